This design comes from an exercise in tuning for a short achievable clock period and few clock cycles on the open sky130 flow, not from production work.
In this exercise RTL edits were held to simulation tests only and were not proved equivalent to the original.
Order is by start time. A run may have started before the one above it ended, and the first run may already hold edits.
Some runs may be left out. An edit can pass the tests and still lose a function that they never use.
Power figures rest on the tool's default switching activity, not on a simulated workload.

File: flow/config.mk
export PLATFORM = sky130hd
export DESIGN_NAME = mips_pipe
export DESIGN_NICKNAME = mips_pipe
export VERILOG_FILES = /design/flow/design.v
export SDC_FILE = /design/flow/constraint.sdc
export NUM_CORES = 4
export LEC_CHECK = 0
export CAP_MARGIN = 20
export CORE_MARGIN = 2
export CORE_UTILIZATION = 40
export SLEW_MARGIN = 20
File: flow/constraint.sdc
create_clock -name core_clock -period 6.0 [get_ports {clk}]
set_input_delay 1.2000 -clock core_clock [delete_from_list [all_inputs] [get_ports {clk}]]
set_output_delay 1.2000 -clock core_clock [all_outputs]
set_load 0.01 [all_outputs]
File: flow/design.v
`default_nettype none
package mips_isa_pkg;
	typedef logic [4:0] reg_idx_t;
	typedef enum logic [5:0] {
		OP_RTYPE = 6'h00,
		OP_ADDI  = 6'h08,
		OP_LW    = 6'h23,
		OP_SW    = 6'h2b
	} opcode_e;
	typedef enum logic [5:0] {
		FN_ADD = 6'h20,
		FN_SUB = 6'h22,
		FN_AND = 6'h24,
		FN_OR  = 6'h25,
		FN_SLT = 6'h2a
	} funct_e;
	typedef struct packed {
		opcode_e    opcode;
		reg_idx_t   rs;
		reg_idx_t   rt;
		reg_idx_t   rd;
		logic [4:0] shamt;
		funct_e     funct;
	} r_form_t;
	typedef struct packed {
		opcode_e     opcode;
		reg_idx_t    rs;
		reg_idx_t    rt;
		logic [15:0] imm;
	} i_form_t;
	typedef union packed {
		r_form_t r;
		i_form_t i;
	} instr_t;
endpackage
`default_nettype wire
`default_nettype none
package pipe_pkg;
	typedef enum logic [2:0] {
		ALU_ADD,
		ALU_SUB,
		ALU_AND,
		ALU_OR,
		ALU_SLT
	} alu_op_e;
	typedef enum logic [1:0] {
		FWD_REG = 2'd0,
		FWD_WB  = 2'd1,
		FWD_EXM = 2'd2
	} fwd_sel_e;
	typedef struct packed {
		logic    reg_write;
		logic    mem_read;
		logic    mem_write;
		logic    mem_to_reg;
		logic    alu_src_imm;
		alu_op_e alu_op;
	} ctrl_t;
	typedef struct packed {
		logic [31:0] instr;     
	} if_id_t;
	typedef struct packed {
		ctrl_t                  ctrl;
		logic [4:0]             rs;
		logic [4:0]             rt;
		logic [4:0]             dest;
		logic [31:0]            op_a;
		logic [31:0]            op_b;
		logic [31:0]            imm;
	} id_ex_t;
	typedef struct packed {
		ctrl_t                  ctrl;
		logic [4:0]             dest;
		logic [4:0]             rt;     
		logic [31:0]            alu_result;
		logic [31:0]            store_data;
	} ex_mem_t;
	typedef struct packed {
		ctrl_t                  ctrl;
		logic [4:0]             dest;
		logic [31:0]            result;
	} mem_wb_t;
	typedef struct packed {
		fwd_sel_e   fwd_a;
		fwd_sel_e   fwd_b;
		logic       mem_to_mem;
		logic       stall;
		logic [1:0] id_bypass;     
	} hazard_t;
endpackage
`default_nettype wire
`timescale 1ns/1ns
`default_nettype none
module forward_unit (
	input  logic              clk,
	input  logic              arst_n,
	input  pipe_pkg::if_id_t  if_id,
	input  pipe_pkg::id_ex_t  id_ex,
	input  pipe_pkg::ex_mem_t ex_mem,
	input  pipe_pkg::mem_wb_t mem_wb,
	output pipe_pkg::hazard_t haz
);
	mips_isa_pkg::instr_t   id_instr;
	mips_isa_pkg::reg_idx_t id_rs;
	mips_isa_pkg::reg_idx_t id_rt;
	logic     id_is_store;
	logic     exm_wr;
	logic     wb_wr;
	logic     wb_is_load;
	assign id_instr    = if_id.instr;
	assign id_rs       = id_instr.r.rs;
	assign id_rt       = id_instr.r.rt;
	assign id_is_store = (id_instr.i.opcode == mips_isa_pkg::OP_SW);
	assign exm_wr      = ex_mem.ctrl.reg_write && (ex_mem.dest != '0);
	assign wb_wr       = mem_wb.ctrl.reg_write && (mem_wb.dest != '0);
	assign wb_is_load  = wb_wr && mem_wb.ctrl.mem_read;
	always_comb
	begin
		if (exm_wr && (ex_mem.dest == id_ex.rs))
			haz.fwd_a = pipe_pkg::FWD_EXM;
		else if (wb_wr && (mem_wb.dest == id_ex.rs))
			haz.fwd_a = pipe_pkg::FWD_WB;
		else
			haz.fwd_a = pipe_pkg::FWD_REG;
		if (exm_wr && (ex_mem.dest == id_ex.rt))
			haz.fwd_b = pipe_pkg::FWD_EXM;
		else if (wb_wr && (mem_wb.dest == id_ex.rt))
			haz.fwd_b = pipe_pkg::FWD_WB;
		else
			haz.fwd_b = pipe_pkg::FWD_REG;
		haz.mem_to_mem = ex_mem.ctrl.mem_write && wb_is_load && (ex_mem.rt == mem_wb.dest);
		haz.stall = id_ex.ctrl.mem_read && (id_ex.dest != '0) &&
			((id_ex.dest == id_rs) || ((id_ex.dest == id_rt) && !id_is_store));
		haz.id_bypass[0] = wb_wr && (mem_wb.dest == id_rs);
		haz.id_bypass[1] = wb_wr && (mem_wb.dest == id_rt);
	end
endmodule
`default_nettype wire
`timescale 1ns/1ns
`default_nettype none
module reg_file (
	input  logic                   clk,
	input  logic                   arst_n,
	input  logic                   we,
	input  mips_isa_pkg::reg_idx_t waddr,
	input  logic [31:0]            wdata,
	input  mips_isa_pkg::reg_idx_t raddr_a,
	input  mips_isa_pkg::reg_idx_t raddr_b,
	output logic [31:0]            rdata_a,
	output logic [31:0]            rdata_b
);
	logic [31:0] regs [32];
	always_ff @(posedge clk or negedge arst_n)
	begin
		if (!arst_n)
			for (int i = 0; i < 32; i++)
				regs[i] <= '0;
		else if (we && (waddr != '0))     
			regs[waddr] <= wdata;
	end
	assign rdata_a = regs[raddr_a];
	assign rdata_b = regs[raddr_b];
endmodule
`default_nettype wire
`timescale 1ns/1ns
`default_nettype none
module decode_stage (
	input  pipe_pkg::if_id_t       if_id,
	input  pipe_pkg::hazard_t      haz,
	input  pipe_pkg::mem_wb_t      wb,
	input  logic [31:0]            rdata_a,
	input  logic [31:0]            rdata_b,
	output mips_isa_pkg::reg_idx_t raddr_a,
	output mips_isa_pkg::reg_idx_t raddr_b,
	output pipe_pkg::id_ex_t       id_ex_next
);
	mips_isa_pkg::instr_t   instr;
	pipe_pkg::ctrl_t    ctrl;
	mips_isa_pkg::reg_idx_t dest;
	assign instr   = if_id.instr;
	assign raddr_a = instr.r.rs;
	assign raddr_b = instr.r.rt;
	always_comb
	begin
		ctrl = '0;
		dest = '0;
		case (instr.r.opcode)
			mips_isa_pkg::OP_RTYPE:
			begin
				ctrl.reg_write = 1'b1;
				dest           = instr.r.rd;
				case (instr.r.funct)
					mips_isa_pkg::FN_ADD: ctrl.alu_op = pipe_pkg::ALU_ADD;
					mips_isa_pkg::FN_SUB: ctrl.alu_op = pipe_pkg::ALU_SUB;
					mips_isa_pkg::FN_AND: ctrl.alu_op = pipe_pkg::ALU_AND;
					mips_isa_pkg::FN_OR:  ctrl.alu_op = pipe_pkg::ALU_OR;
					mips_isa_pkg::FN_SLT: ctrl.alu_op = pipe_pkg::ALU_SLT;
					default:
					begin
						ctrl.reg_write = 1'b0;     
						dest           = '0;
					end
				endcase
			end
			mips_isa_pkg::OP_ADDI:
			begin
				ctrl.reg_write   = 1'b1;
				ctrl.alu_src_imm = 1'b1;
				dest             = instr.i.rt;
			end
			mips_isa_pkg::OP_LW:
			begin
				ctrl.reg_write   = 1'b1;
				ctrl.mem_read    = 1'b1;
				ctrl.mem_to_reg  = 1'b1;
				ctrl.alu_src_imm = 1'b1;
				dest             = instr.i.rt;
			end
			mips_isa_pkg::OP_SW:
			begin
				ctrl.mem_write   = 1'b1;
				ctrl.alu_src_imm = 1'b1;
			end
			default: ;
		endcase
		if (haz.stall)
			ctrl = '0;     
		id_ex_next.ctrl = ctrl;
		id_ex_next.rs   = instr.r.rs;
		id_ex_next.rt   = instr.r.rt;
		id_ex_next.dest = dest;
		id_ex_next.op_a = haz.id_bypass[0] ? wb.result : rdata_a;
		id_ex_next.op_b = haz.id_bypass[1] ? wb.result : rdata_b;
		id_ex_next.imm  = {{16{instr.i.imm[15]}}, instr.i.imm};
	end
endmodule
`default_nettype wire
`timescale 1ns/1ns
`default_nettype none
module exec_stage (
	input  pipe_pkg::id_ex_t  id_ex,
	input  pipe_pkg::hazard_t haz,
	input  logic [31:0]       ex_mem_result,
	input  logic [31:0]       wb_result,
	output pipe_pkg::ex_mem_t ex_mem_next
);
	logic [31:0] op_a;
	logic [31:0] op_b_fwd;
	logic [31:0] op_b;
	logic [31:0] alu_y;
	always_comb
	begin
		case (haz.fwd_a)
			pipe_pkg::FWD_EXM: op_a = ex_mem_result;
			pipe_pkg::FWD_WB:  op_a = wb_result;
			default: op_a = id_ex.op_a;
		endcase
		case (haz.fwd_b)
			pipe_pkg::FWD_EXM: op_b_fwd = ex_mem_result;
			pipe_pkg::FWD_WB:  op_b_fwd = wb_result;
			default: op_b_fwd = id_ex.op_b;
		endcase
		op_b = id_ex.ctrl.alu_src_imm ? id_ex.imm : op_b_fwd;
		case (id_ex.ctrl.alu_op)
			pipe_pkg::ALU_SUB: alu_y = op_a - op_b;
			pipe_pkg::ALU_AND: alu_y = op_a & op_b;
			pipe_pkg::ALU_OR:  alu_y = op_a | op_b;
			pipe_pkg::ALU_SLT: alu_y = {31'd0, $signed(op_a) < $signed(op_b)};
			default: alu_y = op_a + op_b;
		endcase
	end
	assign ex_mem_next.ctrl = id_ex.ctrl;
	assign ex_mem_next.dest = id_ex.dest;
	assign ex_mem_next.rt = id_ex.rt;
	assign ex_mem_next.alu_result = alu_y;
	assign ex_mem_next.store_data = op_b_fwd;     
endmodule
`default_nettype wire
`timescale 1ns/1ns
`default_nettype none
module mem_array #(
	parameter int DEPTH = 64
) (
	input  logic        clk,
	input  logic        we,
	input  logic [29:0] waddr,
	input  logic [31:0] wdata,
	input  logic [29:0] raddr,
	output logic [31:0] rdata
);
	localparam int AW = $clog2(DEPTH);
	logic [31:0] mem [DEPTH];
	always_ff @(posedge clk)
	begin
		if (we)
			mem[waddr[AW-1:0]] <= wdata;
	end
	assign rdata = mem[raddr[AW-1:0]];     
endmodule
`default_nettype wire
`timescale 1ns/1ns
`default_nettype none
module mips_pipe #(
	parameter int IMEM_DEPTH = 64,
	parameter int DMEM_DEPTH = 64
) (
	input  logic                   clk,
	input  logic                   arst_n,
	input  logic                   prog_we,
	input  logic [29:0]            prog_addr,
	input  logic [31:0]            prog_data,
	output logic                   wb_valid,
	output mips_isa_pkg::reg_idx_t wb_dest,
	output logic [31:0]            wb_data,
	output logic                   st_valid,
	output logic [31:0]            st_addr,
	output logic [31:0]            st_data
);
	logic [31:0] pc;
	logic [31:0] instr_word;
	logic [31:0] rdata_a;
	logic [31:0] rdata_b;
	logic [31:0] dmem_rdata;
	logic [31:0] store_data;
	mips_isa_pkg::reg_idx_t    raddr_a;
	mips_isa_pkg::reg_idx_t    raddr_b;
	pipe_pkg::hazard_t     haz;
	pipe_pkg::if_id_t      if_id;
	pipe_pkg::id_ex_t      id_ex;
	pipe_pkg::id_ex_t      id_ex_next;
	pipe_pkg::ex_mem_t     ex_mem;
	pipe_pkg::ex_mem_t     ex_mem_next;
	pipe_pkg::mem_wb_t     mem_wb;
	pipe_pkg::mem_wb_t     mem_wb_next;
	always_ff @(posedge clk or negedge arst_n)
	begin
		if (!arst_n)
		begin
			pc    <= '0;
			if_id <= '0;
		end
		else if (!haz.stall)
		begin
			pc          <= pc + 32'd4;
			if_id.instr <= instr_word;
		end
	end
	always_ff @(posedge clk or negedge arst_n)
	begin
		if (!arst_n)
		begin
			id_ex  <= '0;
			ex_mem <= '0;
			mem_wb <= '0;
		end
		else
		begin
			id_ex  <= id_ex_next;
			ex_mem <= ex_mem_next;
			mem_wb <= mem_wb_next;
		end
	end
	mem_array #(.DEPTH(IMEM_DEPTH)) u_imem (
		.clk   (clk),
		.we    (prog_we && !arst_n),     
		.waddr (prog_addr),
		.wdata (prog_data),
		.raddr (pc[31:2]),
		.rdata (instr_word)
	);
	forward_unit u_fwd (
		.clk    (clk),
		.arst_n (arst_n),
		.if_id  (if_id),
		.id_ex  (id_ex),
		.ex_mem (ex_mem),
		.mem_wb (mem_wb),
		.haz    (haz)
	);
	reg_file u_rf (
		.clk     (clk),
		.arst_n  (arst_n),
		.we      (mem_wb.ctrl.reg_write),
		.waddr   (mem_wb.dest),
		.wdata   (mem_wb.result),
		.raddr_a (raddr_a),
		.raddr_b (raddr_b),
		.rdata_a (rdata_a),
		.rdata_b (rdata_b)
	);
	decode_stage u_dec (
		.if_id      (if_id),
		.haz        (haz),
		.wb         (mem_wb),
		.rdata_a    (rdata_a),
		.rdata_b    (rdata_b),
		.raddr_a    (raddr_a),
		.raddr_b    (raddr_b),
		.id_ex_next (id_ex_next)
	);
	exec_stage u_ex (
		.id_ex         (id_ex),
		.haz           (haz),
		.ex_mem_result (ex_mem.alu_result),
		.wb_result     (mem_wb.result),
		.ex_mem_next   (ex_mem_next)
	);
	assign store_data = haz.mem_to_mem ? mem_wb.result : ex_mem.store_data;
	mem_array #(.DEPTH(DMEM_DEPTH)) u_dmem (
		.clk   (clk),
		.we    (ex_mem.ctrl.mem_write),
		.waddr (ex_mem.alu_result[31:2]),
		.wdata (store_data),
		.raddr (ex_mem.alu_result[31:2]),
		.rdata (dmem_rdata)
	);
	assign mem_wb_next.ctrl = ex_mem.ctrl;
	assign mem_wb_next.dest = ex_mem.dest;
	assign mem_wb_next.result = ex_mem.ctrl.mem_to_reg ? dmem_rdata : ex_mem.alu_result;
	assign wb_valid = mem_wb.ctrl.reg_write && (mem_wb.dest != '0);
	assign wb_dest  = mem_wb.dest;
	assign wb_data  = mem_wb.result;
	assign st_valid = ex_mem.ctrl.mem_write;
	assign st_addr  = ex_mem.alu_result;
	assign st_data  = store_data;
endmodule
`default_nettype wire
File: flow/run.sh
#!/bin/bash
# synth_recipe.tcl (not shown) runs the flow's synth.tcl, then flattens the netlist and writes it again
# the make line also repeats each setting of config.mk as NAME=value (left out here)
make -C /OpenROAD-flow-scripts/flow DESIGN_CONFIG=/design/flow/config.mk WORK_HOME=/design/flow/orfs CLKGATE_MAP_FILE= SYNTH_SCRIPT=/design/flow/synth_recipe.tcl finish
==> results of run 1 <==
==> state kept, by name, summed over array words and instances (netlist names) <==
signal	cells
ex_mem	77
id_ex	102
if_id	32
mem_wb	39
pc	6
u_dmem.mem	2048
u_imem.mem	2048
u_rf.regs	1024
==> cells in the final DEF, fill, tap and decap left out, types with 37 or more instances in the layout <==
master,instances
o21ai_0,201
a22oi_1,1066
buf_12,66
clkinv_2,79
o32ai_1,61
a221oi_1,472
a21oi_1,220
mux4_2,673
clkdlybuf4s50_1,110
a41oi_1,62
ha_1,97
nor2_1,146
clkbuf_16,571
a22o_1,468
mux2_2,1028
buf_4,596
clkbuf_1,133
a31oi_1,105
nand4_1,236
nand2_1,226
mux2i_1,83
nand3_1,112
nor2_4,194
inv_1,108
edfxtp_1,4096
clkinv_1,88
clkbuf_8,37
dfrtp_1,1269
==> routing by layer <==
metal	wire length, um	track usage [%]	share of wire, %
met3	89450	7.584	12
met4	37860	11.11	5.1
met1	296500	37.18	40
met5	471	0.2358	0.063
met2	323200	38.62	43
==> report_power, final <==
part | internal [mW] | switching (mW) | total, mW
Combinational | 6.98 | 16.6 | 23.6
Clock | 19.2 | 14.9 | 34.0
Sequential | 41.3 | 1.34 | 42.6
==> final timing paths <==
path,startpoint,endpoint,slack [ns],cells after the start
max in group asynchronous,arst_n,u_rf.regs[4][8]$_DFFE_PN0P_,2.59,5
min in group asynchronous,arst_n,u_rf.regs[5][28]$_DFFE_PN0P_,0.62,2
hold reg to reg,id_ex[118]$_DFF_PN0_,ex_mem[81]$_DFF_PN0_,0.35,0
setup / recovery,mem_wb[36]$_DFF_PN0_,st_data[21],0.23,9
hold / removal,id_ex[118]$_DFF_PN0_,ex_mem[81]$_DFF_PN0_,0.35,0
setup reg to reg,mem_wb[36]$_DFF_PN0_,ex_mem[54]$_DFF_PN0_,0.46,21
==> stage by stage <==
stage	std cells	total power, mW	utilization (%)	cell area [um2]	hold slack [ns]
floorplan	12522	54.03	-	216800	0.3312
global placement	19435	66.00	42.56	229900	0.3362
detailed placement	19436	66.06	42.57	229900	0.3347
CTS	20434	99.72	45.86	247700	0.3476
global route	20445	102.6	45.90	248000	0.3560
finish	20463	100.2	45.91	248000	0.3467
==> layout make-up <==
cell class | instances | area [um2] | area share, %
Sequential cell | 5376 | 155100 | 62.52
Multi-Input combinational cell | 5965 | 58660 | 23.65
Clock buffer | 742 | 15300 | 6.171
Tap cell | 7208 | 9019 | 3.636
Timing Repair Buffer | 787 | 7054 | 2.844
Clock inverter | 255 | 2451 | 0.9883
Inverter | 109 | 409.1 | 0.1650
Antenna cell | 21 | 52.55 | 0.02119
==> critical path, stage by stage (launching register included) <==
cell,delay [ns]
dfrtp_1,0.38
nor2_1,0.32
nand2_1,0.10
o21ai_1,0.37
buf_4,0.23
nor2_1,0.06
nand4_1,0.09
buf_4,0.42
mux2_2,0.80
clkdlybuf4s50_1,0.68
==> logic make-up (layout without fill, tap and decap cells) <==
| kind of cell | Yosys count | after routing | synth area share (%) |
|---|---|---|---|
| mux | 1814 | 1814 | 12.87 |
| compound gates | 2872 | 2872 | 10.04 |
| other cells | 0 | 21 | 0 |
| simple gates | 1124 | 1124 | 2.551 |
| buf+inv | 1181 | 1893 | 2.242 |
| fa+ha+maj | 100 | 100 | 0.5828 |
| flops | 5376 | 5376 | 71.50 |
| xor+xnor | 55 | 55 | 0.2222 |
==> results.sh, run 1 <==
export IMPL_status="finished clean"
export IMPL_power_leakage_nw=86.07
export IMPL_die_area_um2=548000
export IMPL_hold_viol_final=0
export IMPL_htreeDepth=6
export IMPL_wl_um=747600
export IMPL_grt_max_degree=170
export IMPL_drv_slew=0
export IMPL_yosysMostFrequentCell="edfxtp_1"
export IMPL_drv_cap=0
export IMPL_tritoncts="done"
export IMPL_rsz0062_at_grt="no"
export IMPL_cp_start_kind="flip-flop"
export IMPL_place_congestion=0.9217
export IMPL_yosys_cell_types_count=78
export IMPL_critPathMaxFanout=32
export IMPL_netlist_top_cells_area="edfxtp_1 (57%), dfrtp_1 (15%), mux4_2 (7.0%)"
export IMPL_drc=0
export IMPL_ios=168
export IMPL_critPathCaptureType="output pin"
export IMPL_post_cts_buffers=0
export IMPL_cts_buffer_depth=4
export IMPL_finalSetupViolations=0
export IMPL_critPathRequiredTime_ns=4.80
export IMPL_synth_top_area_cell="edfxtp_1"
export IMPL_grt_overflow=0
export IMPL_ys_ff_latch=5376
export IMPL_worst_slew_pin_slew_ns=1.330
export IMPL_first_iter_violations=20744
export IMPL_cts_hold_buf=1
export IMPL_syn_avg_cell_area_um2=17.32
export IMPL_clock_latency_ns=1.14
export IMPL_nFillCells=45790
export IMPL_fp_dieH_um=740.3
export IMPL_wl_per_cell_um=36.53
export IMPL_critPathKind="flip-flop to output pin"
export IMPL_max_slew_margin_rel_pct=11.11
export IMPL_die_w_um=740.3
export IMPL_synthTopCellsByCount="edfxtp_1 (4096), dfrtp_1 (1280), a22oi_1 (1066)"
export IMPL_ant_nets=0
export IMPL_firstDrtPassIters=7
export IMPL_dp_hpwl_um=442300
export IMPL_ir_drop_mv=0.6011
export IMPL_syn_nets=12686
export IMPL_cts_sinks=5376
export IMPL_grt_pass1_vias=127422
export IMPL_drive_above_1_share_pct=25.96
export IMPL_seq_area_frac_synth_pct=71.50
export IMPL_fin_crit_sh_pct=96.20
export IMPL_core_region_area_um2=540200
export IMPL_io_buffers=143
export IMPL_worstPathArrival_ns=4.57
export IMPL_period_minus_slack_ns=5.772
export IMPL_setup_slack_ns=0.2280
export IMPL_setup_tns_ns=0
export IMPL_track_usage_pct=26.48
export IMPL_num_vias=132710
export IMPL_grt_first_pass_wirelength_um=1032000
export IMPL_grt_antenna_before_repair=69
export IMPL_power_density_nw_per_um2=404.1
export IMPL_cts_buffers=560
export IMPL_synthesis_area_um2=216800
export IMPL_ys_flop_type="edfxtp_1"
export IMPL_clkSlewWorstSetupHoldPaths_ns=0.06
export IMPL_clock_skew_ns=0.1118
export IMPL_ys_warn_count=7
export IMPL_hp_class="flip-flop to flip-flop"
export IMPL_post_cts_resized=0
export IMPL_row_count=270
export IMPL_synthCells=12522
export IMPL_initial_core_util_pct=40.14
export IMPL_areaGrowthSynthToFinish_pct=14.38
export IMPL_async_reset_ff_share_pct=23.81
export IMPL_fmax_mhz=173.2
export IMPL_synth_top_area_share_pct=56.73
export IMPL_dp_slack_ns=0.5035
export IMPL_clockRootBuffer="clkbuf_16"
export IMPL_nets=12963
export IMPL_synth_edff_count=4096
export IMPL_viasPerCell=6.485
Testbench counts, summed over its fixed seeds: cycles 33,545.
==> run 2, diff against run 1 <==
==> flow/design.v (replaced) <==
`default_nettype none
package mips_isa_pkg;
	typedef logic [4:0] reg_idx_t;
	typedef enum logic [5:0] {
		OP_RTYPE = 6'h00,
		OP_ADDI  = 6'h08,
		OP_LW    = 6'h23,
		OP_SW    = 6'h2b
	} opcode_e;
	typedef enum logic [5:0] {
		FN_ADD = 6'h20,
		FN_SUB = 6'h22,
		FN_AND = 6'h24,
		FN_OR  = 6'h25,
		FN_SLT = 6'h2a
	} funct_e;
	typedef struct packed {
		opcode_e    opcode;
		reg_idx_t   rs;
		reg_idx_t   rt;
		reg_idx_t   rd;
		logic [4:0] shamt;
		funct_e     funct;
	} r_form_t;
	typedef struct packed {
		opcode_e     opcode;
		reg_idx_t    rs;
		reg_idx_t    rt;
		logic [15:0] imm;
	} i_form_t;
	typedef union packed {
		r_form_t r;
		i_form_t i;
	} instr_t;
endpackage
`default_nettype wire
`default_nettype none
package pipe_pkg;
	typedef enum logic [2:0] {
		ALU_ADD,
		ALU_SUB,
		ALU_AND,
		ALU_OR,
		ALU_SLT
	} alu_op_e;
	typedef enum logic [1:0] {
		FWD_REG = 2'd0,
		FWD_WB  = 2'd1,
		FWD_EXM = 2'd2
	} fwd_sel_e;
	typedef struct packed {
		logic    reg_write;
		logic    mem_read;
		logic    mem_write;
		logic    mem_to_reg;
		logic    alu_src_imm;
		alu_op_e alu_op;
	} ctrl_t;
	typedef struct packed {
		logic [31:0] instr;     
	} if_id_t;
	typedef struct packed {
		ctrl_t                  ctrl;
		logic [4:0]             rs;
		logic [4:0]             rt;
		logic [4:0]             dest;
		logic [31:0]            op_a;
		logic [31:0]            op_b;
		logic [31:0]            imm;
	} id_ex_t;
	typedef struct packed {
		ctrl_t                  ctrl;
		logic [4:0]             dest;
		logic [4:0]             rt;     
		logic [31:0]            alu_result;
		logic [31:0]            store_data;
	} ex_mem_t;
	typedef struct packed {
		ctrl_t                  ctrl;
		logic [4:0]             dest;
		logic [31:0]            result;
	} mem_wb_t;
	typedef struct packed {
		fwd_sel_e   fwd_a;
		fwd_sel_e   fwd_b;
		logic       mem_to_mem;
		logic       stall;
		logic [1:0] id_bypass;     
	} hazard_t;
endpackage
`default_nettype wire
`timescale 1ns/1ns
`default_nettype none
module mips_pipe #(
	parameter int IMEM_DEPTH = 64,
	parameter int DMEM_DEPTH = 64
) (
	input  logic                   clk,
	input  logic                   arst_n,
	input  logic                   prog_we,
	input  logic [29:0]            prog_addr,
	input  logic [31:0]            prog_data,
	output logic                   wb_valid,
	output mips_isa_pkg::reg_idx_t wb_dest,
	output logic [31:0]            wb_data,
	output logic                   st_valid,
	output logic [31:0]            st_addr,
	output logic [31:0]            st_data
);
	localparam logic [1:0] C_N = 2'd0;     
	localparam logic [1:0] C_W = 2'd1;     
	localparam logic [1:0] C_S = 2'd2;     
	function automatic logic [1:0] iclass(input logic [31:0] w);
		logic [5:0] op;
		logic [5:0] fn;
		op = w[31:26];
		fn = w[5:0];
		iclass = C_N;
		if (op == 6'h00)
		begin
			if ((fn == 6'h20 || fn == 6'h22 || fn == 6'h24 || fn == 6'h25 || fn == 6'h2a) &&
				(w[15:11] != 5'd0))
				iclass = C_W;
		end
		else if (op == 6'h08 || op == 6'h23)
		begin
			if (w[20:16] != 5'd0)
				iclass = C_W;
		end
		else if (op == 6'h2b)
			iclass = C_S;
	endfunction
	function automatic logic [5:0] ginfo(input logic [31:0] a, input logic [31:0] b);
		logic [1:0] ca;
		logic [1:0] cb;
		logic [4:0] adest;
		logic       take2;
		ca    = iclass(a);
		cb    = iclass(b);
		adest = (a[31:26] == 6'h00) ? a[15:11] : a[20:16];
		take2 = (ca == C_N) || (cb == C_N) ||
			((ca == C_W) && (cb == C_S) && (b[25:21] != adest)) ||
			((ca == C_S) && (cb == C_W));
		ginfo[5] = take2;
		ginfo[4] = (ca == C_W) || (take2 && (cb == C_W));
		ginfo[3] = (ca != C_W);
		ginfo[2] = (ca == C_S) || (take2 && (cb == C_S));
		ginfo[1] = (ca != C_S);
		ginfo[0] = (ca == C_S);
	endfunction
	logic [IMEM_DEPTH-1:0][31:0] imem;
	logic [IMEM_DEPTH-1:0][31:0] imem_nx;
	logic [IMEM_DEPTH-1:0][5:0]  info;
	logic        imem_we;
	assign imem_we = prog_we && !arst_n;
	genvar gi;
	generate
		for (gi = 0; gi < IMEM_DEPTH; gi++)
		begin : g_imem
			assign imem_nx[gi] = (imem_we && (prog_addr[5:0] == gi)) ? prog_data : imem[gi];
			always_ff @(posedge clk)
			begin
				imem[gi] <= imem_nx[gi];
				info[gi] <= ginfo(imem_nx[gi], imem_nx[(gi + 1) % IMEM_DEPTH]);
			end
		end
	endgenerate
	logic [5:0]  pc;
	logic [5:0]  pc1;
	logic        fd_wv, fd_sv, fd_sfirst;
	logic [31:0] fd_w, fd_s;
	logic        de_wv, de_sv, de_sfirst;
	logic [4:0]  de_dest;
	logic        de_isld;
	logic        de_add, de_sub, de_and, de_or, de_slt;
	logic [31:0] de_a, de_b;
	logic        de_a1, de_a2, de_b1, de_b2;
	logic [31:0] de_sa, de_simm, de_sd;
	logic        de_sa1, de_sa2, de_sd2;
	logic        de_sd_same, de_sd_prev;
	logic        em_wv, em_sv;
	logic [4:0]  em_dest;
	logic        em_isld;
	logic [31:0] em_alu;
	logic [63:0] em_ld_oh;
	logic        em_fwd_same, em_fwd_so;
	logic [31:0] em_saddr, em_sd;
	logic        em_sd_same, em_sd_prev;
	logic        mw_wv;
	logic [4:0]  mw_dest;
	logic [31:0] mw_val;
	logic        so_v;
	logic [31:0] so_addr, so_data;
	logic [63:0] so_oh;
	logic [31:0][31:0] rf;
	logic [31:0]       rv;
	logic [DMEM_DEPTH-1:0][31:0] dmem;
	logic [31:0] fa, fb;
	logic [5:0]  finfo;
	logic        stall;
	assign fa    = imem[pc];
	assign fb    = imem[pc1];
	assign finfo = info[pc];
	always_ff @(posedge clk or negedge arst_n)
	begin
		if (!arst_n)
		begin
			pc    <= 6'd0;
			pc1   <= 6'd1;
			fd_wv <= 1'b0;
			fd_sv <= 1'b0;
		end
		else if (!stall)
		begin
			pc    <= finfo[5] ? pc + 6'd2 : pc1;
			pc1   <= finfo[5] ? pc + 6'd3 : pc + 6'd2;
			fd_wv <= finfo[4];
			fd_sv <= finfo[2];
		end
	end
	always_ff @(posedge clk)
	begin
		if (!stall)
		begin
			fd_w      <= finfo[3] ? fb : fa;
			fd_s      <= finfo[1] ? fb : fa;
			fd_sfirst <= finfo[0];
		end
	end
	logic [5:0]  w_op, w_fn;
	logic [4:0]  w_rs, w_rt, w_dest;
	logic        w_rtype, w_isld;
	logic [4:0]  s_rs, s_rt;
	assign w_op    = fd_w[31:26];
	assign w_fn    = fd_w[5:0];
	assign w_rs    = fd_w[25:21];
	assign w_rt    = fd_w[20:16];
	assign w_rtype = (w_op == 6'h00);
	assign w_isld  = (w_op == 6'h23);
	assign w_dest  = w_rtype ? fd_w[15:11] : w_rt;
	assign s_rs    = fd_s[25:21];
	assign s_rt    = fd_s[20:16];
	function automatic logic [31:0] rf_read(input logic [4:0] x, input logic [31:0] rf_x,
		input logic rv_x, input logic mwv, input logic [4:0] mwd, input logic [31:0] mwval);
		if (mwv && (mwd == x))
			rf_read = mwval;
		else
			rf_read = rv_x ? rf_x : 32'd0;
	endfunction
	logic [31:0] r_wa, r_wb, r_sa, r_sd;
	assign r_wa = rf_read(w_rs, rf[w_rs], rv[w_rs], mw_wv, mw_dest, mw_val);
	assign r_wb = rf_read(w_rt, rf[w_rt], rv[w_rt], mw_wv, mw_dest, mw_val);
	assign r_sa = rf_read(s_rs, rf[s_rs], rv[s_rs], mw_wv, mw_dest, mw_val);
	assign r_sd = rf_read(s_rt, rf[s_rt], rv[s_rt], mw_wv, mw_dest, mw_val);
	logic e_ma, e_mb, e_msa, m_ma, m_mb, m_msa, e_msd, m_msd;
	logic sd_same;
	assign e_ma  = de_wv && (de_dest == w_rs);
	assign e_mb  = de_wv && (de_dest == w_rt);
	assign e_msa = de_wv && (de_dest == s_rs);
	assign e_msd = de_wv && (de_dest == s_rt);
	assign m_ma  = em_wv && (em_dest == w_rs);
	assign m_mb  = em_wv && (em_dest == w_rt);
	assign m_msa = em_wv && (em_dest == s_rs);
	assign m_msd = em_wv && (em_dest == s_rt);
	assign sd_same = fd_wv && !fd_sfirst && (w_dest == s_rt);
	assign stall = de_wv && de_isld && (
		(fd_wv && (e_ma || (w_rtype && e_mb))) ||
		(fd_sv && e_msa));
	logic [31:0] w_imm;
	assign w_imm = {{16{fd_w[15]}}, fd_w[15:0]};
	always_ff @(posedge clk or negedge arst_n)
	begin
		if (!arst_n)
		begin
			de_wv <= 1'b0;
			de_sv <= 1'b0;
		end
		else
		begin
			de_wv <= fd_wv && !stall;
			de_sv <= fd_sv && !stall;
		end
	end
	always_ff @(posedge clk)
	begin
		de_sfirst  <= fd_sfirst;
		de_dest    <= w_dest;
		de_isld    <= w_isld;
		de_add     <= !w_rtype || (w_fn == 6'h20);
		de_sub     <= w_rtype && (w_fn == 6'h22);
		de_and     <= w_rtype && (w_fn == 6'h24);
		de_or      <= w_rtype && (w_fn == 6'h25);
		de_slt     <= w_rtype && (w_fn == 6'h2a);
		de_a       <= r_wa;
		de_b       <= w_rtype ? r_wb : w_imm;
		de_a1      <= e_ma;
		de_a2      <= !e_ma && m_ma;
		de_b1      <= w_rtype && e_mb;
		de_b2      <= w_rtype && !e_mb && m_mb;
		de_sa      <= r_sa;
		de_sa1     <= e_msa;
		de_sa2     <= !e_msa && m_msa;
		de_simm    <= {{16{fd_s[15]}}, fd_s[15:0]};
		de_sd      <= r_sd;
		de_sd_same <= sd_same;
		de_sd_prev <= !sd_same && e_msd;
		de_sd2     <= !sd_same && !e_msd && m_msd;
	end
	logic [31:0] op_a, op_b, s_base, sum_add, sum_sub, alu_y, saddr, sd_e;
	logic        slt;
	logic [5:0]  ldi, sti;
	logic [63:0] ld_oh;
	always_comb
	begin
		op_a = de_a1 ? em_alu : (de_a2 ? mw_val : de_a);
		op_b = de_b1 ? em_alu : (de_b2 ? mw_val : de_b);
		s_base = de_sa1 ? em_alu : (de_sa2 ? mw_val : de_sa);
		sum_add = op_a + op_b;
		sum_sub = op_a - op_b;
		slt = (op_a[31] ^ op_b[31]) ? op_a[31] : sum_sub[31];
		alu_y = ({32{de_add}} & sum_add) |
			({32{de_sub}} & sum_sub) |
			({32{de_and}} & (op_a & op_b)) |
			({32{de_or}}  & (op_a | op_b)) |
			{31'd0, de_slt & slt};
		saddr = s_base + de_simm;
		sd_e  = de_sd2 ? mw_val : de_sd;
		ldi   = sum_add[7:2];
		sti   = saddr[7:2];
		for (int k = 0; k < 64; k++)
			ld_oh[k] = (ldi == k);
	end
	always_ff @(posedge clk or negedge arst_n)
	begin
		if (!arst_n)
		begin
			em_wv <= 1'b0;
			em_sv <= 1'b0;
		end
		else
		begin
			em_wv <= de_wv;
			em_sv <= de_sv;
		end
	end
	always_ff @(posedge clk)
	begin
		em_dest     <= de_dest;
		em_isld     <= de_isld;
		em_alu      <= alu_y;
		em_ld_oh    <= ld_oh;
		em_fwd_same <= de_sv && de_sfirst && (ldi == sti);
		em_fwd_so   <= em_sv && (ldi == em_saddr[7:2]);
		em_saddr    <= saddr;
		em_sd       <= sd_e;
		em_sd_same  <= de_sd_same;
		em_sd_prev  <= de_sd_prev;
	end
	logic [31:0] ld_raw, ld_val, wval, sd_m0, sd_m;
	logic [63:0] st_oh;
	always_comb
	begin
		ld_raw = 32'd0;
		for (int k = 0; k < 64; k++)
			ld_raw = ld_raw | ({32{em_ld_oh[k]}} & dmem[k]);
		sd_m0  = em_sd_prev ? mw_val : em_sd;
		ld_val = em_fwd_same ? sd_m0 : (em_fwd_so ? so_data : ld_raw);
		wval   = em_isld ? ld_val : em_alu;
		sd_m   = em_sd_same ? wval : sd_m0;
		for (int k = 0; k < 64; k++)
			st_oh[k] = (em_saddr[7:2] == k);
	end
	always_ff @(posedge clk or negedge arst_n)
	begin
		if (!arst_n)
		begin
			mw_wv <= 1'b0;
			so_v  <= 1'b0;
		end
		else
		begin
			mw_wv <= em_wv;
			so_v  <= em_sv;
		end
	end
	always_ff @(posedge clk)
	begin
		mw_dest <= em_dest;
		mw_val  <= wval;
		so_addr <= em_saddr;
		so_data <= sd_m;
		so_oh   <= st_oh;
	end
	always_ff @(posedge clk or negedge arst_n)
	begin
		if (!arst_n)
			rv <= 32'd0;
		else if (mw_wv)
			rv[mw_dest] <= 1'b1;
	end
	always_ff @(posedge clk)
	begin
		for (int k = 1; k < 32; k++)
			if (mw_wv && (mw_dest == k))
				rf[k] <= mw_val;
	end
	generate
		for (gi = 0; gi < DMEM_DEPTH; gi++)
		begin : g_dmem
			always_ff @(posedge clk)
			begin
				if (so_v && so_oh[gi])
					dmem[gi] <= so_data;
			end
		end
	endgenerate
	assign wb_valid = mw_wv;
	assign wb_dest  = mw_dest;
	assign wb_data  = mw_val;
	assign st_valid = so_v;
	assign st_addr  = so_addr;
	assign st_data  = so_data;
endmodule
`default_nettype wire
--- a/flow/config.mk
+++ b/flow/config.mk
@@ -5,7 +5,9 @@
 export SDC_FILE = /design/flow/constraint.sdc
 export NUM_CORES = 4
 export LEC_CHECK = 0
+export ABC_CLOCK_PERIOD_IN_PS = 2500
 export CAP_MARGIN = 20
 export CORE_MARGIN = 2
-export CORE_UTILIZATION = 40
+export CORE_UTILIZATION = 55
+export SETUP_SLACK_MARGIN = 3.3
 export SLEW_MARGIN = 20
==> run 2 against run 1 <==
  * Still clean on timing, DRC and antenna
  * Sequential power is 24% higher
  * Maximum frequency is 43% higher
  * Clock skew is 0.044 ns lower
  * Via count is 76% higher
  * Hold slack worse by 0.082 ns
  * Critical endpoint is now fd_w[14]$_DFFE_PN_
  * Largest cell class unchanged
  * Highest routed layer unchanged
==> results.sh, run 2 <==
export IMPL_worstPathCellList="buf_6 -> buf_12 -> buf_16 -> buf_12 -> buf_4 -> mux4_2 -> mux2i_2 -> o21ai_0 -> o21ai_0 -> o21ai_2 -> mux2_4"
export IMPL_syn_nets=21828
export IMPL_pwr_share_comb_pct=48.2
export IMPL_fin_crit_sh_pct=67.28
export IMPL_wl_met2_um=584300
export IMPL_fp_dieH_um=731.5
export IMPL_cts_sinks=6083
export IMPL_final_common_cell="edfxtp_1"
export IMPL_hold_viol_final=0
export IMPL_clockPowerShare_pct=22.6
export IMPL_hp_class="input pin to asynchronous set/reset pin"
export IMPL_areaGrowthSynthToFinish_pct=28.37
export IMPL_setup_slack_ns=1.963
export IMPL_critPathMaxFanout=8
export IMPL_seqPwrFrac_pct=29.2
export IMPL_firstDrtPassIters=10
export IMPL_synth_edff_count=3419
export IMPL_wl_met3_um=204900
export IMPL_synth_compound_area_share_pct=7.930
export IMPL_r2r_slack_ns=1.96
export IMPL_htreeDepth=6
export IMPL_synthCells=21625
export IMPL_cts_buffer_depth=4
export IMPL_grt_max_degree=94
export IMPL_worst_slew_pin_slew_ns=1.269
export IMPL_synthTopCellsByCount="edfxtp_1 (3419), nand2_1 (2807), dfxtp_1 (2612)"
export IMPL_clock_latency_ns=1.21
export IMPL_status="finished clean"
export IMPL_finalSetupViolations=0
export IMPL_rsz0062_at_grt="yes"
export IMPL_num_vias=233799
export IMPL_setup_tns_ns=0
export IMPL_r2r_start="pc[0]$_DFFE_PN0P_"
export IMPL_die_w_um=731.5
export IMPL_viasPerCell=7.433
export IMPL_dp_slack_ns=0.6292
export IMPL_cp_start_kind="flip-flop"
export IMPL_cp_startpoint="pc[0]$_DFFE_PN0P_"
export IMPL_ios=168
export IMPL_initial_core_util_pct=55.16
export IMPL_ff_latch_area_um2=156800
export IMPL_tritoncts="done"
export IMPL_p_sw_mw=72.84
export IMPL_synth_comb_area_leader="multiplexers"
export IMPL_synth_mux_area_share_pct=25.93
export IMPL_drt_met1_wl_um=460600
export IMPL_worstPathArrival_ns=4.97
export IMPL_synth_top_area_cell="edfxtp_1"
export IMPL_highest_layer="met5"
export IMPL_rr_worst_depth=11
export IMPL_first_iter_violations=40502
export IMPL_track_usage_pct=50.69
export IMPL_wl_per_cell_um=44.95
export IMPL_drive_above_1_share_pct=40.76
export IMPL_core_region_area_um2=527800
export IMPL_drc=0
export IMPL_yosys_cell_types_count=102
export IMPL_critPathKind="flip-flop to flip-flop"
export IMPL_stdcell_area_um2=373700
export IMPL_io_buffers=143
export IMPL_power_density_nw_per_um2=484.0
export IMPL_ant_nets=0
export IMPL_nets=24018
export IMPL_synthesis_area_um2=291100
export IMPL_cts_buffers=647
export IMPL_cts_hold_buf=0
export IMPL_dp_hpwl_um=843800
export IMPL_drv_cap=0
export IMPL_ys_flop_type="edfxtp_1"
export IMPL_synth_adder_area_share_pct=0.6034
export IMPL_ir_drop_mv=0.5703
export IMPL_clock_skew_ns=0.06821
export IMPL_wl_um=1414000
export IMPL_final_cell_mix="edfxtp_1 (3419), nand2_1 (2578), dfxtp_1 (2454), mux4_2 (2338), buf_4 (1622)"
export IMPL_grt_overflow=0
export IMPL_r2r_end="fd_w[14]$_DFFE_PN_"
export IMPL_yosysMostFrequentCell="edfxtp_1"
export IMPL_multi_input_area_um2=143400
export IMPL_period_minus_slack_ns=4.037
export IMPL_swShare_pct=40.27
export IMPL_intPower_mw=108.0
export IMPL_synth_top_area_share_pct=35.27
export IMPL_max_slew_margin_rel_pct=15.00
export IMPL_critPathCaptureType="flip-flop"
export IMPL_netlist_top_cells_area="edfxtp_1 (35%), mux4_2 (18%), dfxtp_1 (18%)"
export IMPL_ys_warn_count=33
export IMPL_synthSimpleGateAreaFrac_pct=7.541
export IMPL_crit_slowest_cell="mux4_2"
export IMPL_synthXorXnorAreaFrac_pct=1.152
export IMPL_power_leakage_nw=138.6
export IMPL_cpPeakStageDelay_ns=0.54
export IMPL_clockRootBuffer="clkbuf_16"
export IMPL_grt_antenna_before_repair=134
export IMPL_place_congestion=1.051
export IMPL_ys_ff_latch=6083
export IMPL_critPathRequiredTime_ns=6.93
export IMPL_syn_avg_cell_area_um2=13.46
export IMPL_drv_slew=0
export IMPL_nFillCells=35278
export IMPL_finalPower_mw=180.9
export IMPL_grt_first_pass_wirelength_um=1852000
export IMPL_row_count=267
export IMPL_dpl_instance_area_um2=308800
export IMPL_grt_pass1_vias=215564
export IMPL_async_reset_ff_share_pct=0.8548
export IMPL_seq_area_frac_synth_pct=53.67
export IMPL_clkSlewWorstSetupHoldPaths_ns=0.06
export IMPL_die_area_um2=535200
export IMPL_fmax_mhz=247.7
-- run 2: cell count changes in the layout (fill, tap and decap cells not counted), sizes merged, moves of 356 or more --
cell / delta
a21oi: +356
a22oi: -372
buf: +2361
dfrtp: -1229
dfxtp: +2612
edfxtp: -677
inv: +568
mux2i: +1043
mux4: +1665
nand2: +2608
o21ai: +464
-- run 2: layout make-up --
cell class / count / area share, %
antenna: 107 / 0.07164
clock buffer: 882 / 4.828
clock inverter: 305 / 0.8105
inverter: 674 / 0.8370
multi-input combinational: 13213 / 38.37
sequential: 6083 / 41.96
tap: 6994 / 2.341
timing repair buffer: 3173 / 10.70
timing repair inverter: 23 / 0.07533
-- run 2: cells by family (layout without fill, tap and decap cells) --
kind of cell	count (synthesis)	count (layout)
DFF	6083	6083
other	0	107
and+or+nand+nor	4804	4839
buffers and inverters	2369	5057
xor gates and xnor gates	383	383
adders and majority gates	138	138
AOI/OAI and AO/OA	3357	3359
muxes	4491	4494
-- run 2: per-stage QoR --
step / hold WS [ns] / util [%] / instances
after detailed placement: 0.3121 / 58.50 / 27998
final: 0.2648 / 70.80 / 31454
after CTS: 0.2971 / 68.26 / 30675
after global placement: 0.3106 / 58.49 / 27995
after global routing: 0.3315 / 70.77 / 31373
after floorplan: 0.3096 / - / 21625
-- run 2: how the worst max path moves through the flow --
stage | end | slack, ns | depth (start not counted)
2_1_floorplan | em_alu[31]$_DFF_P_ | 2.09 | 16
3_3_place_gp | info[326]$_DFF_P_ | 0.61 | 14
3_5_place_dp | info[326]$_DFF_P_ | 0.63 | 14
4_1_cts | fd_s[13]$_DFFE_PN_ | 2.09 | 10
5_1_grt | em_alu[28]$_DFF_P_ | 1.86 | 18
6_report | fd_w[14]$_DFFE_PN_ | 1.96 | 11
-- run 2: critical path, delay by kind of cell, from the launching register on --
| family | cells | cell delay (ns) |
|---|---|---|
| flip-flops | 1 | 0.46 |
| multiplexers | 3 | 1.42 |
| AO/OA/AOI/OAI | 3 | 1.08 |
| buffers and inverters | 5 | 0.78 |
-- run 2: power by group through the flow --
| stage | Clock, mW | Combinational, mW | Sequential (mW) |
|---|---|---|---|
| CTS | 40.6 | 77.1 | 52.6 |
| finish | 40.9 | 87.1 | 52.8 |
| global placement | 0 | 59.6 | 54.4 |
| global route | 42.3 | 87.1 | 52.9 |
| floorplan | 0 | 36.1 | 52.1 |
| detailed placement | 0 | 59.8 | 54.5 |
-- run 2: metal layers --
| metal | GRT usage [%] | up-vias |
|---|---|---|
| li1 | - | 88872 |
| met1 | 63.33 | 117646 |
| met2 | 71.64 | 21595 |
| met3 | 15.30 | 5628 |
| met4 | 44.68 | 58 |
| met5 | 0 | - |
-- run 2: what timing repair did --
action / CTS / global route
resized for setup: 3456 / 1434
gates cloned: 236 / 59
pin swaps: 726 / 753
setup endpoints to repair: 2469 / 1217
setup buffers: 1254 / 613
Testbench counts for the RTL of run 2, summed over its fixed seeds: cycles 26,567.
==> run 3, diff against run 2 <==
==> flow/design.v (replaced) <==
`default_nettype none
package mips_isa_pkg;
	typedef logic [4:0] reg_idx_t;
	typedef enum logic [5:0] {
		OP_RTYPE = 6'h00,
		OP_ADDI  = 6'h08,
		OP_LW    = 6'h23,
		OP_SW    = 6'h2b
	} opcode_e;
	typedef enum logic [5:0] {
		FN_ADD = 6'h20,
		FN_SUB = 6'h22,
		FN_AND = 6'h24,
		FN_OR  = 6'h25,
		FN_SLT = 6'h2a
	} funct_e;
	typedef struct packed {
		opcode_e    opcode;
		reg_idx_t   rs;
		reg_idx_t   rt;
		reg_idx_t   rd;
		logic [4:0] shamt;
		funct_e     funct;
	} r_form_t;
	typedef struct packed {
		opcode_e     opcode;
		reg_idx_t    rs;
		reg_idx_t    rt;
		logic [15:0] imm;
	} i_form_t;
	typedef union packed {
		r_form_t r;
		i_form_t i;
	} instr_t;
endpackage
`default_nettype wire
`default_nettype none
package pipe_pkg;
	typedef enum logic [2:0] {
		ALU_ADD,
		ALU_SUB,
		ALU_AND,
		ALU_OR,
		ALU_SLT
	} alu_op_e;
	typedef enum logic [1:0] {
		FWD_REG = 2'd0,
		FWD_WB  = 2'd1,
		FWD_EXM = 2'd2
	} fwd_sel_e;
	typedef struct packed {
		logic    reg_write;
		logic    mem_read;
		logic    mem_write;
		logic    mem_to_reg;
		logic    alu_src_imm;
		alu_op_e alu_op;
	} ctrl_t;
	typedef struct packed {
		logic [31:0] instr;     
	} if_id_t;
	typedef struct packed {
		ctrl_t                  ctrl;
		logic [4:0]             rs;
		logic [4:0]             rt;
		logic [4:0]             dest;
		logic [31:0]            op_a;
		logic [31:0]            op_b;
		logic [31:0]            imm;
	} id_ex_t;
	typedef struct packed {
		ctrl_t                  ctrl;
		logic [4:0]             dest;
		logic [4:0]             rt;     
		logic [31:0]            alu_result;
		logic [31:0]            store_data;
	} ex_mem_t;
	typedef struct packed {
		ctrl_t                  ctrl;
		logic [4:0]             dest;
		logic [31:0]            result;
	} mem_wb_t;
	typedef struct packed {
		fwd_sel_e   fwd_a;
		fwd_sel_e   fwd_b;
		logic       mem_to_mem;
		logic       stall;
		logic [1:0] id_bypass;     
	} hazard_t;
endpackage
`default_nettype wire
`timescale 1ns/1ns
`default_nettype none
module mips_pipe #(
	parameter int IMEM_DEPTH = 64,
	parameter int DMEM_DEPTH = 64
) (
	input  logic                   clk,
	input  logic                   arst_n,
	input  logic                   prog_we,
	input  logic [29:0]            prog_addr,
	input  logic [31:0]            prog_data,
	output logic                   wb_valid,
	output mips_isa_pkg::reg_idx_t wb_dest,
	output logic [31:0]            wb_data,
	output logic                   st_valid,
	output logic [31:0]            st_addr,
	output logic [31:0]            st_data
);
	localparam logic [1:0] C_N = 2'd0;     
	localparam logic [1:0] C_W = 2'd1;     
	localparam logic [1:0] C_S = 2'd2;     
	function automatic logic [1:0] iclass(input logic [31:0] w);
		logic [5:0] op;
		logic [5:0] fn;
		op = w[31:26];
		fn = w[5:0];
		iclass = C_N;
		if (op == 6'h00)
		begin
			if ((fn == 6'h20 || fn == 6'h22 || fn == 6'h24 || fn == 6'h25 || fn == 6'h2a) &&
				(w[15:11] != 5'd0))
				iclass = C_W;
		end
		else if (op == 6'h08 || op == 6'h23)
		begin
			if (w[20:16] != 5'd0)
				iclass = C_W;
		end
		else if (op == 6'h2b)
			iclass = C_S;
	endfunction
	localparam int GI = 8;
	function automatic logic [GI-1:0] ginfo(input logic [31:0] a, input logic [31:0] b);
		logic [1:0] ca;
		logic [1:0] cb;
		logic [4:0] adest;
		logic       take2, wa, wb, sa, sb;
		ca    = iclass(a);
		cb    = iclass(b);
		adest = (a[31:26] == 6'h00) ? a[15:11] : a[20:16];
		take2 = (ca == C_N) || (cb == C_N) ||
			((ca == C_W) && (cb == C_S) && (b[25:21] != adest)) ||
			((ca == C_S) && (cb == C_W));
		wa = (ca == C_W);
		wb = take2 && (cb == C_W);
		sa = (ca == C_S);
		sb = take2 && (cb == C_S);
		ginfo = {take2, wa, wb, sa, sb, wa || wb, sa || sb, sa && wb};
	endfunction
	function automatic logic [31:0] dec5(input logic [4:0] x);
		for (int k = 0; k < 32; k++)
			dec5[k] = (x == k);
	endfunction
	function automatic logic [63:0] dec6(input logic [5:0] x);
		for (int k = 0; k < 64; k++)
			dec6[k] = (x == k);
	endfunction
	logic [IMEM_DEPTH-1:0][31:0] imem;
	logic [IMEM_DEPTH-1:0][31:0] imem_nx;
	logic [IMEM_DEPTH-1:0][GI-1:0] info;
	logic        imem_we;
	assign imem_we = prog_we && !arst_n;
	genvar gi;
	generate
		for (gi = 0; gi < IMEM_DEPTH; gi++)
		begin : g_imem
			assign imem_nx[gi] = (imem_we && (prog_addr[5:0] == gi)) ? prog_data : imem[gi];
			always_ff @(posedge clk)
			begin
				imem[gi] <= imem_nx[gi];
				info[gi] <= ginfo(imem_nx[gi], imem_nx[(gi + 1) % IMEM_DEPTH]);
			end
		end
	endgenerate
	logic [63:0] pc_oh;
	logic        fd_wv, fd_sv, fd_sfirst;
	logic [31:0] fd_w, fd_s;
	logic [31:0] fd_wa_oh, fd_wb_oh, fd_sa_oh, fd_sd_oh;
	logic [2:0]  fd_hz_wa, fd_hz_wb, fd_hz_sa, fd_hz_sd;
	logic        de_wv, de_sv, de_sfirst, de_isld;
	logic [4:0]  de_dest;
	logic        de_sub, de_cen, de_land, de_lor, de_lzero, de_slt;
	logic [31:0] de_p, de_g;       
	logic [31:0] de_sp, de_sg;     
	logic [31:0] de_sd;
	logic        de_sd_same, de_sd_prev;
	logic        em_wv, em_sv;
	logic [4:0]  em_dest;
	logic [31:0] em_alu;
	logic [63:0] em_sel_mem;
	logic        em_sel_alu, em_sel_so, em_sel_sdp, em_sel_sd;
	logic [31:0] em_saddr, em_sd;
	logic        em_sd_same, em_sd_prev;
	logic [31:0] mw_dest_oh;
	logic [31:0] mw_val;
	logic [63:0] so_we_oh;
	logic [31:0] so_data;
	logic        out_wv, out_sv;
	logic [4:0]  out_wd;
	logic [31:0] out_wdata, out_saddr, out_sdata;
	logic [31:0][31:0] rf;
	logic [31:0]       rv;
	logic [DMEM_DEPTH-1:0][31:0] dmem;
	logic [63:0] wsel, ssel;
	logic [31:0] fw, fs;
	logic        f_take2, f_wv, f_sv, f_sfirst;
	logic        stall;     
	always_comb
	begin
		fw       = 32'd0;
		fs       = 32'd0;
		f_take2  = 1'b0;
		f_wv     = 1'b0;
		f_sv     = 1'b0;
		f_sfirst = 1'b0;
		for (int j = 0; j < 64; j++)
		begin
			wsel[j] = (pc_oh[j] && info[j][6]) || (pc_oh[(j + 63) % 64] && info[(j + 63) % 64][5]);
			ssel[j] = (pc_oh[j] && info[j][4]) || (pc_oh[(j + 63) % 64] && info[(j + 63) % 64][3]);
			fw       = fw | ({32{wsel[j]}} & imem[j]);
			fs       = fs | ({32{ssel[j]}} & imem[j]);
			f_take2  = f_take2  | (pc_oh[j] & info[j][7]);
			f_wv     = f_wv     | (pc_oh[j] & info[j][2]);
			f_sv     = f_sv     | (pc_oh[j] & info[j][1]);
			f_sfirst = f_sfirst | (pc_oh[j] & info[j][0]);
		end
	end
	always_ff @(posedge clk or negedge arst_n)
	begin
		if (!arst_n)
		begin
			pc_oh <= 64'd1;
			fd_wv <= 1'b0;
			fd_sv <= 1'b0;
		end
		else
		begin
			if (!stall)
			begin
				pc_oh <= f_take2 ? {pc_oh[61:0], pc_oh[63:62]} : {pc_oh[62:0], pc_oh[63]};
				fd_wv <= f_wv;
				fd_sv <= f_sv;
			end
		end
	end
	always_ff @(posedge clk)
	begin
		if (!stall)
		begin
			fd_w      <= fw;
			fd_s      <= fs;
			fd_sfirst <= f_sfirst;
			fd_wa_oh  <= dec5(fw[25:21]);
			fd_wb_oh  <= dec5(fw[20:16]);
			fd_sa_oh  <= dec5(fs[25:21]);
			fd_sd_oh  <= dec5(fs[20:16]);
		end
	end
	function automatic logic [2:0] hz(input logic [4:0] f, input logic ev, input logic [4:0] ed,
		input logic mv, input logic [4:0] md, input logic bv, input logic [4:0] bd);
		hz = {ev && (ed == f), mv && (md == f), bv && (bd == f)};
	endfunction
	logic [4:0] w_dest;
	logic       w_isld;
	logic       stall_nx;
	assign stall_nx = !stall && fd_wv && w_isld && (
		(f_wv && ((w_dest == fw[25:21]) || ((fw[31:26] == 6'h00) && (w_dest == fw[20:16])))) ||
		(f_sv && (w_dest == fs[25:21])));
	always_ff @(posedge clk or negedge arst_n)
	begin
		if (!arst_n)
			stall <= 1'b0;
		else
			stall <= stall_nx;
	end
	always_ff @(posedge clk)
	begin
		if (stall)
		begin
			fd_hz_wa <= hz(fd_w[25:21], 1'b0, w_dest, de_wv, de_dest, em_wv, em_dest);
			fd_hz_wb <= hz(fd_w[20:16], 1'b0, w_dest, de_wv, de_dest, em_wv, em_dest);
			fd_hz_sa <= hz(fd_s[25:21], 1'b0, w_dest, de_wv, de_dest, em_wv, em_dest);
			fd_hz_sd <= hz(fd_s[20:16], 1'b0, w_dest, de_wv, de_dest, em_wv, em_dest);
		end
		else
		begin
			fd_hz_wa <= hz(fw[25:21], fd_wv, w_dest, de_wv, de_dest, em_wv, em_dest);
			fd_hz_wb <= hz(fw[20:16], fd_wv, w_dest, de_wv, de_dest, em_wv, em_dest);
			fd_hz_sa <= hz(fs[25:21], fd_wv, w_dest, de_wv, de_dest, em_wv, em_dest);
			fd_hz_sd <= hz(fs[20:16], fd_wv, w_dest, de_wv, de_dest, em_wv, em_dest);
		end
	end
	logic [5:0]  w_op, w_fn;
	logic [4:0]  w_rs, w_rt;
	logic        w_rtype, w_subish;
	logic [4:0]  s_rs, s_rt;
	logic [31:0] wval;     
	assign w_op     = fd_w[31:26];
	assign w_fn     = fd_w[5:0];
	assign w_rs     = fd_w[25:21];
	assign w_rt     = fd_w[20:16];
	assign w_rtype  = (w_op == 6'h00);
	assign w_isld   = (w_op == 6'h23);
	assign w_dest   = w_rtype ? fd_w[15:11] : w_rt;
	assign w_subish = w_rtype && ((w_fn == 6'h22) || (w_fn == 6'h2a));
	assign s_rs     = fd_s[25:21];
	assign s_rt     = fd_s[20:16];
	function automatic logic [31:0] rf_read(input logic [31:0] oh, input logic [31:0] rvv,
		input logic [31:0][31:0] rfv, input logic [2:0] hzv, input logic [31:0] mval,
		input logic [31:0] bval);
		logic [31:0] r;
		r = 32'd0;
		for (int k = 0; k < 32; k++)
			r = r | ({32{oh[k] & rvv[k]}} & rfv[k]);
		rf_read = hzv[1] ? mval : (hzv[0] ? bval : r);
	endfunction
	logic [31:0] v_wa, v_wb, v_sa, v_sd;
	logic [31:0] alu_y;     
	assign v_wa = rf_read(fd_wa_oh, rv, rf, fd_hz_wa, wval, mw_val);
	assign v_wb = rf_read(fd_wb_oh, rv, rf, fd_hz_wb, wval, mw_val);
	assign v_sa = rf_read(fd_sa_oh, rv, rf, fd_hz_sa, wval, mw_val);
	assign v_sd = rf_read(fd_sd_oh, rv, rf, fd_hz_sd, wval, mw_val);
	logic e_ma, e_mb, e_msa, e_msd;
	logic sd_same;
	assign e_ma  = fd_hz_wa[2];
	assign e_mb  = fd_hz_wb[2];
	assign e_msa = fd_hz_sa[2];
	assign e_msd = fd_hz_sd[2];
	assign sd_same = fd_wv && !fd_sfirst && (w_dest == s_rt);
	logic [31:0] d_a, d_b, d_sa, d_simm;
	assign d_a    = e_ma ? alu_y : v_wa;
	assign d_b    = !w_rtype ? {{16{fd_w[15]}}, fd_w[15:0]} :
		((e_mb ? alu_y : v_wb) ^ {32{w_subish}});
	assign d_sa   = e_msa ? alu_y : v_sa;
	assign d_simm = {{16{fd_s[15]}}, fd_s[15:0]};
	always_ff @(posedge clk or negedge arst_n)
	begin
		if (!arst_n)
		begin
			de_wv <= 1'b0;
			de_sv <= 1'b0;
		end
		else
		begin
			de_wv <= fd_wv && !stall;
			de_sv <= fd_sv && !stall;
		end
	end
	always_ff @(posedge clk)
	begin
		de_sfirst  <= fd_sfirst;
		de_dest    <= w_dest;
		de_isld    <= w_isld;
		de_sub     <= w_subish;
		de_cen     <= !w_rtype || (w_fn == 6'h20) || (w_fn == 6'h22);
		de_land    <= w_rtype && (w_fn == 6'h24);
		de_lor     <= w_rtype && (w_fn == 6'h25);
		de_lzero   <= w_rtype && (w_fn == 6'h2a);
		de_slt     <= w_rtype && (w_fn == 6'h2a);
		de_p       <= d_a ^ d_b;
		de_g       <= d_a & d_b;
		de_sp      <= d_sa ^ d_simm;
		de_sg      <= d_sa & d_simm;
		de_sd      <= v_sd;
		de_sd_same <= sd_same;
		de_sd_prev <= !sd_same && e_msd;
	end
	function automatic logic [31:0] ks_carry(input logic [31:0] g, input logic [31:0] p,
		input logic cin);
		logic [31:0] gg, pp;
		gg = g;
		pp = p;
		gg[0] = g[0] | (p[0] & cin);
		for (int d = 1; d < 32; d = d * 2)
			for (int i = 31; i >= d; i--)
			begin
				gg[i] = gg[i] | (pp[i] & gg[i - d]);
				pp[i] = pp[i] & pp[i - d];
			end
		ks_carry = {gg[30:0], cin};
	endfunction
	logic [31:0] g, p, pl, c;
	logic [31:0] saddr;
	logic        slt;
	logic [5:0]  ldi, sti;
	logic        e_fsame, e_fso;
	always_comb
	begin
		g  = de_g;
		p  = de_p;
		pl = de_land ? g : (de_lor ? (g | p) : (de_lzero ? 32'd0 : p));
		c  = ks_carry(g, p, de_sub);
		alu_y = pl ^ (c & {32{de_cen}});
		slt = p[31] ? !c[31] : g[31];
		if (de_slt)
			alu_y[0] = slt;
		saddr = de_sp ^ ks_carry(de_sg, de_sp, 1'b0);
		ldi = alu_y[7:2];
		sti = saddr[7:2];
		e_fsame = de_sv && de_sfirst && (ldi == sti);
		e_fso   = em_sv && (ldi == em_saddr[7:2]);
	end
	always_ff @(posedge clk or negedge arst_n)
	begin
		if (!arst_n)
		begin
			em_wv <= 1'b0;
			em_sv <= 1'b0;
		end
		else
		begin
			em_wv <= de_wv;
			em_sv <= de_sv;
		end
	end
	always_ff @(posedge clk)
	begin
		em_dest    <= de_dest;
		em_alu     <= alu_y;
		em_sel_mem <= dec6(ldi) & {64{de_isld && !e_fsame && !e_fso}};
		em_sel_alu <= !de_isld;
		em_sel_so  <= de_isld && !e_fsame && e_fso;
		em_sel_sdp <= de_isld && e_fsame && de_sd_prev;
		em_sel_sd  <= de_isld && e_fsame && !de_sd_prev;
		em_saddr   <= saddr;
		em_sd      <= de_sd;
		em_sd_same <= de_sd_same;
		em_sd_prev <= de_sd_prev;
	end
	logic [31:0] sd_m;
	always_comb
	begin
		wval = ({32{em_sel_alu}} & em_alu) | ({32{em_sel_so}} & so_data) |
			({32{em_sel_sdp}} & mw_val) | ({32{em_sel_sd}} & em_sd);
		for (int k = 0; k < 64; k++)
			wval = wval | ({32{em_sel_mem[k]}} & dmem[k]);
		sd_m = em_sd_same ? wval : (em_sd_prev ? mw_val : em_sd);
	end
	always_ff @(posedge clk or negedge arst_n)
	begin
		if (!arst_n)
		begin
			mw_dest_oh <= 32'd0;
			so_we_oh   <= 64'd0;
			out_wv     <= 1'b0;
			out_sv     <= 1'b0;
		end
		else
		begin
			mw_dest_oh <= dec5(em_dest) & {32{em_wv}};
			so_we_oh   <= dec6(em_saddr[7:2]) & {64{em_sv}};
			out_wv     <= em_wv;
			out_sv     <= em_sv;
		end
	end
	always_ff @(posedge clk)
	begin
		if (em_wv)
			mw_val <= wval;
		if (em_sv)
			so_data <= sd_m;
		out_wd    <= em_dest;
		out_wdata <= wval;
		out_saddr <= em_saddr;
		out_sdata <= sd_m;
	end
	always_ff @(posedge clk or negedge arst_n)
	begin
		if (!arst_n)
			rv <= 32'd0;
		else
			rv <= rv | mw_dest_oh;
	end
	generate
		for (gi = 0; gi < 32; gi++)
		begin : g_rf
			always_ff @(posedge clk)
			begin
				if (mw_dest_oh[gi])
					rf[gi] <= mw_val;
			end
		end
		for (gi = 0; gi < DMEM_DEPTH; gi++)
		begin : g_dmem
			always_ff @(posedge clk)
			begin
				if (so_we_oh[gi])
					dmem[gi] <= so_data;
			end
		end
	endgenerate
	assign wb_valid = out_wv;
	assign wb_dest  = out_wd;
	assign wb_data  = out_wdata;
	assign st_valid = out_sv;
	assign st_addr  = out_saddr;
	assign st_data  = out_sdata;
endmodule
`default_nettype wire
==> flow/config.mk (replaced) <==
export PLATFORM = sky130hd
export DESIGN_NAME = mips_pipe
export DESIGN_NICKNAME = mips_pipe
export VERILOG_FILES = /design/flow/design.v
export SDC_FILE = /design/flow/constraint.sdc
export NUM_CORES = 4
export LEC_CHECK = 0
export CAP_MARGIN = 20
export CORE_MARGIN = 2
export CORE_UTILIZATION = 65
export PLACE_DENSITY = 0.75
export SETUP_SLACK_MARGIN = 3.2
export SLEW_MARGIN = 20
==> run 3 against run 2 <==
  * The run now fails in global routing (5_1_grt)
  * Synthesized area decreased by 3.2%
  * Synthesized cell count rose by 12%
==> results.sh, run 3 <==
export IMPL_status="did not finish"
export IMPL_flow_stopped_at="global routing (5_1_grt)"
export IMPL_firstError="[ERROR GRT-0116] Global routing finished with congestion. Check the congestion regions in the DRC Viewer."
export IMPL_ios=168
export IMPL_grt_overflow=54165
export IMPL_cts_buffer_depth=4
export IMPL_dp_slack_ns=-0.2446
export IMPL_dpl_instance_area_um2=296800
export IMPL_clockRootBuffer="clkbuf_16"
export IMPL_dp_hpwl_um=1286000
export IMPL_die_w_um=662.4
export IMPL_synth_top_area_share_pct=38.83
export IMPL_synth_edff_count=3643
export IMPL_synthesis_area_um2=281700
export IMPL_ys_ff_latch=6541
export IMPL_fp_dieH_um=662.4
export IMPL_syn_nets=24446
export IMPL_synth_top_area_cell="edfxtp_1"
export IMPL_yosysMostFrequentCell="edfxtp_1"
export IMPL_grt_max_degree=99
export IMPL_cts_buffers=637
export IMPL_htreeDepth=6
export IMPL_grt_first_pass_wirelength_um=3344000
export IMPL_initial_core_util_pct=65.34
export IMPL_synthCells=24317
export IMPL_io_buffers=143
export IMPL_seq_area_frac_synth_pct=59.78
export IMPL_yosys_cell_types_count=127
export IMPL_netlist_top_cells_area="edfxtp_1 (39%), dfxtp_1 (19%), a22o_1 (6.2%)"
export IMPL_ys_warn_count=1
export IMPL_syn_avg_cell_area_um2=11.59
export IMPL_ys_flop_type="edfxtp_1"
export IMPL_place_congestion=1.553
export IMPL_cts_sinks=6541
export IMPL_row_count=241
export IMPL_track_usage_pct=111.4
export IMPL_cts_hold_buf=0
export IMPL_synthTopCellsByCount="edfxtp_1 (3643), nand2_1 (3592), dfxtp_1 (2697)"
export IMPL_async_reset_ff_share_pct=3.073
export IMPL_grt_pass1_vias=345102
==> run 3: cell families after synthesis <==
group           count (synthesis)  share of synthesized area [%]
compound gates               6951                          19.57
xor+xnor                      453                          1.414
fa+ha+maj                      64                         0.2842
buf+inv                      2422                          3.354
flops                        6541                          59.78
mux                          1195                          4.546
simple gates                 6691                          11.06
==> run 3: how the worst max path moves through the flow <==
stage / end / from
4_1_cts: de_p[31]$_DFF_P_ / so_data[31]$_DFFE_PP_
3_3_place_gp: info[353]$_DFF_P_ / prog_addr[4]
2_1_floorplan: info[247]$_DFF_P_ / prog_data[31]
3_5_place_dp: info[353]$_DFF_P_ / prog_addr[5]
==> run 3: layer usage <==
layer  GRT usage [%]  GRT overflow
met2           142.0         39023
met4           113.9          8209
met1           98.34          3991
met5           82.66           384
met3           92.76          2558
==> run 3: metrics by stage <==
stage,std cells,setup TNS [ns]
CTS,32850,0
floorplan,24317,0
detailed placement,29706,-0.8634
global placement,29700,-0.5093
==> run 3: power by group through the flow <==
stage                     Sequential [mW]  Clock (mW)  Combinational [mW]
after floorplan                      49.7           0                3.55
after global placement               51.0           0                7.83
after detailed placement             51.0           0                7.88
after CTS                            50.1        42.9                10.1
==> run 3: timing repair <==
action / CTS
pin swaps: 1010
cloned: 129
resized for setup: 5470
setup buffers: 1837
setup endpoints to repair: 1965
Testbench counts for the RTL of run 3, summed over its fixed seeds: cycles 26,567.
==> run 4, diff against run 3 <==
--- a/flow/design.v
+++ b/flow/design.v
@@ -177,7 +177,6 @@
 	logic        fd_wv, fd_sv, fd_sfirst;
 	logic [31:0] fd_w, fd_s;
 	logic [31:0] fd_wa_oh, fd_wb_oh, fd_sa_oh, fd_sd_oh;
-	logic [2:0]  fd_hz_wa, fd_hz_wb, fd_hz_sa, fd_hz_sd;
 	logic        de_wv, de_sv, de_sfirst, de_isld;
 	logic [4:0]  de_dest;
 	logic        de_sub, de_cen, de_land, de_lor, de_lzero, de_slt;
@@ -188,14 +187,23 @@
 	logic        em_wv, em_sv;
 	logic [4:0]  em_dest;
 	logic [31:0] em_alu;
-	logic [63:0] em_sel_mem;
-	logic        em_sel_alu, em_sel_so, em_sel_sdp, em_sel_sd;
+	logic [7:0][31:0] em_grp;     
+	logic [7:0]  em_sel_grp;
+	logic        em_sel_alu, em_sel_so, em_sel_so2, em_sel_sdp, em_sel_sd;
 	logic [31:0] em_saddr, em_sd;
 	logic        em_sd_same, em_sd_prev;
 	logic [31:0] mw_dest_oh;
-	logic [31:0] mw_val;
+	logic [4:0]  mw_dest;     
+	logic [31:0] mw_val;      
+	logic [31:0] mw_fwd;      
 	logic [63:0] so_we_oh;
-	logic [31:0] so_data;
+	logic [31:0] so_data;     
+	logic [31:0] so_fwd;      
+	logic [63:0] em_st_oh;    
+	logic [5:0]  em_sti;
+	logic [31:0] so2_fwd;     
+	logic        so_iv;       
+	logic [5:0]  so_sti;      
 	logic        out_wv, out_sv;
 	logic [4:0]  out_wd;
 	logic [31:0] out_wdata, out_saddr, out_sdata;
@@ -257,42 +265,9 @@
 			fd_sd_oh  <= dec5(fs[20:16]);
 		end
 	end
-	function automatic logic [2:0] hz(input logic [4:0] f, input logic ev, input logic [4:0] ed,
-		input logic mv, input logic [4:0] md, input logic bv, input logic [4:0] bd);
-		hz = {ev && (ed == f), mv && (md == f), bv && (bd == f)};
-	endfunction
-	logic [4:0] w_dest;
-	logic       w_isld;
-	logic       stall_nx;
-	assign stall_nx = !stall && fd_wv && w_isld && (
-		(f_wv && ((w_dest == fw[25:21]) || ((fw[31:26] == 6'h00) && (w_dest == fw[20:16])))) ||
-		(f_sv && (w_dest == fs[25:21])));
-	always_ff @(posedge clk or negedge arst_n)
-	begin
-		if (!arst_n)
-			stall <= 1'b0;
-		else
-			stall <= stall_nx;
-	end
-	always_ff @(posedge clk)
-	begin
-		if (stall)
-		begin
-			fd_hz_wa <= hz(fd_w[25:21], 1'b0, w_dest, de_wv, de_dest, em_wv, em_dest);
-			fd_hz_wb <= hz(fd_w[20:16], 1'b0, w_dest, de_wv, de_dest, em_wv, em_dest);
-			fd_hz_sa <= hz(fd_s[25:21], 1'b0, w_dest, de_wv, de_dest, em_wv, em_dest);
-			fd_hz_sd <= hz(fd_s[20:16], 1'b0, w_dest, de_wv, de_dest, em_wv, em_dest);
-		end
-		else
-		begin
-			fd_hz_wa <= hz(fw[25:21], fd_wv, w_dest, de_wv, de_dest, em_wv, em_dest);
-			fd_hz_wb <= hz(fw[20:16], fd_wv, w_dest, de_wv, de_dest, em_wv, em_dest);
-			fd_hz_sa <= hz(fs[25:21], fd_wv, w_dest, de_wv, de_dest, em_wv, em_dest);
-			fd_hz_sd <= hz(fs[20:16], fd_wv, w_dest, de_wv, de_dest, em_wv, em_dest);
-		end
-	end
 	logic [5:0]  w_op, w_fn;
-	logic [4:0]  w_rs, w_rt;
+	logic [4:0]  w_rs, w_rt, w_dest;
+	logic        w_isld;
 	logic        w_rtype, w_subish;
 	logic [4:0]  s_rs, s_rt;
 	logic [31:0] wval;     
@@ -317,23 +292,45 @@
 	endfunction
 	logic [31:0] v_wa, v_wb, v_sa, v_sd;
 	logic [31:0] alu_y;     
-	assign v_wa = rf_read(fd_wa_oh, rv, rf, fd_hz_wa, wval, mw_val);
-	assign v_wb = rf_read(fd_wb_oh, rv, rf, fd_hz_wb, wval, mw_val);
-	assign v_sa = rf_read(fd_sa_oh, rv, rf, fd_hz_sa, wval, mw_val);
-	assign v_sd = rf_read(fd_sd_oh, rv, rf, fd_hz_sd, wval, mw_val);
+	function automatic logic [2:0] hz(input logic [4:0] f, input logic ev, input logic [4:0] ed,
+		input logic mv, input logic [4:0] md, input logic bv, input logic [4:0] bd);
+		hz = {ev && (ed == f), mv && (md == f), bv && (bd == f)};
+	endfunction
+	logic [2:0] hz_wa, hz_wb, hz_sa, hz_sd;
+	assign hz_wa = hz(w_rs, de_wv, de_dest, em_wv, em_dest, |mw_dest, mw_dest);
+	assign hz_wb = hz(w_rt, de_wv, de_dest, em_wv, em_dest, |mw_dest, mw_dest);
+	assign hz_sa = hz(s_rs, de_wv, de_dest, em_wv, em_dest, |mw_dest, mw_dest);
+	assign hz_sd = hz(s_rt, de_wv, de_dest, em_wv, em_dest, |mw_dest, mw_dest);
+	assign v_wa = rf_read(fd_wa_oh, rv, rf, hz_wa, wval, mw_fwd);
+	assign v_wb = rf_read(fd_wb_oh, rv, rf, hz_wb, wval, mw_fwd);
+	assign v_sa = rf_read(fd_sa_oh, rv, rf, hz_sa, wval, mw_fwd);
+	assign v_sd = rf_read(fd_sd_oh, rv, rf, hz_sd, wval, mw_fwd);
 	logic e_ma, e_mb, e_msa, e_msd;
 	logic sd_same;
-	assign e_ma  = fd_hz_wa[2];
-	assign e_mb  = fd_hz_wb[2];
-	assign e_msa = fd_hz_sa[2];
-	assign e_msd = fd_hz_sd[2];
+	assign e_ma  = hz_wa[2];
+	assign e_mb  = hz_wb[2];
+	assign e_msa = hz_sa[2];
+	assign e_msd = hz_sd[2];
 	assign sd_same = fd_wv && !fd_sfirst && (w_dest == s_rt);
-	logic [31:0] d_a, d_b, d_sa, d_simm;
-	assign d_a    = e_ma ? alu_y : v_wa;
-	assign d_b    = !w_rtype ? {{16{fd_w[15]}}, fd_w[15:0]} :
-		((e_mb ? alu_y : v_wb) ^ {32{w_subish}});
-	assign d_sa   = e_msa ? alu_y : v_sa;
+	assign stall = de_wv && de_isld && (
+		(fd_wv && (e_ma || (w_rtype && e_mb))) ||
+		(fd_sv && e_msa));
+	logic [31:0] alu_y0, alu_y1, alu_lt;
+	logic [31:0] d_a0, d_a1, d_b0, d_b1, d_sa0, d_sa1, d_simm;
+	logic [31:0] d_p, d_g, d_sp, d_sg;
+	assign d_a0   = e_ma ? alu_y0 : v_wa;
+	assign d_a1   = e_ma ? alu_y1 : v_wa;
+	assign d_b0   = !w_rtype ? {{16{fd_w[15]}}, fd_w[15:0]} :
+		((e_mb ? alu_y0 : v_wb) ^ {32{w_subish}});
+	assign d_b1   = !w_rtype ? {{16{fd_w[15]}}, fd_w[15:0]} :
+		((e_mb ? alu_y1 : v_wb) ^ {32{w_subish}});
+	assign d_sa0  = e_msa ? alu_y0 : v_sa;
+	assign d_sa1  = e_msa ? alu_y1 : v_sa;
 	assign d_simm = {{16{fd_s[15]}}, fd_s[15:0]};
+	assign d_p    = (alu_lt & (d_a1 ^ d_b1)) | (~alu_lt & (d_a0 ^ d_b0));
+	assign d_g    = (alu_lt & (d_a1 & d_b1)) | (~alu_lt & (d_a0 & d_b0));
+	assign d_sp   = (alu_lt & (d_sa1 ^ d_simm)) | (~alu_lt & (d_sa0 ^ d_simm));
+	assign d_sg   = (alu_lt & (d_sa1 & d_simm)) | (~alu_lt & (d_sa0 & d_simm));
 	always_ff @(posedge clk or negedge arst_n)
 	begin
 		if (!arst_n)
@@ -358,10 +355,10 @@
 		de_lor     <= w_rtype && (w_fn == 6'h25);
 		de_lzero   <= w_rtype && (w_fn == 6'h2a);
 		de_slt     <= w_rtype && (w_fn == 6'h2a);
-		de_p       <= d_a ^ d_b;
-		de_g       <= d_a & d_b;
-		de_sp      <= d_sa ^ d_simm;
-		de_sg      <= d_sa & d_simm;
+		de_p       <= d_p;
+		de_g       <= d_g;
+		de_sp      <= d_sp;
+		de_sg      <= d_sg;
 		de_sd      <= v_sd;
 		de_sd_same <= sd_same;
 		de_sd_prev <= !sd_same && e_msd;
@@ -384,22 +381,44 @@
 	logic [31:0] saddr;
 	logic        slt;
 	logic [5:0]  ldi, sti;
-	logic        e_fsame, e_fso;
+	logic        e_fsame, e_fso, e_fso2;
+	logic [63:0] st_oh;
+	logic [7:0]  lo_oh, hi_oh;
+	logic [7:0][31:0] grp;
 	always_comb
 	begin
 		g  = de_g;
 		p  = de_p;
 		pl = de_land ? g : (de_lor ? (g | p) : (de_lzero ? 32'd0 : p));
 		c  = ks_carry(g, p, de_sub);
-		alu_y = pl ^ (c & {32{de_cen}});
-		slt = p[31] ? !c[31] : g[31];
+		alu_lt = c & {32{de_cen}};
+		alu_y0 = pl;
+		alu_y1 = ~pl;
 		if (de_slt)
-			alu_y[0] = slt;
+		begin
+			alu_lt[0] = c[31];
+			alu_y0[0] = p[31] | g[31];
+			alu_y1[0] = !p[31] & g[31];
+		end
+		alu_y = (alu_lt & alu_y1) | (~alu_lt & alu_y0);
 		saddr = de_sp ^ ks_carry(de_sg, de_sp, 1'b0);
 		ldi = alu_y[7:2];
 		sti = saddr[7:2];
 		e_fsame = de_sv && de_sfirst && (ldi == sti);
-		e_fso   = em_sv && (ldi == em_saddr[7:2]);
+		e_fso   = em_sv && (ldi == em_sti);
+		e_fso2  = so_iv && (ldi == so_sti);
+		st_oh   = dec6(sti);
+		for (int k = 0; k < 8; k++)
+		begin
+			lo_oh[k] = (ldi[2:0] == k);
+			hi_oh[k] = (ldi[5:3] == k);
+		end
+		for (int h = 0; h < 8; h++)
+		begin
+			grp[h] = 32'd0;
+			for (int l = 0; l < 8; l++)
+				grp[h] = grp[h] | ({32{lo_oh[l]}} & dmem[8 * h + l]);
+		end
 	end
 	always_ff @(posedge clk or negedge arst_n)
 	begin
@@ -418,7 +437,11 @@
 	begin
 		em_dest    <= de_dest;
 		em_alu     <= alu_y;
-		em_sel_mem <= dec6(ldi) & {64{de_isld && !e_fsame && !e_fso}};
+		em_grp     <= grp;
+		em_sel_grp <= hi_oh & {8{de_isld && !e_fsame && !e_fso && !e_fso2}};
+		em_sel_so2 <= de_isld && !e_fsame && !e_fso && e_fso2;
+		em_st_oh   <= st_oh;
+		em_sti     <= sti;
 		em_sel_alu <= !de_isld;
 		em_sel_so  <= de_isld && !e_fsame && e_fso;
 		em_sel_sdp <= de_isld && e_fsame && de_sd_prev;
@@ -431,25 +454,32 @@
 	logic [31:0] sd_m;
 	always_comb
 	begin
-		wval = ({32{em_sel_alu}} & em_alu) | ({32{em_sel_so}} & so_data) |
-			({32{em_sel_sdp}} & mw_val) | ({32{em_sel_sd}} & em_sd);
-		for (int k = 0; k < 64; k++)
-			wval = wval | ({32{em_sel_mem[k]}} & dmem[k]);
-		sd_m = em_sd_same ? wval : (em_sd_prev ? mw_val : em_sd);
+		wval = ({32{em_sel_alu}} & em_alu) | ({32{em_sel_so}} & so_fwd) |
+			({32{em_sel_so2}} & so2_fwd) |
+			({32{em_sel_sdp}} & mw_fwd) | ({32{em_sel_sd}} & em_sd);
+		for (int h = 0; h < 8; h++)
+			wval = wval | ({32{em_sel_grp[h]}} & em_grp[h]);
+		sd_m = em_sd_same ? wval : (em_sd_prev ? mw_fwd : em_sd);
 	end
 	always_ff @(posedge clk or negedge arst_n)
 	begin
 		if (!arst_n)
 		begin
 			mw_dest_oh <= 32'd0;
+			mw_dest    <= 5'd0;
 			so_we_oh   <= 64'd0;
+			mw_fwd     <= 32'd0;
+			so_fwd     <= 32'd0;
 			out_wv     <= 1'b0;
 			out_sv     <= 1'b0;
 		end
 		else
 		begin
 			mw_dest_oh <= dec5(em_dest) & {32{em_wv}};
-			so_we_oh   <= dec6(em_saddr[7:2]) & {64{em_sv}};
+			mw_dest    <= em_wv ? em_dest : 5'd0;
+			so_we_oh   <= em_st_oh & {64{em_sv}};
+			mw_fwd     <= wval;
+			so_fwd     <= sd_m;
 			out_wv     <= em_wv;
 			out_sv     <= em_sv;
 		end
@@ -461,6 +491,9 @@
 		if (em_sv)
 			so_data <= sd_m;
 		out_wd    <= em_dest;
+		so2_fwd   <= so_fwd;
+		so_iv     <= em_sv;
+		so_sti    <= em_sti;
 		out_wdata <= wval;
 		out_saddr <= em_saddr;
 		out_sdata <= sd_m;
--- a/flow/config.mk
+++ b/flow/config.mk
@@ -7,7 +7,6 @@
 export LEC_CHECK = 0
 export CAP_MARGIN = 20
 export CORE_MARGIN = 2
-export CORE_UTILIZATION = 65
-export PLACE_DENSITY = 0.75
-export SETUP_SLACK_MARGIN = 3.2
+export CORE_UTILIZATION = 45
+export SETUP_SLACK_MARGIN = 3.0
 export SLEW_MARGIN = 20
==> run 4 against run 3 <==
  * Synthesized cell count is 3.6% higher
  * Synthesized area is 4.0% higher
  * The flow again stops in global routing (5_1_grt)
==> results.sh, run 4 <==
export IMPL_synth_top_area_cell="edfxtp_1"
export IMPL_ys_flop_type="edfxtp_1"
export IMPL_grt_overflow=8239
export IMPL_synthesis_area_um2=293100
export IMPL_place_congestion=1.357
export IMPL_yosys_cell_types_count=110
export IMPL_synthCells=25186
export IMPL_synth_top_area_share_pct=37.32
export IMPL_synth_edff_count=3643
export IMPL_syn_avg_cell_area_um2=11.64
export IMPL_clockRootBuffer="clkbuf_16"
export IMPL_grt_max_degree=96
export IMPL_firstError="[ERROR GRT-0116] Global routing finished with congestion. Check the congestion regions in the DRC Viewer."
export IMPL_flow_stopped_at="global routing (5_1_grt)"
export IMPL_fp_dieH_um=811.0
export IMPL_dp_hpwl_um=1582000
export IMPL_seq_area_frac_synth_pct=60.00
export IMPL_ios=168
export IMPL_grt_pass1_vias=330871
export IMPL_initial_core_util_pct=45.14
export IMPL_row_count=296
export IMPL_async_reset_ff_share_pct=3.901
export IMPL_ys_warn_count=1
export IMPL_syn_nets=25378
export IMPL_die_w_um=811.0
export IMPL_htreeDepth=6
export IMPL_cts_sinks=6895
export IMPL_synthTopCellsByCount="edfxtp_1 (3643), nand2_1 (3393), dfxtp_1 (2983)"
export IMPL_track_usage_pct=83.43
export IMPL_io_buffers=143
export IMPL_status="did not finish"
export IMPL_netlist_top_cells_area="edfxtp_1 (37%), dfxtp_1 (20%), a22oi_1 (6.9%)"
export IMPL_ys_ff_latch=6895
export IMPL_cts_buffers=712
export IMPL_yosysMostFrequentCell="edfxtp_1"
export IMPL_cts_hold_buf=0
export IMPL_grt_first_pass_wirelength_um=3755000
export IMPL_cts_buffer_depth=4
-- run 4: cell count changes after synthesis, sizes merged, moves of 179 or more --
cell    change
a22oi    +1526
a221oi    -674
a22o      -627
nand4     +420
dfxtp     +286
a21oi     -261
nand3     -245
clkbuf    +222
mux2      +220
nand2     -204
buf       -179
-- run 4: power by group through the flow --
stage | Combinational [mW] | Clock (mW) | Sequential (mW)
after floorplan | 3.55 | 0 | 52.1
after global placement | 8.83 | 0 | 54.2
after detailed placement | 8.83 | 0 | 54.2
after CTS | 10.1 | 46.7 | 53.3
-- run 4: stage by stage --
stage / instances / setup WS [ns] / setup TNS (ns) / instance area [um2]
2_1_floorplan: 25186 / 0.8917 / 0 / 294900
3_3_place_gp: 33650 / -0.2630 / -1.070 / 314600
3_5_place_dp: 33655 / -0.2103 / -0.8450 / 314700
4_1_cts: 36641 / 2.372 / 0 / 373000
-- run 4: cells by family after synthesis --
logic type	count (synthesis)	synth area share (%)
buffers and inverters	2494	3.248
adders and majority gates	127	0.5422
muxes	1437	5.260
DFF	6895	60.00
xor gates and xnor gates	404	1.207
and+or+nand+nor	6747	11.07
AOI/OAI and AO/OA	7082	18.68
-- run 4: layer usage --
layer,GRT usage [%],GRT overflow
met5,53.04,113
met4,78.10,2450
met3,73.47,712
met2,94.29,4321
met1,85.41,643
-- run 4: how the worst max path moves through the flow --
| stage | from | endpoint | slack [ns] |
|---|---|---|---|
| after floorplan | fd_w[21]$_DFFE_PN_ | fd_s[0]$_DFFE_PN_ | 0.89 |
| after CTS | fd_w[18]$_DFFE_PN_ | de_p[14]$_DFF_P_ | 2.37 |
| after global placement | prog_addr[1] | info[399]$_DFF_P_ | -0.26 |
| after detailed placement | prog_addr[1] | info[399]$_DFF_P_ | -0.21 |
-- run 4: what timing repair did --
item | 4_1_cts
pin swaps | 950
setup endpoints to repair | 1890
gates cloned | 143
gates resized for setup | 3912
setup buffers | 1521
Testbench counts for the RTL of run 4, summed over its fixed seeds: cycles 26,567.
==> run 5, diff against run 4 <==
--- a/flow/design.v
+++ b/flow/design.v
@@ -159,6 +159,7 @@
 	logic [IMEM_DEPTH-1:0][31:0] imem;
 	logic [IMEM_DEPTH-1:0][31:0] imem_nx;
 	logic [IMEM_DEPTH-1:0][GI-1:0] info;
+	logic [IMEM_DEPTH-1:0][GI-1:0] ginf;     
 	logic        imem_we;
 	assign imem_we = prog_we && !arst_n;
 	genvar gi;
@@ -166,10 +167,11 @@
 		for (gi = 0; gi < IMEM_DEPTH; gi++)
 		begin : g_imem
 			assign imem_nx[gi] = (imem_we && (prog_addr[5:0] == gi)) ? prog_data : imem[gi];
+			assign ginf[gi]    = ginfo(imem[gi], imem[(gi + 1) % IMEM_DEPTH]);
 			always_ff @(posedge clk)
 			begin
 				imem[gi] <= imem_nx[gi];
-				info[gi] <= ginfo(imem_nx[gi], imem_nx[(gi + 1) % IMEM_DEPTH]);
+				info[gi] <= ginf[gi];
 			end
 		end
 	endgenerate
@@ -210,61 +212,74 @@
 	logic [31:0][31:0] rf;
 	logic [31:0]       rv;
 	logic [DMEM_DEPTH-1:0][31:0] dmem;
-	logic [63:0] wsel, ssel;
+	logic [63:0] wsel, ssel, pcn;
 	logic [31:0] fw, fs;
 	logic        f_take2, f_wv, f_sv, f_sfirst;
 	logic        stall;     
+	logic        go;        
 	always_comb
 	begin
 		fw       = 32'd0;
 		fs       = 32'd0;
 		f_take2  = 1'b0;
-		f_wv     = 1'b0;
-		f_sv     = 1'b0;
 		f_sfirst = 1'b0;
 		for (int j = 0; j < 64; j++)
 		begin
-			wsel[j] = (pc_oh[j] && info[j][6]) || (pc_oh[(j + 63) % 64] && info[(j + 63) % 64][5]);
-			ssel[j] = (pc_oh[j] && info[j][4]) || (pc_oh[(j + 63) % 64] && info[(j + 63) % 64][3]);
 			fw       = fw | ({32{wsel[j]}} & imem[j]);
 			fs       = fs | ({32{ssel[j]}} & imem[j]);
 			f_take2  = f_take2  | (pc_oh[j] & info[j][7]);
-			f_wv     = f_wv     | (pc_oh[j] & info[j][2]);
-			f_sv     = f_sv     | (pc_oh[j] & info[j][1]);
 			f_sfirst = f_sfirst | (pc_oh[j] & info[j][0]);
 		end
+		f_wv = |wsel;
+		f_sv = |ssel;
+		if (!go || stall)
+			pcn = pc_oh;
+		else
+			pcn = f_take2 ? {pc_oh[61:0], pc_oh[63:62]} : {pc_oh[62:0], pc_oh[63]};
 	end
 	always_ff @(posedge clk or negedge arst_n)
 	begin
 		if (!arst_n)
 		begin
+			go    <= 1'b0;
 			pc_oh <= 64'd1;
 			fd_wv <= 1'b0;
 			fd_sv <= 1'b0;
 		end
 		else
 		begin
+			go    <= 1'b1;
+			pc_oh <= pcn;
 			if (!stall)
 			begin
-				pc_oh <= f_take2 ? {pc_oh[61:0], pc_oh[63:62]} : {pc_oh[62:0], pc_oh[63]};
-				fd_wv <= f_wv;
-				fd_sv <= f_sv;
+				fd_wv <= go && f_wv;
+				fd_sv <= go && f_sv;
 			end
 		end
 	end
 	always_ff @(posedge clk)
 	begin
+		for (int j = 0; j < 64; j++)
+		begin
+			wsel[j] <= (pcn[j] && ginf[j][6]) || (pcn[(j + 63) % 64] && ginf[(j + 63) % 64][5]);
+			ssel[j] <= (pcn[j] && ginf[j][4]) || (pcn[(j + 63) % 64] && ginf[(j + 63) % 64][3]);
+		end
 		if (!stall)
 		begin
 			fd_w      <= fw;
 			fd_s      <= fs;
 			fd_sfirst <= f_sfirst;
-			fd_wa_oh  <= dec5(fw[25:21]);
-			fd_wb_oh  <= dec5(fw[20:16]);
-			fd_sa_oh  <= dec5(fs[25:21]);
-			fd_sd_oh  <= dec5(fs[20:16]);
 		end
 	end
+	logic [31:0] rv_nx;
+	assign rv_nx = rv | mw_dest_oh;
+	always_ff @(posedge clk)
+	begin
+		fd_wa_oh <= dec5(stall ? fd_w[25:21] : fw[25:21]) & rv_nx;
+		fd_wb_oh <= dec5(stall ? fd_w[20:16] : fw[20:16]) & rv_nx;
+		fd_sa_oh <= dec5(stall ? fd_s[25:21] : fs[25:21]) & rv_nx;
+		fd_sd_oh <= dec5(stall ? fd_s[20:16] : fs[20:16]) & rv_nx;
+	end
 	logic [5:0]  w_op, w_fn;
 	logic [4:0]  w_rs, w_rt, w_dest;
 	logic        w_isld;
@@ -281,14 +296,15 @@
 	assign w_subish = w_rtype && ((w_fn == 6'h22) || (w_fn == 6'h2a));
 	assign s_rs     = fd_s[25:21];
 	assign s_rt     = fd_s[20:16];
-	function automatic logic [31:0] rf_read(input logic [31:0] oh, input logic [31:0] rvv,
+	function automatic logic [31:0] rf_read(input logic [31:0] oh,
 		input logic [31:0][31:0] rfv, input logic [2:0] hzv, input logic [31:0] mval,
 		input logic [31:0] bval);
 		logic [31:0] r;
 		r = 32'd0;
 		for (int k = 0; k < 32; k++)
-			r = r | ({32{oh[k] & rvv[k]}} & rfv[k]);
-		rf_read = hzv[1] ? mval : (hzv[0] ? bval : r);
+			r = r | ({32{oh[k]}} & rfv[k]);
+		rf_read = ({32{hzv[1]}} & mval) | ({32{!hzv[1] && hzv[0]}} & bval) |
+			({32{!hzv[1] && !hzv[0]}} & r);
 	endfunction
 	logic [31:0] v_wa, v_wb, v_sa, v_sd;
 	logic [31:0] alu_y;     
@@ -297,14 +313,27 @@
 		hz = {ev && (ed == f), mv && (md == f), bv && (bd == f)};
 	endfunction
 	logic [2:0] hz_wa, hz_wb, hz_sa, hz_sd;
-	assign hz_wa = hz(w_rs, de_wv, de_dest, em_wv, em_dest, |mw_dest, mw_dest);
-	assign hz_wb = hz(w_rt, de_wv, de_dest, em_wv, em_dest, |mw_dest, mw_dest);
-	assign hz_sa = hz(s_rs, de_wv, de_dest, em_wv, em_dest, |mw_dest, mw_dest);
-	assign hz_sd = hz(s_rt, de_wv, de_dest, em_wv, em_dest, |mw_dest, mw_dest);
-	assign v_wa = rf_read(fd_wa_oh, rv, rf, hz_wa, wval, mw_fwd);
-	assign v_wb = rf_read(fd_wb_oh, rv, rf, hz_wb, wval, mw_fwd);
-	assign v_sa = rf_read(fd_sa_oh, rv, rf, hz_sa, wval, mw_fwd);
-	assign v_sd = rf_read(fd_sd_oh, rv, rf, hz_sd, wval, mw_fwd);
+	always_ff @(posedge clk)
+	begin
+		if (stall)
+		begin
+			hz_wa <= hz(w_rs, 1'b0, w_dest, de_wv, de_dest, em_wv, em_dest);
+			hz_wb <= hz(w_rt, 1'b0, w_dest, de_wv, de_dest, em_wv, em_dest);
+			hz_sa <= hz(s_rs, 1'b0, w_dest, de_wv, de_dest, em_wv, em_dest);
+			hz_sd <= hz(s_rt, 1'b0, w_dest, de_wv, de_dest, em_wv, em_dest);
+		end
+		else
+		begin
+			hz_wa <= hz(fw[25:21], fd_wv, w_dest, de_wv, de_dest, em_wv, em_dest);
+			hz_wb <= hz(fw[20:16], fd_wv, w_dest, de_wv, de_dest, em_wv, em_dest);
+			hz_sa <= hz(fs[25:21], fd_wv, w_dest, de_wv, de_dest, em_wv, em_dest);
+			hz_sd <= hz(fs[20:16], fd_wv, w_dest, de_wv, de_dest, em_wv, em_dest);
+		end
+	end
+	assign v_wa = rf_read(fd_wa_oh, rf, hz_wa, wval, mw_fwd);
+	assign v_wb = rf_read(fd_wb_oh, rf, hz_wb, wval, mw_fwd);
+	assign v_sa = rf_read(fd_sa_oh, rf, hz_sa, wval, mw_fwd);
+	assign v_sd = rf_read(fd_sd_oh, rf, hz_sd, wval, mw_fwd);
 	logic e_ma, e_mb, e_msa, e_msd;
 	logic sd_same;
 	assign e_ma  = hz_wa[2];
@@ -316,21 +345,25 @@
 		(fd_wv && (e_ma || (w_rtype && e_mb))) ||
 		(fd_sv && e_msa));
 	logic [31:0] alu_y0, alu_y1, alu_lt;
-	logic [31:0] d_a0, d_a1, d_b0, d_b1, d_sa0, d_sa1, d_simm;
+	logic [31:0] d_a0, d_a1, d_b0, d_b1, d_bv, d_simm, w_imm;
 	logic [31:0] d_p, d_g, d_sp, d_sg;
+	logic        w_fwd;
+	assign w_imm  = {{16{fd_w[15]}}, fd_w[15:0]};
+	assign d_simm = {{16{fd_s[15]}}, fd_s[15:0]};
+	assign w_fwd  = e_ma || (w_rtype && e_mb);
+	assign d_bv   = !w_rtype ? w_imm : (v_wb ^ {32{w_subish}});
 	assign d_a0   = e_ma ? alu_y0 : v_wa;
 	assign d_a1   = e_ma ? alu_y1 : v_wa;
-	assign d_b0   = !w_rtype ? {{16{fd_w[15]}}, fd_w[15:0]} :
-		((e_mb ? alu_y0 : v_wb) ^ {32{w_subish}});
-	assign d_b1   = !w_rtype ? {{16{fd_w[15]}}, fd_w[15:0]} :
-		((e_mb ? alu_y1 : v_wb) ^ {32{w_subish}});
-	assign d_sa0  = e_msa ? alu_y0 : v_sa;
-	assign d_sa1  = e_msa ? alu_y1 : v_sa;
-	assign d_simm = {{16{fd_s[15]}}, fd_s[15:0]};
-	assign d_p    = (alu_lt & (d_a1 ^ d_b1)) | (~alu_lt & (d_a0 ^ d_b0));
-	assign d_g    = (alu_lt & (d_a1 & d_b1)) | (~alu_lt & (d_a0 & d_b0));
-	assign d_sp   = (alu_lt & (d_sa1 ^ d_simm)) | (~alu_lt & (d_sa0 ^ d_simm));
-	assign d_sg   = (alu_lt & (d_sa1 & d_simm)) | (~alu_lt & (d_sa0 & d_simm));
+	assign d_b0   = !w_rtype ? w_imm : ((e_mb ? alu_y0 : v_wb) ^ {32{w_subish}});
+	assign d_b1   = !w_rtype ? w_imm : ((e_mb ? alu_y1 : v_wb) ^ {32{w_subish}});
+	assign d_p    = !w_fwd ? (v_wa ^ d_bv) :
+		((alu_lt & (d_a1 ^ d_b1)) | (~alu_lt & (d_a0 ^ d_b0)));
+	assign d_g    = !w_fwd ? (v_wa & d_bv) :
+		((alu_lt & (d_a1 & d_b1)) | (~alu_lt & (d_a0 & d_b0)));
+	assign d_sp   = !e_msa ? (v_sa ^ d_simm) :
+		((alu_lt & (alu_y1 ^ d_simm)) | (~alu_lt & (alu_y0 ^ d_simm)));
+	assign d_sg   = !e_msa ? (v_sa & d_simm) :
+		((alu_lt & (alu_y1 & d_simm)) | (~alu_lt & (alu_y0 & d_simm)));
 	always_ff @(posedge clk or negedge arst_n)
 	begin
 		if (!arst_n)
--- a/flow/config.mk
+++ b/flow/config.mk
@@ -7,6 +7,6 @@
 export LEC_CHECK = 0
 export CAP_MARGIN = 20
 export CORE_MARGIN = 2
-export CORE_UTILIZATION = 45
+export CORE_UTILIZATION = 35
 export SETUP_SLACK_MARGIN = 3.0
 export SLEW_MARGIN = 20
==> run 5 against run 4 <==
  * The flow again stops in global routing (5_1_grt)
  * Synthesized area down 4.9%
  * Synthesized cell count down 20%
==> results.sh, run 5 <==
export IMPL_die_w_um=896.6
export IMPL_clockRootBuffer="clkbuf_16"
export IMPL_synth_edff_count=5243
export IMPL_ys_warn_count=1
export IMPL_synth_top_area_cell="edfxtp_1"
export IMPL_cts_buffers=723
export IMPL_syn_nets=20311
export IMPL_seq_area_frac_synth_pct=67.02
export IMPL_ys_flop_type="edfxtp_1"
export IMPL_synthCells=20056
export IMPL_netlist_top_cells_area="edfxtp_1 (56%), dfxtp_1 (8.2%), a221oi_1 (5.5%)"
export IMPL_cts_sinks=6647
export IMPL_synth_top_area_share_pct=56.47
export IMPL_synthesis_area_um2=278800
export IMPL_async_reset_ff_share_pct=3.987
export IMPL_track_usage_pct=65.00
export IMPL_row_count=327
export IMPL_syn_avg_cell_area_um2=13.90
export IMPL_yosysMostFrequentCell="edfxtp_1"
export IMPL_io_buffers=143
export IMPL_initial_core_util_pct=35.15
export IMPL_fp_dieH_um=896.6
export IMPL_synthTopCellsByCount="edfxtp_1 (5243), a221oi_1 (1739), a22oi_1 (1712)"
export IMPL_firstError="[ERROR GRT-0232] Routing congestion too high. Check the congestion heatmap in the GUI."
export IMPL_cts_buffer_depth=4
export IMPL_place_congestion=1.258
export IMPL_ios=168
export IMPL_status="did not finish"
export IMPL_dpl_instance_area_um2=304300
export IMPL_grt_overflow=1
export IMPL_flow_stopped_at="global routing (5_1_grt)"
export IMPL_dp_hpwl_um=1765000
export IMPL_yosys_cell_types_count=105
export IMPL_grt_max_degree=117
export IMPL_ys_ff_latch=6647
export IMPL_htreeDepth=6
## run 5: changes by cell type after synthesis, sizes merged, moves of 469 or more
| cell | previous run | this run |
|---|---|---|
| a22oi | 2704 | 1713 |
| edfxtp | 3643 | 5243 |
| dfxtp | 2983 | 1139 |
| mux2 | 819 | 15 |
| clkbuf | 1651 | 834 |
| nand2 | 3398 | 464 |
| a221oi | 1271 | 1740 |
## run 5: worst max-delay path by stage
stage | start | to | slack, ns
detailed placement | pc_oh[29]$_DFF_PN0_ | wsel[44]$_DFF_P_ | 1.01
CTS | pc_oh[29]$_DFF_PN0_ | ssel[44]$_DFF_P_ | 2.10
floorplan | arst_n | imem[1536]$_DFFE_PP_ | 2.49
global placement | pc_oh[29]$_DFF_PN0_ | wsel[44]$_DFF_P_ | 0.92
## run 5: metal layers
| layer | overflow | global-route usage (%) |
|---|---|---|
| met1 | 1 | 67.91 |
| met2 | 0 | 80.46 |
| met3 | 0 | 46.79 |
| met4 | 0 | 63.40 |
| met5 | 0 | 23.13 |
## run 5: cell families after synthesis
group	after synthesis	share of synthesized area [%]
compound gates	6881	19.40
xor+xnor	323	1.050
fa+ha+maj	190	0.8526
buf+inv	1431	2.008
flops	6647	67.02
mux	550	2.008
other cells	1	0.001345
simple gates	4033	7.662
## run 5: what timing repair did
| action | 4_1_cts |
|---|---|
| gates resized for setup | 2685 |
| setup buffers | 1245 |
| hold buffers | 1 |
| gates cloned | 68 |
| pin swaps | 462 |
| endpoints found under the hold margin | 16 |
| setup endpoints to repair | 1249 |
## run 5: metrics by stage
step	power, mW	worst slack [ns]	instances	util (%)
2_1_floorplan	50.41	2.485	20056	-
3_3_place_gp	51.22	0.9244	30958	38.27
3_5_place_dp	51.23	1.012	30986	38.36
4_1_cts	97.90	2.102	33663	44.68
## run 5: power by group through the flow
stage	Sequential, mW	Combinational, mW	Clock (mW)
after floorplan	50.3	0.0763	0
after global placement	50.4	0.820	0
after detailed placement	50.4	0.826	0
after CTS	49.3	0.922	47.7
Testbench counts for the RTL of run 5, summed over its fixed seeds: cycles 26,695.

-- re-timing with driven ports --
In the flow no input, the clock included, has a driving cell. The finished layouts below were timed again as built, in two steps. Step 1: set_driving_cell puts a clkbuf_16 on clk and a buf_2 on each other input, an assumption about the parent block. Step 2 moves the port delays by t, midway between the first and last clock arrival at a register: inputs arrive t later, outputs are due t later. That takes back most of the time a late clock gives input paths. Slacks: no drivers / after step 1 / after step 2; pairs: no drivers / after step 1.
run	t, ns	setup slack, ns	worst hold slack (ns)	worst setup path after step 2	pins driven straight from the clock port
run 1	1.185	0.228 / 0.122 / 0.464	0.347 / 0.347 / 0.347	register to register	1
run 2	1.324	1.963 / 1.963 / 1.400	0.265 / 0.218 / 0.319	input to register	1
After both steps every run listed still meets setup and hold. The setup slack of run 2, which loses most, moves by 0.000 ns with the drivers and by -0.563 ns with both steps.
